This design comes from an exercise in tuning for small area, a short achievable clock period and few clock cycles per item on the open sky130 flow, not from production work.
Only simulation tests tie the RTL to the original design; equivalence was not proved.
Order is by start time. A run may have started before the one above it ended, and the first run may already hold edits.
The series may have gaps, and a smaller design here may also do less where the tests do not look.
Power figures rest on the tool's default switching activity, not on a simulated workload.

===== config.mk =====
export PLATFORM = sky130hd
export DESIGN_NAME = sorted_key_table
export DESIGN_NICKNAME = sorted_key_table
export VERILOG_FILES = /design/flow/design.v
export SDC_FILE = /design/flow/constraint.sdc
export NUM_CORES = 4
export LEC_CHECK = 0
export CAP_MARGIN = 20
export CORE_MARGIN = 2
export CORE_UTILIZATION = 25
export PLACE_DENSITY = 0.3
export SLEW_MARGIN = 20

===== constraint.sdc =====
create_clock -name core_clock -period 8.0 [get_ports {clock}]
set_input_delay 1.6000 -clock core_clock [delete_from_list [all_inputs] [get_ports {clock}]]
set_output_delay 1.6000 -clock core_clock [all_outputs]
set_load 0.01 [all_outputs]

===== design.v =====
`default_nettype none
package skt_pkg;
   localparam int DEPTH = 64;
   localparam int KEY_WIDTH = 32;
   localparam int IDX_W = $clog2(DEPTH);
   localparam int CNT_W = $clog2(DEPTH + 1);
   localparam logic [2:0] CMD_INSERT     = 3'd0;
   localparam logic [2:0] CMD_REMOVE_KEY = 3'd1;
   localparam logic [2:0] CMD_FIND       = 3'd2;
   localparam logic [2:0] CMD_FIND_NEXT  = 3'd3;
   localparam logic [2:0] CMD_READ_IDX   = 3'd4;
   localparam logic [2:0] CMD_REMOVE_IDX = 3'd5;
   localparam logic [2:0] CMD_CLEAR      = 3'd6;
   localparam logic [2:0] ST_OK      = 3'd0;
   localparam logic [2:0] ST_NOTFND  = 3'd1;
   localparam logic [2:0] ST_DUP     = 3'd2;
   localparam logic [2:0] ST_FULL    = 3'd3;
   localparam logic [2:0] ST_REFUSED = 3'd4;
   localparam logic REG_ALLOW_DUP = 1'b0;
   localparam logic REG_UNSORTED  = 1'b1;
endpackage
`default_nettype wire
`default_nettype none
module skt_ram #(
   parameter int WIDTH = 32,
   parameter int DEPTH_W = 64
) (
   input  wire logic                       clock,
   input  wire logic                       we,
   input  wire logic [$clog2(DEPTH_W)-1:0] waddr,
   input  wire logic [WIDTH-1:0]           wdata,
   input  wire logic [$clog2(DEPTH_W)-1:0] raddr,
   output      logic [WIDTH-1:0]           rdata
);
   logic [WIDTH-1:0] mem [DEPTH_W];
   always_ff @(posedge clock) begin
      if (we) mem[waddr] <= wdata;
      rdata <= mem[raddr];
   end
endmodule
`default_nettype wire
`default_nettype none
module sorted_key_table (
   input wire logic clock,
   input wire logic reset,
   input  wire logic        req_valid,
   output      logic        req_ready,
   input  wire logic [2:0]  req_cmd,
   input  wire logic [31:0] req_key,
   input  wire logic [5:0]  req_slot_index,
   output      logic        rsp_valid,
   input  wire logic        rsp_ready,
   output      logic [2:0]  rsp_status,
   output      logic [31:0] rsp_key_out,
   output      logic [6:0]  rsp_entries_now,
   input  wire logic        csr_valid,
   output      logic        csr_ready,
   input  wire logic [31:0] csr_index,
   input  wire logic [31:0] csr_data
);
   localparam logic [3:0] S_IDLE  = 4'd0;
   localparam logic [3:0] S_SRCH  = 4'd1;   
   localparam logic [3:0] S_SCMP  = 4'd2;   
   localparam logic [3:0] S_DISP  = 4'd3;   
   localparam logic [3:0] S_RDWT  = 4'd4;   
   localparam logic [3:0] S_SHRD  = 4'd5;   
   localparam logic [3:0] S_SHWR  = 4'd6;   
   localparam logic [3:0] S_RESP  = 4'd7;
   localparam logic [3:0] S_SORTR = 4'd8;   
   localparam logic [3:0] S_SORTC = 4'd9;   
   localparam logic [3:0] S_SORTV = 4'd10;  
   logic [3:0]        state_ff, state_in;
   logic [skt_pkg::CNT_W-1:0]  count_ff, count_in;
   logic              dup_ff, dup_in, uns_ff, uns_in;
   logic [2:0]        cmd_ff, cmd_in;
   logic [skt_pkg::KEY_WIDTH-1:0] key_ff, key_in;
   logic [skt_pkg::CNT_W-1:0]  lo_ff, lo_in, hi_ff, hi_in;    
   logic [skt_pkg::CNT_W-1:0]  pos_ff, pos_in;                
   logic              strict_ff, strict_in;          
   logic              phase_ff, phase_in;            
   logic [2:0]        st_ff, st_in;
   logic [skt_pkg::KEY_WIDTH-1:0] kout_ff, kout_in;
   logic              found_ff, found_in;
   logic [skt_pkg::KEY_WIDTH-1:0] v_ff, v_in;                 
   logic                 we;
   logic [skt_pkg::IDX_W-1:0]     waddr, raddr;
   logic [skt_pkg::KEY_WIDTH-1:0] wdata, rdata;
   skt_ram #(.WIDTH(skt_pkg::KEY_WIDTH), .DEPTH_W(skt_pkg::DEPTH)) u_ram (
      .clock(clock), .we(we), .waddr(waddr), .wdata(wdata),
      .raddr(raddr), .rdata(rdata));
   logic              lt_k, eq_k;
   assign lt_k = rdata < key_ff;
   assign eq_k = rdata == key_ff;
   logic [skt_pkg::CNT_W-1:0] mid;
   assign mid = lo_ff + ((hi_ff - lo_ff) >> 1);
   logic csr_hit_uns;
   assign csr_hit_uns = csr_valid && csr_ready && (csr_index == 32'(skt_pkg::REG_UNSORTED));
   assign req_ready = (state_ff == S_IDLE) && !csr_valid;
   assign csr_ready = (state_ff == S_IDLE);
   assign rsp_valid = (state_ff == S_RESP);
   assign rsp_status = st_ff;
   assign rsp_key_out = kout_ff;
   assign rsp_entries_now = 7'(count_ff);
   always_comb begin
      state_in = state_ff; count_in = count_ff; dup_in = dup_ff; uns_in = uns_ff;
      cmd_in = cmd_ff; key_in = key_ff; lo_in = lo_ff; hi_in = hi_ff;
      pos_in = pos_ff; strict_in = strict_ff; phase_in = phase_ff;
      st_in = st_ff; kout_in = kout_ff; found_in = found_ff; v_in = v_ff;
      we = 1'b0; waddr = '0; wdata = key_ff; raddr = skt_pkg::IDX_W'(mid);
      unique case (state_ff)
         S_IDLE: begin
            if (csr_valid) begin
               if (csr_index == 32'(skt_pkg::REG_ALLOW_DUP)) dup_in = csr_data[0];
               if (csr_hit_uns) begin
                  uns_in = csr_data[0];
                  if (uns_ff && !csr_data[0] && count_ff > 1) begin
                     lo_in = skt_pkg::CNT_W'(1);                
                     state_in = S_SORTV;
                  end
               end
            end else if (req_valid) begin
               cmd_in = req_cmd; key_in = req_key;
               st_in = skt_pkg::ST_OK; kout_in = '0; phase_in = 1'b0; found_in = 1'b0;
               lo_in = '0; hi_in = count_ff; strict_in = 1'b0;
               unique case (req_cmd)
                  skt_pkg::CMD_INSERT, skt_pkg::CMD_REMOVE_KEY, skt_pkg::CMD_FIND: begin
                     if (!(req_cmd == skt_pkg::CMD_INSERT && dup_ff)) state_in = S_SRCH;
                     else state_in = S_DISP;
                  end
                  skt_pkg::CMD_FIND_NEXT: begin
                     if (uns_ff) begin st_in = skt_pkg::ST_REFUSED; state_in = S_RESP; end
                     else begin strict_in = 1'b1; state_in = S_SRCH; end
                  end
                  skt_pkg::CMD_READ_IDX, skt_pkg::CMD_REMOVE_IDX: begin
                     if (skt_pkg::CNT_W'(req_slot_index) < count_ff) begin
                        lo_in = skt_pkg::CNT_W'(req_slot_index);
                        found_in = 1'b1;
                        strict_in = 1'b1;    
                        state_in = S_RDWT;
                     end else begin
                        st_in = skt_pkg::ST_REFUSED; state_in = S_RESP;
                     end
                  end
                  skt_pkg::CMD_CLEAR: begin count_in = '0; state_in = S_RESP; end
                  default: begin st_in = skt_pkg::ST_REFUSED; state_in = S_RESP; end
               endcase
            end
         end
         S_SRCH: begin
            if (lo_ff >= hi_ff) state_in = S_DISP;
            else begin
               raddr = (uns_ff && !strict_ff) ? skt_pkg::IDX_W'(lo_ff) : skt_pkg::IDX_W'(mid);
               state_in = S_SCMP;
            end
         end
         S_SCMP: begin
            state_in = S_SRCH;
            if (uns_ff && !strict_ff) begin
               if (eq_k) begin found_in = 1'b1; state_in = S_DISP; end
               else lo_in = lo_ff + 1'b1;
            end else if (strict_ff ? (lt_k || eq_k) : lt_k) lo_in = mid + 1'b1;
            else hi_in = mid;
         end
         S_DISP: begin
            if (!uns_ff && !strict_ff && !found_ff && lo_ff < count_ff) begin
               raddr = skt_pkg::IDX_W'(lo_ff);
               strict_in = 1'b1;    
               state_in = S_RDWT;
            end else begin
               state_in = S_RESP;
               if (cmd_ff == skt_pkg::CMD_INSERT && !phase_ff) begin
                  if (found_ff && !dup_ff) st_in = skt_pkg::ST_DUP;
                  else if (count_ff >= skt_pkg::CNT_W'(skt_pkg::DEPTH)) st_in = skt_pkg::ST_FULL;
                  else if (!uns_ff) begin
                     phase_in = 1'b1; found_in = 1'b0; strict_in = 1'b1;
                     lo_in = '0; hi_in = count_ff; state_in = S_SRCH;
                  end else begin
                     we = 1'b1; waddr = skt_pkg::IDX_W'(count_ff);
                     count_in = count_ff + 1'b1;
                  end
               end else if (cmd_ff == skt_pkg::CMD_INSERT) begin
                  pos_in = count_ff; state_in = S_SHRD;
               end else if (cmd_ff == skt_pkg::CMD_FIND_NEXT) begin
                  if (lo_ff < count_ff) begin
                     raddr = skt_pkg::IDX_W'(lo_ff); found_in = 1'b1;
                     strict_in = 1'b0; state_in = S_RDWT;
                  end else st_in = skt_pkg::ST_NOTFND;
               end else if (found_ff) begin
                  raddr = skt_pkg::IDX_W'(lo_ff); state_in = S_RDWT;
               end else st_in = skt_pkg::ST_NOTFND;
            end
         end
         S_RDWT: begin
            raddr = skt_pkg::IDX_W'(lo_ff);
            if (!found_ff) begin
               strict_in = 1'b0;
               found_in = eq_k;
               state_in = S_DISP;
               if (!eq_k) lo_in = count_ff;
            end else if (strict_ff) begin
               state_in = S_RDWT; strict_in = 1'b0;  
            end else begin
               kout_in = rdata;
               if (cmd_ff == skt_pkg::CMD_REMOVE_KEY || cmd_ff == skt_pkg::CMD_REMOVE_IDX) begin
                  pos_in = lo_ff; state_in = S_SHRD;
               end else state_in = S_RESP;
            end
         end
         S_SHRD: begin
            if (cmd_ff == skt_pkg::CMD_INSERT) begin
               if (pos_ff == lo_ff) begin
                  we = 1'b1; waddr = skt_pkg::IDX_W'(lo_ff);
                  count_in = count_ff + 1'b1; state_in = S_RESP;
               end else begin
                  raddr = skt_pkg::IDX_W'(pos_ff - 1'b1); state_in = S_SHWR;
               end
            end else begin
               if (pos_ff + 1'b1 >= count_ff) begin
                  count_in = count_ff - 1'b1; state_in = S_RESP;
               end else begin
                  raddr = skt_pkg::IDX_W'(pos_ff + 1'b1); state_in = S_SHWR;
               end
            end
         end
         S_SHWR: begin
            we = 1'b1; waddr = skt_pkg::IDX_W'(pos_ff); wdata = rdata;
            pos_in = (cmd_ff == skt_pkg::CMD_INSERT) ? pos_ff - 1'b1 : pos_ff + 1'b1;
            state_in = S_SHRD;
         end
         S_RESP: begin
            if (rsp_ready) state_in = S_IDLE;
         end
         S_SORTV: begin
            if (lo_ff >= count_ff) state_in = S_IDLE;
            else begin
               raddr = skt_pkg::IDX_W'(lo_ff); hi_in = lo_ff; phase_in = 1'b0;
               state_in = S_SORTR;
            end
         end
         S_SORTR: begin
            if (!phase_ff) begin v_in = rdata; phase_in = 1'b1; end
            if (hi_ff == '0) begin
               we = 1'b1; waddr = '0; wdata = phase_ff ? v_ff : rdata;
               lo_in = lo_ff + 1'b1; state_in = S_SORTV;
            end else begin
               raddr = skt_pkg::IDX_W'(hi_ff - 1'b1); state_in = S_SORTC;
            end
         end
         S_SORTC: begin
            if (rdata > v_ff) begin
               we = 1'b1; waddr = skt_pkg::IDX_W'(hi_ff); wdata = rdata;
               hi_in = hi_ff - 1'b1; state_in = S_SORTR;
            end else begin
               we = 1'b1; waddr = skt_pkg::IDX_W'(hi_ff); wdata = v_ff;
               lo_in = lo_ff + 1'b1; state_in = S_SORTV;
            end
         end
         default: state_in = S_IDLE;
      endcase
   end
   always_ff @(posedge clock) begin
      if (reset) begin
         state_ff <= S_IDLE; count_ff <= '0; dup_ff <= 1'b0; uns_ff <= 1'b0;
      end else begin
         state_ff <= state_in; count_ff <= count_in;
         dup_ff <= dup_in; uns_ff <= uns_in;
      end
      cmd_ff <= cmd_in; key_ff <= key_in; lo_ff <= lo_in; hi_ff <= hi_in;
      pos_ff <= pos_in; strict_ff <= strict_in; phase_ff <= phase_in;
      st_ff <= st_in; kout_ff <= kout_in; found_ff <= found_in; v_ff <= v_in;
   end
endmodule
`default_nettype wire

===== run.sh =====
#!/bin/bash
# synth_recipe.tcl (not shown) runs the flow's synth.tcl, then flattens the netlist and writes it again
# the make line also repeats each setting of config.mk as NAME=value (left out here)
make -C /OpenROAD-flow-scripts/flow DESIGN_CONFIG=/design/flow/config.mk WORK_HOME=/design/flow/orfs CLKGATE_MAP_FILE= SYNTH_SCRIPT=/design/flow/synth_recipe.tcl finish

==> results of run 1 <==
-- cell families after synthesis --
group,after synthesis,share of synthesized area [%]
AO/OA/AOI/OAI,1173,9.18
XOR/XNOR,49,0.462
adder cells (fa/ha/maj),107,1.46
buffers and inverters,594,2.67
flip-flops,2219,71.2
multiplexers,171,1.88
AND/OR/NAND/NOR,2804,13.2
-- tightest hold or removal path, cell delays in order, from the launching register on --
cell and delay, ps:
dfxtp_1 330, nand2_1 60, a21oi_1 60
-- final cells by class --
type / count / area, µm²
flip-flops and latches: 2219 / 66200
clock buffers: 362 / 7460
repair buffers: 570 / 5150
well taps: 4950 / 6190
fillers: 37200 / 258000
clock inverters: 133 / 1110
multi-input cells: 4304 / 25300
diodes: 8 / 20.0
inverters: 100 / 375
-- stage by stage --
step	setup slack (ps)	hold WS (ps)	util [%]	area, µm²
after floorplan	406	450	-	93000
after global placement	1150	500	27.9	103000
after detailed placement	1130	489	27.9	103000
after CTS	1110	504	30.2	112000
after global routing	872	538	30.2	112000
final	1070	505	30.2	112000
-- sequential cells by signal, summed over array words and instances, names as in the netlist, 4 cells and up --
name,count
count_ff,7
hi_ff,7
key_ff,32
kout_ff,32
lo_ff,7
pos_ff,7
state_ff,4
u_ram.mem,2048
u_ram.rdata,32
v_ff,32
-- cells in the mapped netlist (all sizes together), types with 31 or more instances --
cell type	number	share of area [%]
a311oi	210	2.0
xnor2	35	0.33
a31oi	136	0.92
a21oi	201	1.1
nand3	509	2.7
ha	105	1.4
a211oi	99	0.80
and3	199	1.3
and2	35	0.24
o22ai	43	0.29
nor2	164	0.66
dfxtp	45	0.97
a22oi	61	0.49
o311ai	31	0.29
a22o	37	0.35
buf	173	0.97
clkbuf	321	1.3
mux2i	140	1.5
nand2	1699	6.9
inv	99	0.40
o21ai	88	0.48
mux2	31	0.38
nor3	58	0.31
o221ai	49	0.46
edfxtp	2174	70
-- cells in the final DEF, fill, tap and decap left out, drive strengths merged, types with 27 or more instances in the layout --
cell type      instances
edfxtp              2174
nand4                 27
inv                  115
nand3                509
dfxtp                 45
a21o                  29
o221ai                49
clkbuf               362
nor3                  58
a22oi                 61
and3                 199
nand2               1699
mux2i                140
a311oi               210
buf                  447
a21oi                201
o311ai                31
clkinv               102
o22ai                 43
o21ai                 88
and2                  35
a211oi                99
a22o                  37
a31oi                136
nor2                 164
mux2                  31
xnor2                 35
ha                   105
clkdlybuf4s50        123
-- routing by layer --
layer  global-route usage [%]  vias up  share of wire (%)
li1                         -    27800                  -
met2                     33.1     1624                 47
met1                     28.3    32100                 46
met3                     2.42      397                4.5
met4                     4.39        2                2.1
met5                        0        -             0.0034
-- worst max path at each step --
stage	from	to	cells past startpoint
detailed placement	hi_ff[0]$_DFFE_PP_	u_ram.rdata[2]$_DFF_P_	19
finish	hi_ff[0]$_DFFE_PP_	u_ram.rdata[2]$_DFF_P_	19
CTS	hi_ff[0]$_DFFE_PP_	u_ram.rdata[2]$_DFF_P_	19
global placement	hi_ff[0]$_DFFE_PP_	u_ram.rdata[2]$_DFF_P_	19
global route	hi_ff[0]$_DFFE_PP_	u_ram.rdata[2]$_DFF_P_	19
floorplan	v_ff[1]$_DFFE_PP_	u_ram.mem[0][14]$_DFFE_PP_	15
==> results.txt, run 1 <==
# setup viols final 0; Worst slew margin 24.0%; startpoint type of the worst setup path register; Root Driver clkbuf_16; hold depth 2; placed instance count 12100; setup_tns 0 ps; post-DP HPWL 237 mm; largest net degree at the start of global routing 90; FF-to-FF path depth 19; clock network latency to the later pin of the worst-skew pair 910 ps; Max Cap Viol 0; crit end category register; Min-Delay Path Class reg2reg; DR DRC count 0; Post-CTS Setup Bufs 0; hold path start dup_ff$_SDFFE_PP0P_; Worst Tran Pin Value 1140 ps; area growth from synthesis to layout 20.3%; async set-reset flop share out of synthesis 0%; Hold EP dup_ff$_SDFFE_PP0P_; total track usage 20.1%; vias in the first global route 61200; Arrival @ worst endpoint 7720 ps; WL final 387 mm; fin crit period 6930 ps; post-cts resize count 0; CTS max path bufs 4; Antenna Nets Post-Route 0; post-route insts no fill 12600; via count 61800; status timing/DRC/antenna clean; Critical-path top delay cell fa_1; fmax 144 MHz; worst path cell trace inv_1 > ha_1 > inv_1 > fa_1 > ha_1 > inv_1 > fa_1 > nor2b_1 > o31ai_1 > a2bb2oi_1 > a221oi_1 > nor4_1 > nand3_4 > nand2_2 > buf_4 > a21oi_1 > nor4_1 > o221ai_1 > o22a_1; synthesized instance count 7117; syn nets 7334; Seq cells post-synth 2219; Clock transition at path regs 60 ps; total die area 0.377 mm²; CP Class reg2reg; crit-path leading delay family simple AND/OR/NAND/NOR gates; Max stage delay on crit path 710 ps; RD Place Congestion 0.821; DR vias/cell 4.89; Buf+Inv Stages, Crit Path 4; initial DRC count 5690; unrepaired setup endpoints after global routing false; area of the mapped netlist 0.0930 mm²; Clock Skew 51.1 ps; net count reported at finish 7695; Reg-to-Reg End u_ram.rdata[2]$_DFF_P_; initial antenna violation count 48; endpoints failing hold 0; Port Buffers 123; Cell Rows 223; post-synthesis sequential area ratio 71.2%; Syn. warnings 2; commonest register cell after synthesis edfxtp_1; max-slew violation count 0; Chip Height 614 µm; worst r2r src hi_ff[0]$_DFFE_PP_; WL per Instance 30.6 µm; 1st-pass router iterations 8; I/O pin count 155; CTS sink cnt 2219; core area 0.370 mm²; syn_area_per_cell 13.1 µm²; CTS tree done; CTS HTree Levels 5; Starting Density 25.1%; first-pass GRT wire length 529 mm; CP required 8790 ps; EDFF count, synth 2174; critical-path maximum fanout 36; CTS Buf Count 283; hold buffers post-CTS 0; Netlist cell types 77; period utilisation layout 86.6%; most frequent CP cell inv_1; grt ovf 0; share of cells above drive strength 1 13.0%; worst reg2reg setup slack 1070 ps; Chip Width 614 µm
Testbench counts, summed over its fixed seeds: cycles 190,228, ops 5,464.
Power of run 1 is left out: the tool's default activity adds up to more than one toggle a clock period on the data nets, which glitch-free logic cannot reach.
==> inputs of run 2 (changes only) <==
==> design.v (replaced) <==
`default_nettype none
package skt_pkg;
   localparam int DEPTH = 64;
   localparam int KEY_WIDTH = 32;
   localparam int IDX_W = $clog2(DEPTH);
   localparam int CNT_W = $clog2(DEPTH + 1);
   localparam logic [2:0] CMD_INSERT     = 3'd0;
   localparam logic [2:0] CMD_REMOVE_KEY = 3'd1;
   localparam logic [2:0] CMD_FIND       = 3'd2;
   localparam logic [2:0] CMD_FIND_NEXT  = 3'd3;
   localparam logic [2:0] CMD_READ_IDX   = 3'd4;
   localparam logic [2:0] CMD_REMOVE_IDX = 3'd5;
   localparam logic [2:0] CMD_CLEAR      = 3'd6;
   localparam logic [2:0] ST_OK      = 3'd0;
   localparam logic [2:0] ST_NOTFND  = 3'd1;
   localparam logic [2:0] ST_DUP     = 3'd2;
   localparam logic [2:0] ST_FULL    = 3'd3;
   localparam logic [2:0] ST_REFUSED = 3'd4;
   localparam logic REG_ALLOW_DUP = 1'b0;
   localparam logic REG_UNSORTED  = 1'b1;
endpackage
`default_nettype wire
`default_nettype none
module skt_ram #(
   parameter int WIDTH = 32,
   parameter int DEPTH_W = 64
) (
   input  wire logic                       clock,
   input  wire logic                       we,
   input  wire logic [$clog2(DEPTH_W)-1:0] waddr,
   input  wire logic [WIDTH-1:0]           wdata,
   input  wire logic [$clog2(DEPTH_W)-1:0] raddr,
   output      logic [WIDTH-1:0]           rdata
);
   logic [WIDTH-1:0] mem [DEPTH_W];
   always_ff @(posedge clock) begin
      if (we) mem[waddr] <= wdata;
      rdata <= mem[raddr];
   end
endmodule
`default_nettype wire
`default_nettype none
module sorted_key_table (
   input wire logic clock,
   input wire logic reset,
   input  wire logic        req_valid,
   output      logic        req_ready,
   input  wire logic [2:0]  req_cmd,
   input  wire logic [31:0] req_key,
   input  wire logic [5:0]  req_slot_index,
   output      logic        rsp_valid,
   input  wire logic        rsp_ready,
   output      logic [2:0]  rsp_status,
   output      logic [31:0] rsp_key_out,
   output      logic [6:0]  rsp_entries_now,
   input  wire logic        csr_valid,
   output      logic        csr_ready,
   input  wire logic [31:0] csr_index,
   input  wire logic [31:0] csr_data
);
   localparam int D = skt_pkg::DEPTH;
   localparam int W = skt_pkg::KEY_WIDTH;
   logic [D-1:0][W-1:0] tbl;
   logic [6:0]  n_ff;
   logic        dup_ff, uns_ff;
   logic        a_v;
   logic [2:0]  a_cmd;
   logic [W-1:0] a_key;
   logic [5:0]  a_slot;
   logic        srt_ld, srt_go;    
   logic [5:0]  srt_i;             
   logic        r_v;
   logic [2:0]  r_st;
   logic [W-1:0] r_ko;
   logic go;
   assign go = a_v && (!r_v || rsp_ready);
   assign req_ready = !srt_ld && !srt_go && (!a_v || go);
   assign csr_ready = !srt_ld && !srt_go;
   assign rsp_valid = r_v;
   assign rsp_status = r_st;
   assign rsp_key_out = r_ko;
   assign rsp_entries_now = n_ff;
   logic c_ins, c_rk, c_fnd, c_fn, c_ri, c_rx, c_clr;
   assign c_ins = a_cmd == skt_pkg::CMD_INSERT;
   assign c_rk  = a_cmd == skt_pkg::CMD_REMOVE_KEY;
   assign c_fnd = a_cmd == skt_pkg::CMD_FIND;
   assign c_fn  = a_cmd == skt_pkg::CMD_FIND_NEXT;
   assign c_ri  = a_cmd == skt_pkg::CMD_READ_IDX;
   assign c_rx  = a_cmd == skt_pkg::CMD_REMOVE_IDX;
   assign c_clr = a_cmd == skt_pkg::CMD_CLEAR;
   logic [D-1:0] valid, lt, eq, le;
   logic [D-1:0] eqv, lev;
   genvar gj;
   generate
      for (gj = 0; gj < D; gj++) begin : g_cmp
         assign valid[gj] = 7'(gj) < n_ff;
         assign lt[gj] = tbl[gj] < a_key;
         assign eq[gj] = tbl[gj] == a_key;
      end
   endgenerate
   assign le = lt | eq;
   assign eqv = eq & valid;
   assign lev = le & valid;
   logic found, full;
   assign found = |eqv;
   assign full = n_ff[6];
   logic [6:0] top;
   assign top = srt_go ? {1'b0, srt_i} : n_ff;
   logic [D-1:0] below_top, at_top;
   generate
      for (gj = 0; gj < D; gj++) begin : g_top
         assign below_top[gj] = 7'(gj) < top;
         assign at_top[gj] = 7'(gj) == top;
      end
   endgenerate
   logic [D-1:0] ins_reg;    
   assign ins_reg = at_top | (below_top & ~(uns_ff ? below_top : le));
   logic [D-1:0] slot_ge, slot_oh;
   generate
      for (gj = 0; gj < D; gj++) begin : g_slot
         assign slot_ge[gj] = 6'(gj) >= a_slot;
         assign slot_oh[gj] = 6'(gj) == a_slot;
      end
   endgenerate
   logic slot_ok;
   assign slot_ok = 7'(a_slot) < n_ff;
   logic [D-1:0] eq_pre;
   always_comb begin
      eq_pre[0] = eqv[0];
      for (int j = 1; j < D; j++) eq_pre[j] = eq_pre[j-1] | eqv[j];
   end
   logic [D-1:0] rk_reg;
   assign rk_reg = uns_ff ? eq_pre : ~(lt & valid);
   logic [D-1:0] fn_oh;
   assign fn_oh = valid & ~le & {lev[D-2:0], 1'b1};
   logic fn_ok;
   assign fn_ok = |fn_oh;
   logic do_ins, do_rk, do_rx, do_srt;
   assign do_srt = srt_go;
   assign do_ins = go && c_ins && !(found && !dup_ff) && !full;
   assign do_rk  = go && c_rk && found;
   assign do_rx  = go && c_rx && slot_ok;
   logic [D-1:0] sh_up, sh_dn, take_k;
   assign take_k = {D{do_ins | do_srt}} & ins_reg & ~{ins_reg[D-2:0], 1'b0};
   assign sh_up  = {D{do_ins | do_srt}} & ins_reg & {ins_reg[D-2:0], 1'b0};
   assign sh_dn  = ({D{do_rk}} & rk_reg) | ({D{do_rx}} & slot_ge);
   generate
      for (gj = 0; gj < D; gj++) begin : g_ent
         logic [W-1:0] up_v, dn_v;
         if (gj == 0) begin : g_lo
            assign up_v = tbl[gj];
         end else begin : g_nlo
            assign up_v = tbl[gj-1];
         end
         if (gj == D-1) begin : g_hi
            assign dn_v = tbl[gj];
         end else begin : g_nhi
            assign dn_v = tbl[gj+1];
         end
         always_ff @(posedge clock) begin
            if (take_k[gj]) tbl[gj] <= a_key;
            else if (sh_up[gj]) tbl[gj] <= up_v;
            else if (sh_dn[gj]) tbl[gj] <= dn_v;
         end
      end
   endgenerate
   logic [D-1:0] rsel;
   logic [5:0]   srt_nx;
   assign srt_nx = srt_ld ? 6'd1 : srt_i + 6'd1;
   logic [D-1:0] srt_oh;
   generate
      for (gj = 0; gj < D; gj++) begin : g_srt
         assign srt_oh[gj] = 6'(gj) == srt_nx;
      end
   endgenerate
   assign rsel = (srt_ld || srt_go) ? srt_oh :
                 c_fn ? fn_oh : ((c_ri || c_rx) ? (slot_oh & valid) : '0);
   logic [W-1:0] rd;
   always_comb begin
      rd = '0;
      for (int j = 0; j < D; j++) rd = rd | ({W{rsel[j]}} & tbl[j]);
   end
   logic [2:0]  st;
   logic [W-1:0] ko;
   always_comb begin
      st = skt_pkg::ST_OK;
      ko = '0;
      if (c_ins) begin
         if (found && !dup_ff) st = skt_pkg::ST_DUP;
         else if (full) st = skt_pkg::ST_FULL;
      end else if (c_rk || c_fnd) begin
         if (found) ko = a_key;
         else st = skt_pkg::ST_NOTFND;
      end else if (c_fn) begin
         if (uns_ff) st = skt_pkg::ST_REFUSED;
         else if (fn_ok) ko = rd;
         else st = skt_pkg::ST_NOTFND;
      end else if (c_ri || c_rx) begin
         if (slot_ok) ko = rd;
         else st = skt_pkg::ST_REFUSED;
      end else if (!c_clr) st = skt_pkg::ST_REFUSED;
   end
   logic [6:0] n_in;
   always_comb begin
      n_in = n_ff;
      if (go && c_clr) n_in = '0;
      else if (do_ins) n_in = n_ff + 7'd1;
      else if (do_rk || do_rx) n_in = n_ff - 7'd1;
   end
   logic csr_go, csr_uns;
   assign csr_go = csr_valid && csr_ready;
   assign csr_uns = csr_go && (csr_index == 32'(skt_pkg::REG_UNSORTED));
   logic acc;
   assign acc = req_valid && req_ready;
   always_ff @(posedge clock) begin
      if (reset) begin
         n_ff <= '0; dup_ff <= 1'b0; uns_ff <= 1'b0;
         a_v <= 1'b0; r_v <= 1'b0; srt_ld <= 1'b0; srt_go <= 1'b0;
      end else begin
         n_ff <= n_in;
         if (csr_go && csr_index == 32'(skt_pkg::REG_ALLOW_DUP)) dup_ff <= csr_data[0];
         if (csr_uns) uns_ff <= csr_data[0];
         srt_ld <= csr_uns && uns_ff && !csr_data[0] && n_ff > 7'd1;
         if (srt_ld) srt_go <= 1'b1;
         else if (srt_go && 7'(srt_i) + 7'd1 >= n_ff) srt_go <= 1'b0;
         if (acc) a_v <= 1'b1;
         else if (go) a_v <= 1'b0;
         if (go) r_v <= 1'b1;
         else if (rsp_ready) r_v <= 1'b0;
      end
      if (acc) begin
         a_cmd <= req_cmd; a_key <= req_key; a_slot <= req_slot_index;
      end else if (srt_ld || srt_go) begin
         a_key <= rd;
      end
      if (srt_ld || srt_go) srt_i <= srt_nx;
      if (go) begin
         r_st <= st; r_ko <= ko;
      end
   end
endmodule
`default_nettype wire
==> run 2 against run 1 <==
The flow now stops in 5_1_grt. Area after synthesis grew 97%. Synthesized cell count grew to 3.0 times the previous value.
==> results.txt, run 2 <==
post-cts resize count 0 (unchanged); CTS sink cnt 2143 (was 2219); synthesized instance count 21500 (was 7117); hold buffers post-CTS 0 (unchanged); status aborted with a tool error (was timing/DRC/antenna clean); syn nets 23700 (was 7334); vias in the first global route 274000; Fail Step 5_1_grt; dpl cell area 0.230 mm² (was 0.103 mm²); Post-synth top cells 4120 x a21oi_1, 3696 x nor2_1, 2130 x edfxtp_1 (was 2174 x edfxtp_1, 1698 x nand2_1, 509 x nand3_1); largest net degree at the start of global routing 65; syn_area_per_cell 8.53 µm² (was 13.1 µm²); RD Place Congestion 1.42 (was 0.821); CTS HTree Levels 5 (unchanged); Post-CTS Setup Bufs 0 (unchanged); async set-reset flop share out of synthesis 0% (unchanged); Chip Width 861 µm (was 614 µm); Root Driver clkbuf_16 (unchanged); Netlist cell types 107 (was 77); EDFF count, synth 2130 (was 2174); grt ovf 3313; Syn. warnings 1 (was 2); area of the mapped netlist 0.184 mm² (was 0.0930 mm²); commonest register cell after synthesis edfxtp_1 (unchanged); total track usage 81.7%; Port Buffers 123 (unchanged); CTS max path bufs 4 (unchanged); First Error [ERROR GRT-0116] Global routing finished with congestion. Check the congestion regions in the DRC Viewer.; post-synthesis sequential area ratio 35.0% (was 71.2%); Starting Density 25.1% (about the same); share of the synthesized area in the top cell type 34.8% (was 70.2%); Seq cells post-synth 2143 (was 2219); CTS Buf Count 304 (was 283); I/O pin count 155 (unchanged); Synth area leaders edfxtp_1 35%, ha_1 14%, a21oi_1 11%, nor2_1 7.6%, mux2i_1 3.2% (was edfxtp_1 70%, nand2_1 6.9%, nand3_1 2.7%, a311oi_1 2.0%, mux2i_1 1.5%); most frequent cell after synthesis a21oi_1 (was edfxtp_1); Synth area leader edfxtp_1 (unchanged); first-pass GRT wire length 3960 mm; Cell Rows 314 (was 223); Chip Height 861 µm (was 614 µm); post-DP HPWL 2360 mm (was 237 mm)
==> run 2: cell types whose count changed after synthesis, moves of 302 or more <==
cell	delta
a21oi_1	+3919
a22oi_1	+541
clkbuf_1	+680
ha_1	+1959
mux2i_1	+444
nand2_1	-302
nand4_1	+676
nor2_1	+3532
o21ai_0	+701
==> run 2: kinds of logic after synthesis <==
group	Yosys count	share of synthesized area, %
AOI/OAI and AO/OA	7535	25.3
xor gates and xnor gates	9	0.0470
adders and majority gates	2064	14.1
buffers and inverters	1738	3.96
DFF	2143	35.0
muxes	629	3.46
and+or+nand+nor	7413	18.2
==> run 2: metal layers <==
layer | overflow | track usage (%)
met5 | 9 | 53.5
met4 | 1153 | 73.7
met3 | 72 | 73.8
met2 | 2023 | 90.0
met1 | 56 | 85.1
==> run 2: per-stage QoR <==
step	hold slack (ps)	instances	setup TNS, ps	setup slack [ps]
after floorplan	453	21500	0	35.6
after global placement	474	33800	-1720	-253
after detailed placement	487	33900	0	80.5
after CTS	495	34400	0	34.5
==> run 2: worst max-delay path by stage <==
stage | start | end | slack [ps] | cells past startpoint
floorplan | a_key[15]$_DFFE_PP_ | tbl[1024]$_DFFE_PP_ | 40 | 15
global placement | a_key[25]$_DFFE_PP_ | a_key[31]$_DFFE_PP_ | -250 | 20
detailed placement | a_key[19]$_DFFE_PP_ | a_key[8]$_DFFE_PP_ | 80 | 23
CTS | a_key[19]$_DFFE_PP_ | a_key[8]$_DFFE_PP_ | 30 | 23
Testbench counts for the RTL of run 2, summed over its fixed seeds: cycles 5,983, ops 5,464.
==> inputs of run 3 (changes only) <==
==> design.v (replaced) <==
`default_nettype none
package skt_pkg;
   localparam int DEPTH = 64;
   localparam int KEY_WIDTH = 32;
   localparam int IDX_W = $clog2(DEPTH);
   localparam int CNT_W = $clog2(DEPTH + 1);
   localparam logic [2:0] CMD_INSERT     = 3'd0;
   localparam logic [2:0] CMD_REMOVE_KEY = 3'd1;
   localparam logic [2:0] CMD_FIND       = 3'd2;
   localparam logic [2:0] CMD_FIND_NEXT  = 3'd3;
   localparam logic [2:0] CMD_READ_IDX   = 3'd4;
   localparam logic [2:0] CMD_REMOVE_IDX = 3'd5;
   localparam logic [2:0] CMD_CLEAR      = 3'd6;
   localparam logic [2:0] ST_OK      = 3'd0;
   localparam logic [2:0] ST_NOTFND  = 3'd1;
   localparam logic [2:0] ST_DUP     = 3'd2;
   localparam logic [2:0] ST_FULL    = 3'd3;
   localparam logic [2:0] ST_REFUSED = 3'd4;
   localparam logic REG_ALLOW_DUP = 1'b0;
   localparam logic REG_UNSORTED  = 1'b1;
endpackage
`default_nettype wire
`default_nettype none
module skt_ram #(
   parameter int WIDTH = 32,
   parameter int DEPTH_W = 64
) (
   input  wire logic                       clock,
   input  wire logic                       we,
   input  wire logic [$clog2(DEPTH_W)-1:0] waddr,
   input  wire logic [WIDTH-1:0]           wdata,
   input  wire logic [$clog2(DEPTH_W)-1:0] raddr,
   output      logic [WIDTH-1:0]           rdata
);
   logic [WIDTH-1:0] mem [DEPTH_W];
   always_ff @(posedge clock) begin
      if (we) mem[waddr] <= wdata;
      rdata <= mem[raddr];
   end
endmodule
`default_nettype wire
`default_nettype none
module sorted_key_table (
   input wire logic clock,
   input wire logic reset,
   input  wire logic        req_valid,
   output      logic        req_ready,
   input  wire logic [2:0]  req_cmd,
   input  wire logic [31:0] req_key,
   input  wire logic [5:0]  req_slot_index,
   output      logic        rsp_valid,
   input  wire logic        rsp_ready,
   output      logic [2:0]  rsp_status,
   output      logic [31:0] rsp_key_out,
   output      logic [6:0]  rsp_entries_now,
   input  wire logic        csr_valid,
   output      logic        csr_ready,
   input  wire logic [31:0] csr_index,
   input  wire logic [31:0] csr_data
);
   localparam int D = skt_pkg::DEPTH;
   localparam int W = skt_pkg::KEY_WIDTH;
   function automatic logic [1:0] cmp_gt_eq(input logic [W-1:0] t, input logic [W-1:0] kb);
      logic [W-1:0] g, e;
      g = t & kb;
      e = t ^ kb;
      for (int w = W / 2; w >= 1; w = w / 2) begin
         for (int i = 0; i < w; i++) begin
            g[i] = g[2*i+1] | (e[2*i+1] & g[2*i]);
            e[i] = e[2*i+1] & e[2*i];
         end
      end
      cmp_gt_eq = {g[0], e[0]};
   endfunction
   function automatic logic [D-1:0] pos_below(input logic [5:0] h, input logic [6:0] x);
      logic [6:0] y;
      logic [D-1:0] ge_h, lt_y;
      y = 7'(h) + x;
      for (int j = 0; j < D; j++) begin
         ge_h[j] = 6'(j) >= h;
         lt_y[j] = 6'(j) < y[5:0];
      end
      pos_below = y[6] ? (ge_h | lt_y) : (ge_h & lt_y);
   endfunction
   function automatic logic [D-1:0] onehot6(input logic [5:0] a);
      for (int j = 0; j < D; j++) onehot6[j] = 6'(j) == a;
   endfunction
   function automatic logic [D-1:0] prev(input logic [D-1:0] x);
      prev = {x[D-2:0], x[D-1]};
   endfunction
   function automatic logic [D-1:0] next(input logic [D-1:0] x);
      next = {x[0], x[D-1:1]};
   endfunction
   logic [D-1:0][W-1:0] tbl;
   logic [6:0]  n_ff;
   logic [5:0]  h_ff;
   logic [D-1:0] valid, at_n, is_head;    
   logic        dup_ff, uns_ff;
   logic        a_v;
   logic [2:0]  a_cmd;
   logic [W-1:0] a_kb;                    
   logic [5:0]  a_slot;
   logic        b_v;
   logic [2:0]  b_cmd;
   logic [W-1:0] b_key;
   logic [5:0]  b_slot;
   logic [D-1:0] bs_oh, bs_le;            
   logic [D-1:0] bg_ff, be_ff;            
   logic [D-1:0] p_tk, p_up;              
   logic        p_g, p_e;                 
   logic        p_h;                      
   logic        c_v, c_rd;                
   logic [2:0]  c_st;
   logic [W-1:0] c_ko;
   logic [6:0]  c_n;
   logic [D-1:0] c_sel;
   logic        srt_p0, srt_p1, srt_go;
   logic [5:0]  srt_u;                    
   logic [5:0]  srt_rp;                   
   logic [D-1:0] below_u;                 
   logic        r0_v, r1_v;
   logic [2:0]  r0_st, r1_st;
   logic [W-1:0] r0_ko, r1_ko;
   logic [6:0]  r0_n, r1_n;
   logic srt_any;                         
   logic c_rx_b;
   assign c_rx_b = b_cmd == skt_pkg::CMD_REMOVE_IDX;
   logic exec, xfer, c_push, stall;
   assign c_push = c_v && !r1_v;
   assign stall = c_rd && c_rx_b;
   assign exec = b_v && (!c_v || c_push) && !stall;
   assign xfer = a_v && (!b_v || exec);
   assign req_ready = !srt_any && (!a_v || xfer);
   assign csr_ready = !srt_any;
   assign rsp_valid = r0_v;
   assign rsp_status = r0_st;
   assign rsp_key_out = r0_ko;
   assign rsp_entries_now = r0_n;
   logic [W-1:0] kb_cmp;
   assign kb_cmp = a_kb;
   logic [D-1:0] ag, ae;
   genvar gj;
   generate
      for (gj = 0; gj < D; gj++) begin : g_cmp
         logic [1:0] c;
         assign c = cmp_gt_eq(tbl[gj], kb_cmp);
         assign ag[gj] = c[1];
         assign ae[gj] = c[0];
      end
   endgenerate
   logic [1:0] c01;
   assign c01 = cmp_gt_eq(b_key, kb_cmp);
   logic [D-1:0] as_oh, as_le;
   assign as_oh = onehot6(h_ff + a_slot);
   assign as_le = pos_below(h_ff, 7'(a_slot) + 7'd1);
   logic [D-1:0] gt, eq;    
   assign gt = (p_tk & {D{p_g}}) | (p_up & prev(bg_ff)) | (~(p_tk | p_up) & bg_ff);
   assign eq = (p_tk & {D{p_e}}) | (p_up & prev(be_ff)) | (~(p_tk | p_up) & be_ff);
   logic c_ins, c_rk, c_fnd, c_fn, c_ri, c_rx, c_clr;
   assign c_ins = b_cmd == skt_pkg::CMD_INSERT;
   assign c_rk  = b_cmd == skt_pkg::CMD_REMOVE_KEY;
   assign c_fnd = b_cmd == skt_pkg::CMD_FIND;
   assign c_fn  = b_cmd == skt_pkg::CMD_FIND_NEXT;
   assign c_ri  = b_cmd == skt_pkg::CMD_READ_IDX;
   assign c_rx  = b_cmd == skt_pkg::CMD_REMOVE_IDX;
   assign c_clr = b_cmd == skt_pkg::CMD_CLEAR;
   logic [D-1:0] ge_h, slot_le, slot_oh;
   assign slot_le = p_h ? prev(bs_le) : bs_le;
   assign slot_oh = p_h ? prev(bs_oh) : bs_oh;
   always_comb for (int j = 0; j < D; j++) ge_h[j] = 6'(j) >= h_ff;
   logic [D-1:0] le, eqv, lev;
   assign le = ~gt;
   assign eqv = eq & valid;
   assign lev = le & valid;
   logic found, full, slot_ok;
   assign found = |eqv;
   assign full = n_ff[6];
   assign slot_ok = 7'(b_slot) < n_ff;
   logic [D-1:0] ins_reg;
   assign ins_reg = at_n | (uns_ff ? '0 : (valid & ~le));
   logic [D-1:0] eq_hi, pre_all, pre_hi, eq_before;
   assign eq_hi = eqv & ge_h;
   always_comb begin
      pre_all[0] = 1'b0;
      pre_hi[0] = 1'b0;
      for (int j = 1; j < D; j++) begin
         pre_all[j] = pre_all[j-1] | eqv[j-1];
         pre_hi[j] = pre_hi[j-1] | eq_hi[j-1];
      end
   end
   assign eq_before = (ge_h & pre_hi) | (~ge_h & ({D{|eq_hi}} | pre_all));
   logic [D-1:0] rk_reg;
   assign rk_reg = ~is_head & (uns_ff ? ~eq_before : prev(~gt & ~eq & valid));
   logic [D-1:0] srt_m, srt_r;
   assign srt_m = below_u | lev;
   assign srt_r = (~srt_m & valid) | at_n;
   logic [D-1:0] fn_oh;
   assign fn_oh = valid & ~le & (is_head | prev(lev));
   logic fn_ok;
   assign fn_ok = |fn_oh;
   logic do_ins, do_rk, do_rx;
   assign do_ins = exec && c_ins && !(found && !dup_ff) && !full;
   assign do_rk  = exec && c_rk && found;
   assign do_rx  = exec && c_rx && slot_ok;
   logic [D-1:0] tk, up;
   assign tk = ({D{do_ins}} & ins_reg & (is_head | ~prev(ins_reg))) |
               ({D{srt_go}} & srt_r & prev(srt_m));
   assign up = ({D{do_ins}} & ins_reg & ~is_head & prev(ins_reg)) |
               ({D{do_rk}} & rk_reg) | ({D{do_rx}} & slot_le & ~is_head) |
               ({D{srt_go}} & srt_r & ~prev(srt_m));
   generate
      for (gj = 0; gj < D; gj++) begin : g_ent
         logic [W-1:0] up_v;
         assign up_v = tbl[(gj + D - 1) % D];
         logic hold;
         assign hold = ~(tk[gj] | up[gj]);
         always_ff @(posedge clock) begin
            tbl[gj] <= ({W{hold}} & tbl[gj]) | ({W{tk[gj]}} & b_key) | ({W{up[gj]}} & up_v);
         end
      end
   endgenerate
   logic [D-1:0] rsel;
   logic slot_en;
   assign slot_en = !srt_any && !c_rd;
   assign rsel = ({D{srt_any}} & onehot6(srt_rp)) | c_sel | ({D{slot_en}} & slot_oh);
   logic [W-1:0] rd;
   always_comb begin
      rd = '0;
      for (int j = 0; j < D; j++) rd = rd | ({W{rsel[j]}} & tbl[j]);
   end
   logic [2:0]  st;
   logic [W-1:0] ko;
   always_comb begin
      st = skt_pkg::ST_OK;
      ko = '0;
      if (c_ins) begin
         if (found && !dup_ff) st = skt_pkg::ST_DUP;
         else if (full) st = skt_pkg::ST_FULL;
      end else if (c_rk || c_fnd) begin
         if (found) ko = b_key;
         else st = skt_pkg::ST_NOTFND;
      end else if (c_fn) begin
         if (uns_ff) st = skt_pkg::ST_REFUSED;
         else if (!fn_ok) st = skt_pkg::ST_NOTFND;
      end else if (c_ri || c_rx) begin
         if (!slot_ok) st = skt_pkg::ST_REFUSED;
         else if (c_rx) ko = rd;
      end else if (!c_clr) st = skt_pkg::ST_REFUSED;
   end
   logic [D-1:0] sel_in;
   assign sel_in = (c_fn && !uns_ff) ? fn_oh : (c_ri && slot_ok) ? slot_oh : '0;
   logic [6:0] n_in;
   always_comb begin
      n_in = n_ff;
      if (exec && c_clr) n_in = '0;
      else if (do_ins) n_in = n_ff + 7'd1;
      else if (do_rk || do_rx) n_in = n_ff - 7'd1;
   end
   logic csr_go, csr_uns;
   assign csr_go = csr_valid && csr_ready;
   assign csr_uns = csr_go && (csr_index == 32'(skt_pkg::REG_UNSORTED));
   logic [W-1:0] c_kout;
   assign c_kout = c_rd ? rd : c_ko;
   logic acc, pop, bx;
   assign acc = req_valid && req_ready;
   assign pop = r0_v && rsp_ready;
   assign bx = xfer || srt_p1 || srt_go;    
   always_ff @(posedge clock) begin
      if (reset) begin
         n_ff <= '0; h_ff <= '0; dup_ff <= 1'b0; uns_ff <= 1'b0;
         valid <= '0; at_n <= D'(1); is_head <= D'(1);
         a_v <= 1'b0; b_v <= 1'b0; c_v <= 1'b0; r0_v <= 1'b0; r1_v <= 1'b0;
         srt_p0 <= 1'b0; srt_p1 <= 1'b0; srt_go <= 1'b0; srt_any <= 1'b0;
         c_rd <= 1'b0; c_sel <= '0;
      end else begin
         n_ff <= n_in;
         if (do_rk || do_rx || srt_go) h_ff <= h_ff + 6'd1;
         if (exec && c_clr) begin
            valid <= '0; at_n <= is_head;
         end else if (do_ins) begin
            valid <= valid | at_n; at_n <= prev(at_n);
         end else if (do_rk || do_rx) begin
            valid <= valid & ~is_head; is_head <= prev(is_head);
         end else if (srt_go) begin
            valid <= (valid & ~is_head) | at_n;
            is_head <= prev(is_head); at_n <= prev(at_n);
         end
         if (csr_go && csr_index == 32'(skt_pkg::REG_ALLOW_DUP)) dup_ff <= csr_data[0];
         if (csr_uns) uns_ff <= csr_data[0];
         srt_p0 <= csr_uns && uns_ff && !csr_data[0] && n_ff > 7'd1;
         srt_p1 <= srt_p0;
         srt_any <= (csr_uns && uns_ff && !csr_data[0] && n_ff > 7'd1) || srt_p0 || srt_p1 ||
                    (srt_go && srt_u != 6'd1);
         if (exec) begin
            c_rd <= c_fn || c_ri; c_sel <= sel_in;
         end else if (c_push) begin
            c_rd <= 1'b0; c_sel <= '0;
         end
         if (srt_p1) srt_go <= 1'b1;
         else if (srt_go && srt_u == 6'd1) srt_go <= 1'b0;
         if (acc) a_v <= 1'b1;
         else if (xfer) a_v <= 1'b0;
         if (xfer) b_v <= 1'b1;
         else if (exec) b_v <= 1'b0;
         if (exec) c_v <= 1'b1;
         else if (c_push) c_v <= 1'b0;
         if (r0_v && !pop) begin
            if (c_push) r1_v <= 1'b1;
         end else begin
            if (r1_v) r1_v <= 1'b0;
            else r0_v <= c_push;
         end
      end
      if (acc) begin
         a_cmd <= req_cmd; a_kb <= ~req_key; a_slot <= req_slot_index;
      end else if (srt_any) begin
         a_kb <= ~rd;    
      end
      if (bx) begin
         b_cmd <= a_cmd; b_key <= ~a_kb; b_slot <= a_slot;
         bg_ff <= ag; be_ff <= ae;
         bs_oh <= as_oh; bs_le <= as_le;
      end else begin
         bg_ff <= gt; be_ff <= eq;
         bs_oh <= slot_oh; bs_le <= slot_le;
      end
      p_tk <= tk; p_up <= up;
      p_h <= do_rk || do_rx || srt_go;
      if (exec) begin
         c_st <= st; c_ko <= ko; c_n <= n_in;
      end
      p_g <= c01[1]; p_e <= c01[0];
      if (srt_any) begin
         srt_rp <= srt_rp + 6'd1;
      end else begin
         srt_rp <= h_ff;
      end
      if (srt_p1) begin
         srt_u <= 6'(n_ff - 7'd1);
         below_u <= valid & ~next(at_n);
      end else if (srt_go) begin
         srt_u <= srt_u - 6'd1;
         below_u <= below_u & ~is_head;
      end
      if (r0_v && !pop) begin
         if (c_push) begin r1_st <= c_st; r1_ko <= c_kout; r1_n <= c_n; end
      end else if (r1_v) begin
         r0_st <= r1_st; r0_ko <= r1_ko; r0_n <= r1_n;
      end else begin
         r0_st <= c_st; r0_ko <= c_kout; r0_n <= c_n;
      end
   end
endmodule
`default_nettype wire
--- a/config.mk
+++ b/config.mk
@@ -7,6 +7,10 @@
 export LEC_CHECK = 0
 export CAP_MARGIN = 20
+export CELL_PAD_IN_SITES_DETAIL_PLACEMENT = 2
+export CELL_PAD_IN_SITES_GLOBAL_PLACEMENT = 2
 export CORE_MARGIN = 2
-export CORE_UTILIZATION = 25
-export PLACE_DENSITY = 0.3
+export CORE_UTILIZATION = 15
+export PLACE_DENSITY = 0.25
+export SETUP_SLACK_MARGIN = 2.5
 export SLEW_MARGIN = 20
+export TNS_END_PERCENT = 5
==> run 3 against run 2 <==
Now fails the layout checks on antenna violations. Synthesized cell count down 9.8%. Area after synthesis up 0.32%.
==> results.txt, run 3 <==
I/O pin count 155 (unchanged); Root Driver clkbuf_16 (unchanged); post-synthesis sequential area ratio 34.1% (was 35.0%); Buf+Inv Stages, Crit Path 4; fillers 138000; Seq cells post-synth 3000 (was 2143); max-slew violation count 0; Power Density 207 mW/mm²; CP required 9120 ps; CTS max path bufs 5 (was 4); CP Class reg2reg; status finished with violations (was aborted with a tool error); Synth area leaders dfxtp_1 30%, ha_1 14%, a221o_1 9.5%, and2_1 5.6%, edfxtp_1 4.5% (was edfxtp_1 35%, ha_1 14%, a21oi_1 11%, nor2_1 7.6%, mux2i_1 3.2%); area of the mapped netlist 0.184 mm² (about the same); synthesized instance count 19400 (was 21500); Port Buffers 123 (unchanged); Arrival @ worst endpoint 7230 ps; 1st-pass router iterations 5; CTS sink cnt 3000 (was 2143); share of cells above drive strength 1 16.6%; hold buffers post-CTS 0 (unchanged); Critical-path top delay cell edfxtp_1; Starting Density 15.0% (was 25.1%); Clock transition at path regs 60 ps; total die area 1.24 mm²; fin crit period 6120 ps; Post-synth top cells 2722 x dfxtp_1, 2105 x ha_1, 1754 x a221o_1 (was 4120 x a21oi_1, 3696 x nor2_1, 2130 x edfxtp_1); startpoint type of the worst setup path register; max reg flops 2048; setup_tns 0 ps; Cell Rows 407 (was 314); Chip Height 1.11 mm (was 861 µm); CTS HTree Levels 5 (unchanged); Worst Tran Pin Value 1430 ps; grt ovf 0; layout violations antenna violations; async set-reset flop share out of synthesis 0% (unchanged); dpl cell area 0.223 mm² (was 0.230 mm²); Antenna Nets Post-Route 2; critical-path maximum fanout 8; Netlist cell types 104 (was 107); core area 1.23 mm²; RD Place Congestion 0.956 (was 1.42); via count 210000; Hold EP b_cmd[0]$_DFFE_PN_; CTS Buf Count 485 (was 304); worst hold slack 439 ps; Worst slew margin 4.80%; # setup viols final 0; commonest non-fill, non-tap cells in the layout 2700 x dfxtp_1, 2104 x ha_1, 1747 x a221o_1, 1656 x and2_1, 1357 x buf_4; Max stage delay on crit path 1090 ps; clock network latency to the later pin of the worst-skew pair 1220 ps; CTS tree done; area growth from synthesis to layout 32.0%; crit-path leading delay family simple AND/OR/NAND/NOR gates; net count reported at finish 22600; post-DP HPWL 1910 mm (was 2360 mm); most flop-heavy register tbl; share of the synthesized area in the top cell type 29.6% (was 34.8%); WL final 2410 mm; vias in the first global route 194000; hold path start a_cmd[0]$_DFFE_PP_; total track usage 37.5%; Max Cap Viol 0; Reg-to-Reg End be_ff[26]$_DFF_P_; largest net degree at the start of global routing 77; most frequent cell after synthesis dfxtp_1 (was a21oi_1); Min-Delay Path Class reg2reg; initial DRC count 31300; final instance area 0.243 mm²; period utilisation layout 76.5%; crit end category register; P_leak 100 nW; multi-input logic area 0.119 mm²; hold depth 0; EDFF count, synth 278 (was 2130); unrepaired setup endpoints after global routing true; DR vias/cell 5.53; WL per Instance 63.6 µm; fmax 163 MHz; syn_area_per_cell 9.48 µm² (was 8.53 µm²); Syn. warnings 1 (unchanged); Synth area leader dfxtp_1 (was edfxtp_1); DR DRC count 0; Peak VDD IR 0.212 mV; Sequential Area 0.0629 mm²; initial antenna violation count 731; endpoints failing hold 0; placed instance count 36200 (was 33900); worst reg2reg setup slack 1880 ps; commonest register cell after synthesis dfxtp_1 (was edfxtp_1); Final Power 0.0504 W; first-pass GRT wire length 2890 mm; Chip Width 1.11 mm (was 861 µm); Clock Skew 92.4 ps; worst r2r src a_kb[28]$_DFFE_PP_; post-route insts no fill 38000; syn nets 21600 (was 23700); most frequent CP cell buf_4; worst path cell trace buf_4 > buf_4 > ha_1 > nand4_1 > nor4_4 > buf_4 > nand2_1 > o41ai_2 > buf_4; most common cell after layout, fill and taps aside dfxtp_1; FF-to-FF path depth 9
==> run 3: layer usage <==
metal	track usage, %	vias to the layer above	wire length, µm
met5	0	-	569
met4	21.2	84	154000
met3	7.67	2501	181000
met2	53.9	12100	989000
met1	51.8	115000	1090000
li1	-	79900	-
==> run 3: what timing repair did <==
item | 4_1_cts | 5_1_grt
setup endpoints to repair | 2526 | 874
gates resized for setup | 120 | 49
pin swaps | 22 | 2
setup buffers | 45 | 23
endpoints found under the hold margin | 0 | 0
==> run 3: logic make-up (layout without fill, tap and decap cells) <==
logic type	Yosys count	in the layout	synth area share, %
AO/OA/AOI/OAI	6947	6947	30.0
XOR/XNOR	36	36	0.171
adder cells (fa/ha/maj)	2113	2113	14.4
buffers and inverters	1730	3090	3.73
flip-flops	3000	3000	34.1
multiplexers	280	280	1.58
other	0	819	0
AND/OR/NAND/NOR	5315	5315	16.0
==> run 3: through the flow <==
step                      util [%]  setup WS (ps)
final                         19.8           1880
after global routing          19.8           2310
after CTS                     19.6           2150
after detailed placement      18.2            700
after global placement        18.1           -534
after floorplan                  -           3050
==> run 3: worst max-delay path by stage <==
stage	start	to	slack [ps]	cells after the start
2_1_floorplan	rsp_ready	r1_ko[0]$_DFFE_PP_	3050	3
3_3_place_gp	h_ff[1]$_SDFFE_PP0P_	tbl[581]$_DFF_P_	-530	18
3_5_place_dp	h_ff[1]$_SDFFE_PP0P_	tbl[5]$_DFF_P_	700	16
4_1_cts	srt_any$_SDFF_PP0_	r0_ko[2]$_DFFE_PN_	2150	13
5_1_grt	a_kb[24]$_DFFE_PP_	bg_ff[3]$_DFF_P_	2310	9
6_report	a_kb[28]$_DFFE_PP_	be_ff[26]$_DFF_P_	1880	9
==> run 3: layout make-up <==
| cell class | instances | area share (%) |
|---|---|---|
| multi-input cells | 14700 | 49.1 |
| well taps | 16400 | 8.42 |
| clock buffers | 726 | 5.93 |
| inverters | 246 | 0.389 |
| clock inverters | 162 | 0.806 |
| repair buffers | 1956 | 8.57 |
| flip-flops and latches | 3000 | 25.9 |
| diodes | 819 | 0.843 |
==> run 3: where the power goes <==
part           total (W)  internal (W)  switching [W]
combinational    0.00860       0.00242        0.00619
clock             0.0236        0.0136        0.00994
sequential        0.0182        0.0159        0.00226
Testbench counts for the RTL of run 3, summed over its fixed seeds: cycles 6,120, ops 5,464.
==> inputs of run 4 (changes only) <==
--- a/design.v
+++ b/design.v
@@ -117,15 +117,16 @@
    logic        srt_p0, srt_p1, srt_go;
    logic [5:0]  srt_u;                    
-   logic [5:0]  srt_rp;                   
+   logic [D-1:0] srt_rp;                  
    logic [D-1:0] below_u;                 
-   logic        r0_v, r1_v;
-   logic [2:0]  r0_st, r1_st;
-   logic [W-1:0] r0_ko, r1_ko;
-   logic [6:0]  r0_n, r1_n;
+   logic [1:0]  q_cnt;                    
+   logic        q_wp, q_rp;               
+   logic [2:0]  q_st [2];
+   logic [W-1:0] q_ko [2];
+   logic [6:0]  q_n [2];
    logic srt_any;                         
    logic c_rx_b;
    assign c_rx_b = b_cmd == skt_pkg::CMD_REMOVE_IDX;
    logic exec, xfer, c_push, stall;
-   assign c_push = c_v && !r1_v;
+   assign c_push = c_v && !q_cnt[1];
    assign stall = c_rd && c_rx_b;
    assign exec = b_v && (!c_v || c_push) && !stall;
@@ -133,8 +134,8 @@
    assign req_ready = !srt_any && (!a_v || xfer);
    assign csr_ready = !srt_any;
-   assign rsp_valid = r0_v;
-   assign rsp_status = r0_st;
-   assign rsp_key_out = r0_ko;
-   assign rsp_entries_now = r0_n;
+   assign rsp_valid = q_cnt != 2'd0;
+   assign rsp_status = q_st[q_rp];
+   assign rsp_key_out = q_ko[q_rp];
+   assign rsp_entries_now = q_n[q_rp];
    logic [W-1:0] kb_cmp;
    assign kb_cmp = a_kb;
@@ -223,5 +224,5 @@
    logic slot_en;
    assign slot_en = !srt_any && !c_rd;
-   assign rsel = ({D{srt_any}} & onehot6(srt_rp)) | c_sel | ({D{slot_en}} & slot_oh);
+   assign rsel = ({D{srt_any}} & srt_rp) | c_sel | ({D{slot_en}} & slot_oh);
    logic [W-1:0] rd;
    always_comb begin
@@ -264,5 +265,5 @@
    logic acc, pop, bx;
    assign acc = req_valid && req_ready;
-   assign pop = r0_v && rsp_ready;
+   assign pop = rsp_valid && rsp_ready;
    assign bx = xfer || srt_p1 || srt_go;    
    always_ff @(posedge clock) begin
@@ -270,5 +271,6 @@
          n_ff <= '0; h_ff <= '0; dup_ff <= 1'b0; uns_ff <= 1'b0;
          valid <= '0; at_n <= D'(1); is_head <= D'(1);
-         a_v <= 1'b0; b_v <= 1'b0; c_v <= 1'b0; r0_v <= 1'b0; r1_v <= 1'b0;
+         a_v <= 1'b0; b_v <= 1'b0; c_v <= 1'b0;
+         q_cnt <= 2'd0; q_wp <= 1'b0; q_rp <= 1'b0;
          srt_p0 <= 1'b0; srt_p1 <= 1'b0; srt_go <= 1'b0; srt_any <= 1'b0;
          c_rd <= 1'b0; c_sel <= '0;
@@ -305,10 +307,7 @@
          if (exec) c_v <= 1'b1;
          else if (c_push) c_v <= 1'b0;
-         if (r0_v && !pop) begin
-            if (c_push) r1_v <= 1'b1;
-         end else begin
-            if (r1_v) r1_v <= 1'b0;
-            else r0_v <= c_push;
-         end
+         q_cnt <= q_cnt + {1'b0, c_push} - {1'b0, pop};
+         if (c_push) q_wp <= !q_wp;
+         if (pop) q_rp <= !q_rp;
       end
       if (acc) begin
@@ -332,7 +331,7 @@
       p_g <= c01[1]; p_e <= c01[0];
       if (srt_any) begin
-         srt_rp <= srt_rp + 6'd1;
+         srt_rp <= prev(srt_rp);
       end else begin
-         srt_rp <= h_ff;
+         srt_rp <= is_head;
       end
       if (srt_p1) begin
@@ -343,10 +342,6 @@
          below_u <= below_u & ~is_head;
       end
-      if (r0_v && !pop) begin
-         if (c_push) begin r1_st <= c_st; r1_ko <= c_kout; r1_n <= c_n; end
-      end else if (r1_v) begin
-         r0_st <= r1_st; r0_ko <= r1_ko; r0_n <= r1_n;
-      end else begin
-         r0_st <= c_st; r0_ko <= c_kout; r0_n <= c_n;
+      if (c_push) begin
+         q_st[q_wp] <= c_st; q_ko[q_wp] <= c_kout; q_n[q_wp] <= c_n;
       end
    end
--- a/config.mk
+++ b/config.mk
@@ -10,7 +10,7 @@
 export CELL_PAD_IN_SITES_GLOBAL_PLACEMENT = 2
 export CORE_MARGIN = 2
-export CORE_UTILIZATION = 15
-export PLACE_DENSITY = 0.25
-export SETUP_SLACK_MARGIN = 2.5
+export CORE_UTILIZATION = 20
+export PLACE_DENSITY = 0.3
+export SETUP_SLACK_MARGIN = 3
 export SLEW_MARGIN = 20
 export TNS_END_PERCENT = 5
==> run 4 against run 3 <==
Still fails the layout checks on antenna violations. Utilization up 5.2 points. Design area down 4.6%. Maximum frequency grew 11%. Sequential share of layout area rose by 1.8 points. Via count is 0.75% lower. Critical endpoint is now be_ff[47]$_DFF_P_. Highest routed layer unchanged.
==> results.txt, run 4 <==
most frequent cell after synthesis dfxtp_1 (unchanged); sequential group share of total power 38.0% (was 36.1%); Chip Height 968 µm (was 1.11 mm); Port Buffers 123 (unchanged); post-synthesis adder-cell area fraction 14.2% (was 14.4%); commonest register cell after synthesis dfxtp_1 (unchanged); DR vias/cell 6.22 (was 5.53); fillers 103000 (was 138000); FF-to-FF path depth 8 (was 9); Reg-to-Reg End be_ff[47]$_DFF_P_ (was be_ff[26]$_DFF_P_); Syn. warnings 1 (unchanged); combinational power share 18.8% (was 17.1%); layout violations antenna violations (unchanged); most flop-heavy register tbl (unchanged); worst setup margin 2480 ps (was 1880 ps); startpoint type of the worst setup path register (unchanged); P_leak 99.8 nW (was 100 nW); first-pass GRT wire length 2520 mm (was 2890 mm); Starting Density 20.0% (was 15.0%); share of cells above drive strength 1 14.2% (was 16.6%); Max Cap Viol 0 (unchanged); # setup viols final 0 (unchanged); synthesized instance count 19800 (was 19400); syn nets 22100 (was 21600); fmax 181 MHz (was 163 MHz); Arrival @ worst endpoint 6570 ps (was 7230 ps); post-synthesis sequential area ratio 34.5% (was 34.1%); largest family of logic cells by synthesized area compound AO/OA/AOI/OAI gates (unchanged); post-synthesis mux area share 1.46% (was 1.58%); fin crit period 5520 ps (was 6120 ps); commonest non-fill, non-tap cells in the layout 2770 x dfxtp_1, 2102 x ha_1, 1337 x a21o_1, 1212 x a22o_1, 1193 x a221o_1 (was 2700 x dfxtp_1, 2104 x ha_1, 1747 x a221o_1, 1656 x and2_1, 1357 x buf_4); CP required 9050 ps (was 9120 ps); internal power 0.0318 W (was 0.0320 W); Simple-Gate Fraction of Synth Area 14.7% (was 16.0%); Synth area leaders dfxtp_1 30%, ha_1 14%, a221o_1 6.5%, a22o_1 5.7%, a21o_1 5.4% (was dfxtp_1 30%, ha_1 14%, a221o_1 9.5%, and2_1 5.6%, edfxtp_1 4.5%); Synth area leader dfxtp_1 (unchanged); total track usage 42.3% (was 37.5%); area growth from synthesis to layout 24.7% (was 32.0%); Post-synth top cells 2783 x dfxtp_1, 2103 x ha_1, 1341 x a21o_1 (was 2722 x dfxtp_1, 2105 x ha_1, 1754 x a221o_1); xor and xnor area share after synthesis 0.179% (was 0.171%); CP Class reg2reg (unchanged); multi-input logic area 0.119 mm² (about the same); Sequential Area 0.0641 mm² (was 0.0629 mm²); Min-Delay Path Class reg2reg (unchanged); syn_area_per_cell 9.37 µm² (was 9.48 µm²); total die area 0.937 mm² (was 1.24 mm²); max-slew violation count 0 (unchanged); CTS sink cnt 3061 (was 3000); clock network latency to the later pin of the worst-skew pair 1160 ps (was 1220 ps); critical-path maximum fanout 13 (was 8); CTS tree done (unchanged); Seq cells post-synth 3061 (was 3000); post-DP HPWL 1590 mm (was 1910 mm); pre-CTS setup slack 952 ps (was 700 ps); Hold EP srt_p1$_SDFF_PP0_ (was b_cmd[0]$_DFFE_PN_); worst r2r src a_kb[24]$_DFFE_PP_ (was a_kb[28]$_DFFE_PP_); switching power total 0.0186 W (was 0.0184 W); most common cell after layout, fill and taps aside dfxtp_1 (unchanged); Clock Power Share 43.3% (was 46.8%); async set-reset flop share out of synthesis 0% (unchanged); 1st-pass router iterations 6 (was 5); net count reported at finish 22600 (about the same); Antenna Nets Post-Route 3 (was 2); Chip Width 968 µm (was 1.11 mm); vias in the first global route 192000 (was 194000); Root Driver clkbuf_16 (unchanged); Compound-Gate Fraction of Synth Area 30.9% (was 30.0%); hold depth 2 (was 0); WL final 2070 mm (was 2410 mm); grt ovf 0 (unchanged); CTS HTree Levels 5 (unchanged); I/O pin count 155 (unchanged); Cell Rows 354 (was 407); max reg flops 2048 (unchanged); CTS max path bufs 5 (unchanged); Sw Ratio 36.9% (was 36.5%); worst reg2reg setup slack 2480 ps (was 1880 ps); Worst slew margin 7.39% (was 4.80%); largest net degree at the start of global routing 94 (was 77); Clock transition at path regs 60 ps (about the same); CTS Buf Count 471 (was 485); Worst Tran Pin Value 1390 ps (was 1430 ps); DR DRC count 0 (unchanged); initial DRC count 33900 (was 31300); setup_tns 0 ps (unchanged); core area 0.927 mm² (was 1.23 mm²); endpoints failing hold 0 (unchanged); area of the mapped netlist 0.186 mm² (was 0.184 mm²); hold buffers post-CTS 0 (unchanged); RD Place Congestion 1.00 (was 0.956); crit end category register (unchanged); EDFF count, synth 278 (unchanged); Power Density 217 mW/mm² (was 207 mW/mm²); WL per Instance 61.9 µm (was 63.6 µm); unrepaired setup endpoints after global routing true (unchanged); status finished with violations (unchanged); initial antenna violation count 537 (was 731); hold path start srt_p0$_SDFF_PP0_ (was a_cmd[0]$_DFFE_PP_); Clock Skew 77.5 ps (was 92.4 ps); period utilisation layout 69.0% (was 76.5%); Netlist cell types 111 (was 104); via count 208000 (was 210000); share of the synthesized area in the top cell type 30.0% (was 29.6%); Peak VDD IR 0.198 mV (was 0.212 mV)
run 4: cell type report:
class / instances / area share (%)
Antenna cell: 492 / 0.531
Clock buffer: 700 / 5.96
Clock inverter: 139 / 0.538
Inverter: 422 / 0.695
Multi-Input combinational cell: 14900 / 51.5
Sequential cell: 3061 / 27.7
Tap cell: 12300 / 6.63
Timing Repair Buffer: 1486 / 6.50
run 4: metrics by stage:
| stage | instances | power, W | hold slack [ps] | cell area, µm² | util [%] |
|---|---|---|---|---|---|
| after global placement | 31900 | 0.0281 | 412 | 211000 | 22.7 |
| after CTS | 32900 | 0.0501 | 427 | 229000 | 24.7 |
| final | 33500 | 0.0503 | 424 | 232000 | 25.0 |
| after detailed placement | 31900 | 0.0282 | 413 | 211000 | 22.8 |
| after floorplan | 19800 | 0.0216 | 400 | 186000 | - |
| after global routing | 33200 | 0.0512 | 440 | 231000 | 24.9 |
run 4: layer usage:
metal  share of wire [%]  track usage (%)
met1                  43             56.8
met2                  39             58.0
met3                 9.6             11.4
met4                 8.3             29.9
met5               0.047                0
run 4: repair_timing:
action,in CTS,in global routing
pin swaps,54,25
cloned,7,3
setup endpoints to repair,2636,2131
setup buffers,123,57
gates resized for setup,214,107
run 4: cells by family after synthesis:
logic type / count (synthesis)
compound gates: 7421
simple gates: 5057
flops: 3061
fa+ha+maj: 2116
buf+inv: 1890
mux: 259
xor+xnor: 38
run 4: worst max-delay path, stage by stage, from the launching register on:
cell	delay, ps
edfxtp_1	880
buf_4	490
ha_1	210
nand4_1	790
nor4_4	580
buf_4	320
nand2_1	670
or4_1	1130
o21ai_0	200
run 4: power by group through the flow:
stage | registers, W | clock network [W] | logic [W]
3_3_place_gp | 0.0194 | 0 | 0.00876
5_1_grt | 0.0190 | 0.0225 | 0.00974
2_1_floorplan | 0.0177 | 0 | 0.00390
3_5_place_dp | 0.0194 | 0 | 0.00887
6_report | 0.0191 | 0.0218 | 0.00945
4_1_cts | 0.0190 | 0.0221 | 0.00901
run 4: worst max-delay path by stage:
stage	startpoint	to
6_report	a_kb[24]$_DFFE_PP_	be_ff[47]$_DFF_P_
5_1_grt	b_cmd[1]$_DFFE_PN_	req_ready
4_1_cts	a_kb[31]$_DFFE_PP_	be_ff[17]$_DFF_P_
3_5_place_dp	h_ff[3]$_SDFFE_PP0P_	tbl[368]$_DFF_P_
3_3_place_gp	h_ff[3]$_SDFFE_PP0P_	tbl[1721]$_DFF_P_
2_1_floorplan	srt_go$_SDFFE_PP0P_	b_cmd[0]$_DFFE_PN_
Testbench counts for the RTL of run 4, summed over its fixed seeds: cycles 6,120, ops 5,464.
==> inputs of run 5 (changes only) <==
==> design.v (replaced) <==
`default_nettype none
package skt_pkg;
   localparam int DEPTH = 64;
   localparam int KEY_WIDTH = 32;
   localparam int IDX_W = $clog2(DEPTH);
   localparam int CNT_W = $clog2(DEPTH + 1);
   localparam logic [2:0] CMD_INSERT     = 3'd0;
   localparam logic [2:0] CMD_REMOVE_KEY = 3'd1;
   localparam logic [2:0] CMD_FIND       = 3'd2;
   localparam logic [2:0] CMD_FIND_NEXT  = 3'd3;
   localparam logic [2:0] CMD_READ_IDX   = 3'd4;
   localparam logic [2:0] CMD_REMOVE_IDX = 3'd5;
   localparam logic [2:0] CMD_CLEAR      = 3'd6;
   localparam logic [2:0] ST_OK      = 3'd0;
   localparam logic [2:0] ST_NOTFND  = 3'd1;
   localparam logic [2:0] ST_DUP     = 3'd2;
   localparam logic [2:0] ST_FULL    = 3'd3;
   localparam logic [2:0] ST_REFUSED = 3'd4;
   localparam logic REG_ALLOW_DUP = 1'b0;
   localparam logic REG_UNSORTED  = 1'b1;
endpackage
`default_nettype wire
`default_nettype none
module skt_ram #(
   parameter int WIDTH = 32,
   parameter int DEPTH_W = 64
) (
   input  wire logic                       clock,
   input  wire logic                       we,
   input  wire logic [$clog2(DEPTH_W)-1:0] waddr,
   input  wire logic [WIDTH-1:0]           wdata,
   input  wire logic [$clog2(DEPTH_W)-1:0] raddr,
   output      logic [WIDTH-1:0]           rdata
);
   logic [WIDTH-1:0] mem [DEPTH_W];
   always_ff @(posedge clock) begin
      if (we) mem[waddr] <= wdata;
      rdata <= mem[raddr];
   end
endmodule
`default_nettype wire
`default_nettype none
module sorted_key_table (
   input wire logic clock,
   input wire logic reset,
   input  wire logic        req_valid,
   output      logic        req_ready,
   input  wire logic [2:0]  req_cmd,
   input  wire logic [31:0] req_key,
   input  wire logic [5:0]  req_slot_index,
   output      logic        rsp_valid,
   input  wire logic        rsp_ready,
   output      logic [2:0]  rsp_status,
   output      logic [31:0] rsp_key_out,
   output      logic [6:0]  rsp_entries_now,
   input  wire logic        csr_valid,
   output      logic        csr_ready,
   input  wire logic [31:0] csr_index,
   input  wire logic [31:0] csr_data
);
   localparam logic [3:0] S_IDLE  = 4'd0;
   localparam logic [3:0] S_SRCH  = 4'd1;   
   localparam logic [3:0] S_SCMP  = 4'd2;   
   localparam logic [3:0] S_DISP  = 4'd3;   
   localparam logic [3:0] S_RDWT  = 4'd4;   
   localparam logic [3:0] S_SHRD  = 4'd5;   
   localparam logic [3:0] S_SHWR  = 4'd6;   
   localparam logic [3:0] S_RESP  = 4'd7;
   localparam logic [3:0] S_SORTR = 4'd8;   
   localparam logic [3:0] S_SORTC = 4'd9;   
   localparam logic [3:0] S_SORTV = 4'd10;  
   logic [3:0]        state_ff, state_in;
   logic [skt_pkg::CNT_W-1:0]  count_ff, count_in;
   logic              dup_ff, dup_in, uns_ff, uns_in;
   logic [2:0]        cmd_ff, cmd_in;
   logic [skt_pkg::KEY_WIDTH-1:0] key_ff, key_in;
   logic [skt_pkg::CNT_W-1:0]  lo_ff, lo_in, hi_ff, hi_in;    
   logic [skt_pkg::CNT_W-1:0]  pos_ff, pos_in;                
   logic              strict_ff, strict_in;          
   logic              phase_ff, phase_in;            
   logic [2:0]        st_ff, st_in;
   logic [skt_pkg::KEY_WIDTH-1:0] kout_ff, kout_in;
   logic              found_ff, found_in;
   logic [skt_pkg::KEY_WIDTH-1:0] v_ff, v_in;                 
   logic                 we;
   logic [skt_pkg::IDX_W-1:0]     waddr, raddr;
   logic [skt_pkg::KEY_WIDTH-1:0] wdata, rdata;
   skt_ram #(.WIDTH(skt_pkg::KEY_WIDTH), .DEPTH_W(skt_pkg::DEPTH)) u_ram (
      .clock(clock), .we(we), .waddr(waddr), .wdata(wdata),
      .raddr(raddr), .rdata(rdata));
   logic              lt_k, eq_k;
   assign lt_k = rdata < key_ff;
   assign eq_k = rdata == key_ff;
   logic [skt_pkg::CNT_W-1:0] mid;
   assign mid = lo_ff + ((hi_ff - lo_ff) >> 1);
   logic csr_hit_uns;
   assign csr_hit_uns = csr_valid && csr_ready && (csr_index == 32'(skt_pkg::REG_UNSORTED));
   assign req_ready = (state_ff == S_IDLE) && !csr_valid;
   assign csr_ready = (state_ff == S_IDLE);
   assign rsp_valid = (state_ff == S_RESP);
   assign rsp_status = st_ff;
   assign rsp_key_out = kout_ff;
   assign rsp_entries_now = 7'(count_ff);
   always_comb begin
      state_in = state_ff; count_in = count_ff; dup_in = dup_ff; uns_in = uns_ff;
      cmd_in = cmd_ff; key_in = key_ff; lo_in = lo_ff; hi_in = hi_ff;
      pos_in = pos_ff; strict_in = strict_ff; phase_in = phase_ff;
      st_in = st_ff; kout_in = kout_ff; found_in = found_ff; v_in = v_ff;
      we = 1'b0; waddr = '0; wdata = key_ff; raddr = skt_pkg::IDX_W'(mid);
      unique case (state_ff)
         S_IDLE: begin
            if (csr_valid) begin
               if (csr_index == 32'(skt_pkg::REG_ALLOW_DUP)) dup_in = csr_data[0];
               if (csr_hit_uns) begin
                  uns_in = csr_data[0];
                  if (uns_ff && !csr_data[0] && count_ff > 1) begin
                     lo_in = skt_pkg::CNT_W'(1);                
                     state_in = S_SORTV;
                  end
               end
            end else if (req_valid) begin
               cmd_in = req_cmd; key_in = req_key;
               st_in = skt_pkg::ST_OK; kout_in = '0; phase_in = 1'b0; found_in = 1'b0;
               lo_in = '0; hi_in = count_ff; strict_in = 1'b0;
               unique case (req_cmd)
                  skt_pkg::CMD_INSERT, skt_pkg::CMD_REMOVE_KEY, skt_pkg::CMD_FIND: begin
                     if (!(req_cmd == skt_pkg::CMD_INSERT && dup_ff)) state_in = S_SRCH;
                     else state_in = S_DISP;
                  end
                  skt_pkg::CMD_FIND_NEXT: begin
                     if (uns_ff) begin st_in = skt_pkg::ST_REFUSED; state_in = S_RESP; end
                     else begin strict_in = 1'b1; state_in = S_SRCH; end
                  end
                  skt_pkg::CMD_READ_IDX, skt_pkg::CMD_REMOVE_IDX: begin
                     if (skt_pkg::CNT_W'(req_slot_index) < count_ff) begin
                        lo_in = skt_pkg::CNT_W'(req_slot_index);
                        found_in = 1'b1;
                        strict_in = 1'b1;    
                        state_in = S_RDWT;
                     end else begin
                        st_in = skt_pkg::ST_REFUSED; state_in = S_RESP;
                     end
                  end
                  skt_pkg::CMD_CLEAR: begin count_in = '0; state_in = S_RESP; end
                  default: begin st_in = skt_pkg::ST_REFUSED; state_in = S_RESP; end
               endcase
            end
         end
         S_SRCH: begin
            if (lo_ff >= hi_ff) state_in = S_DISP;
            else begin
               raddr = (uns_ff && !strict_ff) ? skt_pkg::IDX_W'(lo_ff) : skt_pkg::IDX_W'(mid);
               state_in = S_SCMP;
            end
         end
         S_SCMP: begin
            state_in = S_SRCH;
            if (uns_ff && !strict_ff) begin
               if (eq_k) begin found_in = 1'b1; state_in = S_DISP; end
               else lo_in = lo_ff + 1'b1;
            end else if (strict_ff ? (lt_k || eq_k) : lt_k) lo_in = mid + 1'b1;
            else hi_in = mid;
         end
         S_DISP: begin
            if (!uns_ff && !strict_ff && !found_ff && lo_ff < count_ff) begin
               raddr = skt_pkg::IDX_W'(lo_ff);
               strict_in = 1'b1;    
               state_in = S_RDWT;
            end else begin
               state_in = S_RESP;
               if (cmd_ff == skt_pkg::CMD_INSERT && !phase_ff) begin
                  if (found_ff && !dup_ff) st_in = skt_pkg::ST_DUP;
                  else if (count_ff >= skt_pkg::CNT_W'(skt_pkg::DEPTH)) st_in = skt_pkg::ST_FULL;
                  else if (!uns_ff) begin
                     phase_in = 1'b1; found_in = 1'b0; strict_in = 1'b1;
                     lo_in = '0; hi_in = count_ff; state_in = S_SRCH;
                  end else begin
                     we = 1'b1; waddr = skt_pkg::IDX_W'(count_ff);
                     count_in = count_ff + 1'b1;
                  end
               end else if (cmd_ff == skt_pkg::CMD_INSERT) begin
                  pos_in = count_ff; state_in = S_SHRD;
               end else if (cmd_ff == skt_pkg::CMD_FIND_NEXT) begin
                  if (lo_ff < count_ff) begin
                     raddr = skt_pkg::IDX_W'(lo_ff); found_in = 1'b1;
                     strict_in = 1'b0; state_in = S_RDWT;
                  end else st_in = skt_pkg::ST_NOTFND;
               end else if (found_ff) begin
                  raddr = skt_pkg::IDX_W'(lo_ff); state_in = S_RDWT;
               end else st_in = skt_pkg::ST_NOTFND;
            end
         end
         S_RDWT: begin
            raddr = skt_pkg::IDX_W'(lo_ff);
            if (!found_ff) begin
               strict_in = 1'b0;
               found_in = eq_k;
               state_in = S_DISP;
               if (!eq_k) lo_in = count_ff;
            end else if (strict_ff) begin
               state_in = S_RDWT; strict_in = 1'b0;  
            end else begin
               kout_in = rdata;
               if (cmd_ff == skt_pkg::CMD_REMOVE_KEY || cmd_ff == skt_pkg::CMD_REMOVE_IDX) begin
                  pos_in = lo_ff; state_in = S_SHRD;
               end else state_in = S_RESP;
            end
         end
         S_SHRD: begin
            if (cmd_ff == skt_pkg::CMD_INSERT) begin
               if (pos_ff == lo_ff) begin
                  we = 1'b1; waddr = skt_pkg::IDX_W'(lo_ff);
                  count_in = count_ff + 1'b1; state_in = S_RESP;
               end else begin
                  raddr = skt_pkg::IDX_W'(pos_ff - 1'b1); state_in = S_SHWR;
               end
            end else begin
               if (pos_ff + 1'b1 >= count_ff) begin
                  count_in = count_ff - 1'b1; state_in = S_RESP;
               end else begin
                  raddr = skt_pkg::IDX_W'(pos_ff + 1'b1); state_in = S_SHWR;
               end
            end
         end
         S_SHWR: begin
            we = 1'b1; waddr = skt_pkg::IDX_W'(pos_ff); wdata = rdata;
            state_in = S_SHRD;
            if (cmd_ff == skt_pkg::CMD_INSERT) begin
               pos_in = pos_ff - 1'b1;
               if (pos_ff - 1'b1 != lo_ff) begin
                  raddr = skt_pkg::IDX_W'(pos_ff - 2'd2); state_in = S_SHWR;
               end
            end else begin
               pos_in = pos_ff + 1'b1;
               if (pos_ff + 2'd2 < count_ff) begin
                  raddr = skt_pkg::IDX_W'(pos_ff + 2'd2); state_in = S_SHWR;
               end
            end
         end
         S_RESP: begin
            if (rsp_ready) state_in = S_IDLE;
         end
         S_SORTV: begin
            if (lo_ff >= count_ff) state_in = S_IDLE;
            else begin
               raddr = skt_pkg::IDX_W'(lo_ff); hi_in = lo_ff; phase_in = 1'b0;
               state_in = S_SORTR;
            end
         end
         S_SORTR: begin
            if (!phase_ff) begin v_in = rdata; phase_in = 1'b1; end
            if (hi_ff == '0) begin
               we = 1'b1; waddr = '0; wdata = phase_ff ? v_ff : rdata;
               lo_in = lo_ff + 1'b1; state_in = S_SORTV;
            end else begin
               raddr = skt_pkg::IDX_W'(hi_ff - 1'b1); state_in = S_SORTC;
            end
         end
         S_SORTC: begin
            if (rdata > v_ff) begin
               we = 1'b1; waddr = skt_pkg::IDX_W'(hi_ff); wdata = rdata;
               hi_in = hi_ff - 1'b1; state_in = S_SORTR;
               if (hi_ff != skt_pkg::CNT_W'(1)) begin
                  raddr = skt_pkg::IDX_W'(hi_ff - 2'd2); state_in = S_SORTC;
               end
            end else begin
               we = 1'b1; waddr = skt_pkg::IDX_W'(hi_ff); wdata = v_ff;
               lo_in = lo_ff + 1'b1; state_in = S_SORTV;
            end
         end
         default: state_in = S_IDLE;
      endcase
   end
   always_ff @(posedge clock) begin
      if (reset) begin
         state_ff <= S_IDLE; count_ff <= '0; dup_ff <= 1'b0; uns_ff <= 1'b0;
      end else begin
         state_ff <= state_in; count_ff <= count_in;
         dup_ff <= dup_in; uns_ff <= uns_in;
      end
      cmd_ff <= cmd_in; key_ff <= key_in; lo_ff <= lo_in; hi_ff <= hi_in;
      pos_ff <= pos_in; strict_ff <= strict_in; phase_ff <= phase_in;
      st_ff <= st_in; kout_ff <= kout_in; found_ff <= found_in; v_ff <= v_in;
   end
endmodule
`default_nettype wire
==> config.mk (replaced) <==
export PLATFORM = sky130hd
export DESIGN_NAME = sorted_key_table
export DESIGN_NICKNAME = sorted_key_table
export VERILOG_FILES = /design/flow/design.v
export SDC_FILE = /design/flow/constraint.sdc
export NUM_CORES = 4
export LEC_CHECK = 0
export CAP_MARGIN = 20
export CORE_MARGIN = 2
export CORE_UTILIZATION = 25
export PLACE_DENSITY = 0.3
export SLEW_MARGIN = 20
==> run 5 against run 4 <==
The run now finishes clean. Utilization rose by 5.1 points. Via count fell by 71%. Global-route usage fell by 23 points. Clock-buffer cell count fell by 317. Cell count fell by 62%. Maximum frequency fell by 19%. Synthesized cell count fell by 64%.
==> results.txt, run 5 <==
status timing/DRC/antenna clean (was finished with violations); most common cell after layout, fill and taps aside edfxtp_1 (was dfxtp_1); max reg flops 2048 (unchanged); Reg-to-Reg End u_ram.rdata[25]$_DFF_P_ (was be_ff[47]$_DFF_P_); vias in the first global route 59700 (was 192000); hold path start dup_ff$_SDFFE_PP0P_ (was srt_p0$_SDFF_PP0_); Seq cells post-synth 2219 (was 3061); FF-to-FF path depth 18 (was 8); unrepaired setup endpoints after global routing false (was true); syn_area_per_cell 13.2 µm² (was 9.37 µm²); Cell Rows 224 (was 354); async set-reset flop share out of synthesis 0% (unchanged); Max Cap Viol 0 (unchanged); Worst Tran Pin Value 1260 ps (was 1390 ps); endpoints failing hold 0 (unchanged); Worst slew margin 16.3% (was 7.39%); 1st-pass router iterations 9 (was 6); multi-input logic area 0.0260 mm² (was 0.119 mm²); Netlist cell types 95 (was 111); worst r2r src pos_ff[2]$_DFFE_PP_ (was a_kb[24]$_DFFE_PP_); setup_tns 0 ps (unchanged); hold buffers post-CTS 0 (unchanged); Min-Delay Path Class reg2reg (unchanged); EDFF count, synth 2174 (was 278); Max stage delay on crit path 880 ps (was 1130 ps); CTS sink cnt 2219 (was 3061); fillers 37400 (was 103000); hold depth 2 (unchanged); post-DP HPWL 223 mm (was 1590 mm); Antenna Nets Post-Route 0 (was 3); CP required 8760 ps (was 9050 ps); Hold EP dup_ff$_SDFFE_PP0P_ (was srt_p1$_SDFF_PP0_); critical-path maximum fanout 67 (was 13); Root Driver clkbuf_16 (unchanged); Chip Width 616 µm (was 968 µm); Port Buffers 123 (unchanged); share of the synthesized area in the top cell type 69.7% (was 30.0%); CTS tree done (unchanged); period utilisation layout 85.5% (was 69.0%); worst path cell trace ha_1 > nand2_1 > xnor2_1 > ha_1 > a211o_1 > a31o_2 > a21o_1 > mux2i_1 > mux2i_1 > o221ai_1 > nor4_4 > a21o_4 > buf_12 > buf_4 > nand3_1 > nand3_1 > nand4_1 > or3_1 (was buf_4 > ha_1 > nand4_1 > nor4_4 > buf_4 > nand2_1 > or4_1 > o21ai_0); first-pass GRT wire length 513 mm (was 2520 mm); Post-synth top cells 2174 x edfxtp_1, 1614 x nand2_1, 734 x nand3_1 (was 2783 x dfxtp_1, 2103 x ha_1, 1341 x a21o_1); CP Class reg2reg (unchanged); Sequential Area 0.0662 mm² (was 0.0641 mm²); Syn. warnings 2 (was 1); total die area 0.379 mm² (was 0.937 mm²); post-cts resize count 0 (was 214); DR vias/cell 4.78 (was 6.22); net count reported at finish 7644 (was 22600); Clock Skew 63.3 ps (was 77.5 ps); core area 0.372 mm² (was 0.927 mm²); worst reg2reg setup slack 1160 ps (was 2480 ps); max-slew violation count 0 (unchanged); via count 60200 (was 208000); startpoint type of the worst setup path register (unchanged); Arrival @ worst endpoint 7600 ps (was 6570 ps); clock network latency to the later pin of the worst-skew pair 920 ps (was 1160 ps); synthesized instance count 7066 (was 19800); Post-CTS Setup Bufs 0 (was 123); Starting Density 25.1% (was 20.0%); Chip Height 616 µm (was 968 µm); # setup viols final 0 (unchanged); area growth from synthesis to layout 19.9% (was 24.7%); fmax 146 MHz (was 181 MHz); RD Place Congestion 0.788 (was 1.00); post-synthesis sequential area ratio 70.7% (was 34.5%); Clock transition at path regs 60 ps (about the same); most flop-heavy register u_ram.mem (was tbl); largest net degree at the start of global routing 116 (was 94); CTS Buf Count 283 (was 471); most frequent cell after synthesis edfxtp_1 (was dfxtp_1); CTS HTree Levels 5 (unchanged); crit-path leading delay family simple AND/OR/NAND/NOR gates (unchanged); total track usage 19.2% (was 42.3%); fin crit period 6840 ps (was 5520 ps); CTS max path bufs 4 (was 5); I/O pin count 155 (unchanged); commonest non-fill, non-tap cells in the layout 2174 x edfxtp_1, 1600 x nand2_1, 732 x nand3_1, 392 x mux2i_1, 301 x buf_4 (was 2770 x dfxtp_1, 2102 x ha_1, 1337 x a21o_1, 1212 x a22o_1, 1193 x a221o_1); Synth area leader edfxtp_1 (was dfxtp_1); area of the mapped netlist 0.0936 mm² (was 0.186 mm²); commonest register cell after synthesis edfxtp_1 (was dfxtp_1); Synth area leaders edfxtp_1 70%, nand2_1 6.5%, mux2i_1 4.2%, nand3_1 3.9%, ha_1 1.6% (was dfxtp_1 30%, ha_1 14%, a221o_1 6.5%, a22o_1 5.7%, a21o_1 5.4%); Buf+Inv Stages, Crit Path 2 (unchanged); share of cells above drive strength 1 12.2% (was 14.2%); syn nets 7296 (was 22100); initial antenna violation count 35 (was 537); initial DRC count 5022 (was 33900); WL per Instance 29.5 µm (was 61.9 µm); grt ovf 0 (unchanged); WL final 372 mm (was 2070 mm); DR DRC count 0 (unchanged); Critical-path top delay cell nor4_4 (was or4_1); crit end category register (unchanged)
## run 5: worst max path at each step
| stage | slack (ps) | depth (start not counted) | end | startpoint |
|---|---|---|---|---|
| floorplan | 3170 | 22 | u_ram.rdata[20]$_DFF_P_ | lo_ff[1]$_DFFE_PP_ |
| global placement | 1000 | 18 | u_ram.rdata[25]$_DFF_P_ | pos_ff[2]$_DFFE_PP_ |
| detailed placement | 970 | 18 | u_ram.rdata[25]$_DFF_P_ | pos_ff[2]$_DFFE_PP_ |
| CTS | 960 | 18 | u_ram.rdata[25]$_DFF_P_ | pos_ff[2]$_DFFE_PP_ |
| global route | 800 | 21 | u_ram.rdata[22]$_DFF_P_ | pos_ff[2]$_DFFE_PP_ |
| finish | 1160 | 18 | u_ram.rdata[25]$_DFF_P_ | pos_ff[2]$_DFFE_PP_ |
## run 5: kinds of logic (layout without fill, tap and decap cells)
logic type	after synthesis	in the layout	share of synthesized area, %
and+or+nand+nor	2937	2937	14.0
DFF	2219	2219	70.7
AOI/OAI and AO/OA	750	750	5.73
buffers and inverters	540	1086	2.59
muxes	443	443	4.80
adders and majority gates	120	120	1.62
xor gates and xnor gates	57	57	0.541
other	0	20	0
## run 5: tightest hold or removal path: stages, from the launching register on
cell     delay (ps)
dfxtp_1         350
nand2_1          70
a21oi_1          60
## run 5: layout make-up
cell class | count | area share, %
inverters | 107 | 0.358
diodes | 20 | 0.0446
multi-input cells | 4307 | 23.1
clock inverters | 100 | 0.737
well taps | 4972 | 5.54
flip-flops and latches | 2219 | 59.0
clock buffers | 383 | 6.84
repair buffers | 496 | 4.40
## run 5: metal layers
metal  global-route usage (%)  share of wire (%)  vias to the layer above
met5                        0             0.0035                        -
met4                     4.12                2.0                        2
met3                     2.09                3.9                      402
met2                     32.6                 48                     1291
met1                     26.3                 46                    31300
li1                         -                  -                    27200
## run 5: metrics by stage
step / cell area (µm²) / hold WS, ps / instances / util [%] / setup slack [ps]
after global routing: 112000 / 566 / 12600 / 30.1 / 804
after detailed placement: 104000 / 542 / 12100 / 27.8 / 973
after floorplan: 93600 / 450 / 7066 / - / 3170
after global placement: 104000 / 541 / 12100 / 27.8 / 997
final: 112000 / 531 / 12600 / 30.1 / 1160
after CTS: 112000 / 548 / 12600 / 30.1 / 960
Testbench counts for the RTL of run 5, summed over its fixed seeds: cycles 155,168, ops 5,464.
Power of run 5 is not shown: default switching activity piles up to over one toggle a cycle in this logic, so the estimate is an artifact.
==> inputs of run 6 (changes only) <==
--- a/design.v
+++ b/design.v
@@ -172,5 +172,7 @@
                   if (found_ff && !dup_ff) st_in = skt_pkg::ST_DUP;
                   else if (count_ff >= skt_pkg::CNT_W'(skt_pkg::DEPTH)) st_in = skt_pkg::ST_FULL;
-                  else if (!uns_ff) begin
+                  else if (!uns_ff && !dup_ff) begin
+                     phase_in = 1'b1; pos_in = count_ff; state_in = S_SHRD;
+                  end else if (!uns_ff) begin
                      phase_in = 1'b1; found_in = 1'b0; strict_in = 1'b1;
                      lo_in = '0; hi_in = count_ff; state_in = S_SRCH;
@@ -197,5 +199,10 @@
                found_in = eq_k;
                state_in = S_DISP;
-               if (!eq_k) lo_in = count_ff;
+               if (!eq_k) begin
+                  if (cmd_ff == skt_pkg::CMD_INSERT && !dup_ff &&
+                      count_ff < skt_pkg::CNT_W'(skt_pkg::DEPTH)) begin
+                     phase_in = 1'b1; strict_in = 1'b1;
+                  end else lo_in = count_ff;
+               end
             end else if (strict_ff) begin
                state_in = S_RDWT; strict_in = 1'b0;  
==> run 6 against run 5 <==
Still clean. Critical path depth down 2. Cell count rose by 2.9%. Maximum frequency fell by 0.91%. Utilization is 0.22 points higher. Worst hold slack better by 110 ps. Area after synthesis grew 0.45%. Non-clock buffer count up 118. Global-route usage increased by 1.2 points. Via count is 4.8% higher. Register-to-register slack lost 60 ps. Critical endpoint is now u_ram.rdata[6]$_DFF_P_. Highest routed layer unchanged.
==> results.txt, run 6 <==
grt ovf 0 (unchanged); Chip Height 617 µm (was 616 µm); commonest non-fill, non-tap cells in the layout 2174 x edfxtp_1, 1956 x nand2_1, 416 x nand3_1, 404 x buf_4, 291 x clkbuf_16 (was 2174 x edfxtp_1, 1600 x nand2_1, 732 x nand3_1, 392 x mux2i_1, 301 x buf_4); most common cell after layout, fill and taps aside edfxtp_1 (unchanged); post-DP HPWL 249 mm (was 223 mm); DR vias/cell 4.86 (was 4.78); area growth from synthesis to layout 21.0% (was 19.9%); Netlist cell types 85 (was 95); core area 0.375 mm² (was 0.372 mm²); Reg-to-Reg End u_ram.rdata[6]$_DFF_P_ (was u_ram.rdata[25]$_DFF_P_); CTS Buf Count 283 (unchanged); Clock transition at path regs 60 ps (about the same); pre-CTS setup slack 1050 ps (was 973 ps); Cell Rows 225 (was 224); commonest register cell after synthesis edfxtp_1 (unchanged); critical-path maximum fanout 28 (was 67); initial antenna violation count 32 (was 35); CTS tree done (unchanged); syn nets 7527 (was 7296); EDFF count, synth 2174 (unchanged); Worst Tran Pin Value 1180 ps (was 1260 ps); async set-reset flop share out of synthesis 0% (unchanged); fin crit period 6910 ps (was 6840 ps); fmax 145 MHz (was 146 MHz); # setup viols final 0 (unchanged); Port Buffers 123 (unchanged); multi-input logic area 0.0263 mm² (was 0.0260 mm²); vias in the first global route 62400 (was 59700); net count reported at finish 7970 (was 7644); post-cts resize count 0 (unchanged); Arrival @ worst endpoint 7650 ps (was 7600 ps); max-slew violation count 0 (unchanged); Syn. warnings 2 (unchanged); hold path start v_ff[7]$_DFFE_PP_ (was dup_ff$_SDFFE_PP0P_); RD Place Congestion 0.824 (was 0.788); worst setup margin 1090 ps (was 1160 ps); synthesized instance count 7297 (was 7066); CTS HTree Levels 5 (unchanged); Min-Delay Path Class reg2reg (unchanged); placed instance count 12400 (was 12100); Hold EP v_ff[7]$_DFFE_PP_ (was dup_ff$_SDFFE_PP0P_); area of the mapped netlist 0.0940 mm² (was 0.0936 mm²); CP required 8750 ps (was 8760 ps); initial DRC count 5339 (was 5022); unrepaired setup endpoints after global routing false (unchanged); I/O pin count 155 (unchanged); WL final 397 mm (was 372 mm); max reg flops 2048 (unchanged); post-route insts no fill 13000 (was 12600); Synth area leaders edfxtp_1 69%, nand2_1 7.8%, nand3_1 2.2%, a311oi_1 1.9%, mux2i_1 1.7% (was edfxtp_1 70%, nand2_1 6.5%, mux2i_1 4.2%, nand3_1 3.9%, ha_1 1.6%); largest net degree at the start of global routing 83 (was 116); first-pass GRT wire length 543 mm (was 513 mm); DR DRC count 0 (unchanged); most frequent cell after synthesis edfxtp_1 (unchanged); endpoints failing hold 0 (unchanged); Chip Width 617 µm (was 616 µm); Max Cap Viol 0 (unchanged); CTS sink cnt 2219 (unchanged); period utilisation layout 86.3% (was 85.5%); post-synthesis sequential area ratio 70.4% (was 70.7%); share of cells above drive strength 1 13.2% (was 12.2%); Synth area leader edfxtp_1 (unchanged); Clock Skew 65.8 ps (was 63.3 ps); Starting Density 25.1% (about the same); fillers 37900 (was 37400); status timing/DRC/antenna clean (unchanged); Post-synth top cells 2174 x edfxtp_1, 1959 x nand2_1, 417 x nand3_1 (was 2174 x edfxtp_1, 1614 x nand2_1, 734 x nand3_1); via count 63100 (was 60200); Antenna Nets Post-Route 0 (unchanged); Worst slew margin 20.9% (was 16.3%); WL per Instance 30.6 µm (was 29.5 µm); CTS max path bufs 4 (unchanged); share of the synthesized area in the top cell type 69.4% (was 69.7%); worst reg2reg setup slack 1090 ps (was 1160 ps); Post-CTS Setup Bufs 0 (unchanged); 1st-pass router iterations 6 (was 9); worst hold slack 637 ps (was 531 ps); Sequential Area 0.0662 mm² (unchanged); most flop-heavy register u_ram.mem (unchanged); total track usage 20.3% (was 19.2%); CP Class reg2reg (unchanged); FF-to-FF path depth 16 (was 18); total die area 0.381 mm² (was 0.379 mm²); worst r2r src pos_ff[0]$_DFFE_PP_ (was pos_ff[2]$_DFFE_PP_); syn_area_per_cell 12.9 µm² (was 13.2 µm²); setup_tns 0 ps (unchanged); Root Driver clkbuf_16 (unchanged); hold depth 1 (was 2); hold buffers post-CTS 0 (unchanged); Seq cells post-synth 2219 (unchanged); crit end category register (unchanged); clock network latency to the later pin of the worst-skew pair 920 ps (about the same); startpoint type of the worst setup path register (unchanged)
## run 6: cells by family (layout without fill, tap and decap cells)
kind of cell,Yosys count,after routing,share of synthesized area [%]
AO/OA/AOI/OAI,1062,1062,8.09
flip-flops,2219,2219,70.4
AND/OR/NAND/NOR,3064,3064,14.1
XOR/XNOR,61,61,0.583
multiplexers,208,208,2.47
other,0,19,0
adder cells (fa/ha/maj),120,120,1.61
buffers and inverters,563,1223,2.80
## run 6: layout make-up
class	instances	area share (%)
Clock inverter	140	0.900
Multi-Input combinational cell	4515	23.1
Sequential cell	2219	58.1
Clock buffer	362	6.66
Tap cell	4994	5.49
Antenna cell	19	0.0418
Timing Repair Buffer	614	5.27
Inverter	107	0.353
## run 6: routing by layer
layer  part of all wire, %  GRT usage, %
met1                    47          28.6
met2                    47          33.8
met3                   4.0          2.56
met4                   1.6          3.45
met5                0.0033             0
## run 6: worst max path at each step
| stage | depth (start not counted) | slack [ps] | startpoint | to |
|---|---|---|---|---|
| after floorplan | 12 | 3140 | v_ff[13]$_DFFE_PP_ | u_ram.mem[0][12]$_DFFE_PP_ |
| after global placement | 18 | 530 | pos_ff[4]$_DFFE_PP_ | u_ram.rdata[20]$_DFF_P_ |
| after detailed placement | 21 | 1050 | pos_ff[4]$_DFFE_PP_ | u_ram.rdata[10]$_DFF_P_ |
| after CTS | 21 | 1030 | pos_ff[4]$_DFFE_PP_ | u_ram.rdata[10]$_DFF_P_ |
| after global routing | 21 | 630 | pos_ff[4]$_DFFE_PP_ | u_ram.rdata[10]$_DFF_P_ |
| final | 16 | 1090 | pos_ff[0]$_DFFE_PP_ | u_ram.rdata[6]$_DFF_P_ |
## run 6: metrics by stage
step	area [µm²]	util (%)
detailed placement	105000	28.0
CTS	114000	30.3
global route	114000	30.3
finish	114000	30.4
floorplan	94000	-
global placement	105000	28.0
## run 6: worst max-delay path, cell delays in order, from the launching register on
cell and delay [ps]:
edfxtp_1 640, inv_1 250, ha_1 550, ha_1 300
a2111oi_0 580, o31a_1 370, a211oi_1 80, o21ai_0 320
o2111ai_1 260, a211oi_2 410, o22a_4 730, buf_4 390
and3_1 200, a311oi_1 50, nor4_1 1030, a22oi_1 180
o211a_1 310
Testbench counts for the RTL of run 6, summed over its fixed seeds: cycles 144,052, ops 5,464.
Power of run 6 is left out for the same reason.

static timing again, ports no longer ideal:
The flow's constraints put no driver on any port. The routed layouts listed below were extracted and timed again, unchanged, in two steps. Step 1 assumes that a clkbuf_16 drives the clock port and a buf_2 every other input. Step 2 moves the port delays by t, midway between the first and last clock arrival at a register: inputs arrive t later, outputs are due t later. That takes back most of the time a late clock gives input paths. Three values: no drivers, after step 1, after step 2; two values: the first two.
run	shift t [ns]	slack for setup (ns)	latest minus earliest clock arrival (ns)
run 1	0.986	1.071 / 1.071 / 1.071	0.059 / 0.058
run 3	1.367	1.884 / 1.884 / 1.884	0.098 / 0.098
run 4	1.297	2.481 / 2.481 / 2.481	0.078 / 0.078
run 5	0.993	1.156 / 1.156 / 1.156	0.064 / 0.064
run 6	0.990	1.093 / 1.093 / 1.093	0.065 / 0.065
